What follows belongs to an exercise in optimizing a design on an open flow for small area; a production flow would make more cautious choices.
The RTL was checked by simulation tests, not by an equivalence proof against the original design.
The runs stand in the order in which they began. Some may have run side by side, so a run need not build on the results above it, and the first need not be the original design.
Some runs may be left out. An edit can pass the tests and still lose a function that they never use.
Power is estimated from default activity; no workload was simulated.

==> flow/design.v <==
package arm_lite_pkg;
    localparam int XLEN       = 32;
    localparam int REG_ADDR_W = 4;
    localparam int NUM_REGS   = 16;
    localparam int COND_LSB      = 28;
    localparam int TYPE_LSB      = 26;   
    localparam int IMM_BIT       = 25;
    localparam int OPC_LSB       = 21;
    localparam int S_BIT         = 20;
    localparam int RN_LSB        = 16;
    localparam int RD_LSB        = 12;
    localparam int ROT_LSB       = 8;    
    localparam int IMM8_LSB      = 0;
    localparam int SHAMT_LSB     = 7;    
    localparam int SHIFT_LSB     = 5;
    localparam int REG_SHIFT_BIT = 4;    
    localparam int RM_LSB        = 0;
    localparam logic [3:0] COND_EQ = 4'd0;
    localparam logic [3:0] COND_NE = 4'd1;
    localparam logic [3:0] COND_CS = 4'd2;
    localparam logic [3:0] COND_CC = 4'd3;
    localparam logic [3:0] COND_MI = 4'd4;
    localparam logic [3:0] COND_PL = 4'd5;
    localparam logic [3:0] COND_VS = 4'd6;
    localparam logic [3:0] COND_VC = 4'd7;
    localparam logic [3:0] COND_HI = 4'd8;
    localparam logic [3:0] COND_LS = 4'd9;
    localparam logic [3:0] COND_GE = 4'd10;
    localparam logic [3:0] COND_LT = 4'd11;
    localparam logic [3:0] COND_GT = 4'd12;
    localparam logic [3:0] COND_LE = 4'd13;
    localparam logic [3:0] COND_AL = 4'd14;
    localparam logic [3:0] COND_NV = 4'd15;
    localparam logic [3:0] OP_AND = 4'b0000;
    localparam logic [3:0] OP_EOR = 4'b0001;
    localparam logic [3:0] OP_SUB = 4'b0010;
    localparam logic [3:0] OP_ADD = 4'b0100;
    localparam logic [3:0] OP_TST = 4'b1000;
    localparam logic [3:0] OP_CMP = 4'b1010;
    localparam logic [3:0] OP_ORR = 4'b1100;
    localparam logic [3:0] OP_MOV = 4'b1101;
    localparam logic [3:0] OP_MVN = 4'b1111;
    localparam logic [2:0] ALU_PASS_B = 3'd0;
    localparam logic [2:0] ALU_NOT_B  = 3'd1;
    localparam logic [2:0] ALU_ADD    = 3'd2;
    localparam logic [2:0] ALU_SUB    = 3'd3;
    localparam logic [2:0] ALU_AND    = 3'd4;
    localparam logic [2:0] ALU_ORR    = 3'd5;
    localparam logic [2:0] ALU_EOR    = 3'd6;
    localparam logic [1:0] SH_LSL = 2'd0;
    localparam logic [1:0] SH_LSR = 2'd1;
    localparam logic [1:0] SH_ASR = 2'd2;
    localparam logic [1:0] SH_ROR = 2'd3;
endpackage
`timescale 1ns/1ps
module ins_decoder (
    input  logic        clk,
    input  logic        i_reset_n,
    input  logic        i_ins_valid,
    input  logic [31:0] i_ins,
    output logic        o_valid,       
    output logic [3:0]  o_cond,
    output logic [2:0]  o_alu_op,
    output logic        o_wb_en,       
    output logic        o_set_flags,
    output logic [3:0]  o_rd,
    output logic [3:0]  o_rn,
    output logic        o_is_imm,
    output logic [7:0]  o_imm8,
    output logic [3:0]  o_rot4,        
    output logic [1:0]  o_sh,
    output logic [4:0]  o_shamt5,      
    output logic [3:0]  o_rm
);
    logic [3:0] opc;
    logic [2:0] alu_op;
    logic       is_dp;        
    logic       known_op;
    logic       is_compare;   
    assign opc   = i_ins[arm_lite_pkg::OPC_LSB +: 4];
    assign is_dp = (i_ins[arm_lite_pkg::TYPE_LSB +: 2] == 2'b00) &&
                   (i_ins[arm_lite_pkg::IMM_BIT] || !i_ins[arm_lite_pkg::REG_SHIFT_BIT]);
    always_comb begin
        known_op   = 1'b1;
        is_compare = 1'b0;
        alu_op     = arm_lite_pkg::ALU_PASS_B;
        case (opc)
            arm_lite_pkg::OP_MOV: alu_op = arm_lite_pkg::ALU_PASS_B;
            arm_lite_pkg::OP_MVN: alu_op = arm_lite_pkg::ALU_NOT_B;
            arm_lite_pkg::OP_ADD: alu_op = arm_lite_pkg::ALU_ADD;
            arm_lite_pkg::OP_SUB: alu_op = arm_lite_pkg::ALU_SUB;
            arm_lite_pkg::OP_AND: alu_op = arm_lite_pkg::ALU_AND;
            arm_lite_pkg::OP_ORR: alu_op = arm_lite_pkg::ALU_ORR;
            arm_lite_pkg::OP_EOR: alu_op = arm_lite_pkg::ALU_EOR;
            arm_lite_pkg::OP_CMP: begin
                alu_op     = arm_lite_pkg::ALU_SUB;
                is_compare = 1'b1;
            end
            arm_lite_pkg::OP_TST: begin
                alu_op     = arm_lite_pkg::ALU_AND;
                is_compare = 1'b1;
            end
            default: known_op = 1'b0;   
        endcase
    end
    always_ff @(posedge clk) begin
        if (!i_reset_n) begin
            o_valid <= 1'b0;
        end else begin
            o_valid <= i_ins_valid;
        end
    end
    always_ff @(posedge clk) begin
        if (i_ins_valid) begin
            o_cond      <= i_ins[arm_lite_pkg::COND_LSB +: 4];
            o_alu_op    <= alu_op;
            o_wb_en     <= is_dp && known_op && !is_compare;
            o_set_flags <= is_dp && known_op && (i_ins[arm_lite_pkg::S_BIT] || is_compare);
            o_rd        <= i_ins[arm_lite_pkg::RD_LSB +: 4];
            o_rn        <= i_ins[arm_lite_pkg::RN_LSB +: 4];
            o_is_imm    <= i_ins[arm_lite_pkg::IMM_BIT];
            o_imm8      <= i_ins[arm_lite_pkg::IMM8_LSB +: 8];
            o_rot4      <= i_ins[arm_lite_pkg::ROT_LSB +: 4];
            o_sh        <= i_ins[arm_lite_pkg::SHIFT_LSB +: 2];
            o_shamt5    <= i_ins[arm_lite_pkg::SHAMT_LSB +: 5];
            o_rm        <= i_ins[arm_lite_pkg::RM_LSB +: 4];
        end
    end
endmodule
`timescale 1ns/1ps
module reg_bank (
    input  logic        clk,
    input  logic        i_reset_n,
    input  logic [3:0]  i_rd_addr_a,   
    output logic [31:0] o_rd_data_a,
    input  logic [3:0]  i_rd_addr_b,   
    output logic [31:0] o_rd_data_b,
    input  logic        i_wr_en,
    input  logic [3:0]  i_wr_addr,
    input  logic [31:0] i_wr_data
);
    logic [31:0] regs [0:15];
    assign o_rd_data_a = regs[i_rd_addr_a];
    assign o_rd_data_b = regs[i_rd_addr_b];
    always_ff @(posedge clk) begin
        if (!i_reset_n) begin
            for (int i = 0; i < 16; i++) begin
                regs[i] <= '0;
            end
        end else if (i_wr_en) begin
            regs[i_wr_addr] <= i_wr_data;
        end
    end
endmodule
`timescale 1ns/1ps
module operand2_shifter (
    input  logic        i_is_imm,
    input  logic [7:0]  i_imm8,
    input  logic [3:0]  i_rot4,     
    input  logic [1:0]  i_sh,
    input  logic [4:0]  i_shamt5,   
    input  logic [31:0] i_rm_val,
    output logic [31:0] o_value
);
    logic [31:0] imm_value;
    logic [31:0] reg_value;
    logic [63:0] imm_doubled;
    logic [63:0] rm_doubled;
    assign imm_doubled = {24'd0, i_imm8, 24'd0, i_imm8} >> {i_rot4, 1'b0};
    assign imm_value   = imm_doubled[31:0];
    assign rm_doubled  = {i_rm_val, i_rm_val} >> i_shamt5;
    always_comb begin
        reg_value = i_rm_val;
        case (i_sh)
            arm_lite_pkg::SH_LSL: reg_value = i_rm_val << i_shamt5;
            arm_lite_pkg::SH_LSR: reg_value = i_rm_val >> i_shamt5;
            arm_lite_pkg::SH_ASR: reg_value = $unsigned($signed(i_rm_val) >>> i_shamt5);
            arm_lite_pkg::SH_ROR: reg_value = rm_doubled[31:0];
            default: reg_value = i_rm_val;
        endcase
    end
    assign o_value = i_is_imm ? imm_value : reg_value;
endmodule
`timescale 1ns/1ps
module execute_stage (
    input  logic        clk,
    input  logic        i_reset_n,
    input  logic        i_valid,
    input  logic [3:0]  i_cond,
    input  logic [2:0]  i_alu_op,
    input  logic        i_wb_en,
    input  logic        i_set_flags,
    input  logic [3:0]  i_rd,
    input  logic [3:0]  i_rn,
    input  logic        i_is_imm,
    input  logic [7:0]  i_imm8,
    input  logic [3:0]  i_rot4,
    input  logic [1:0]  i_sh,
    input  logic [4:0]  i_shamt5,
    input  logic [3:0]  i_rm,
    output logic [3:0]  o_rd_addr_a,
    input  logic [31:0] i_rd_data_a,
    output logic [3:0]  o_rd_addr_b,
    input  logic [31:0] i_rd_data_b,
    output logic        o_wr_en,
    output logic [3:0]  o_wr_addr,
    output logic [31:0] o_wr_data,
    output logic        o_wb_valid,
    output logic        o_wb_en,
    output logic [3:0]  o_wb_addr,
    output logic [31:0] o_wb_data,
    output logic [3:0]  o_nzcv
);
    logic [3:0]  flags_q;
    logic [3:0]  flags_d;
    logic [31:0] op_a;
    logic [31:0] op_b;
    logic [31:0] alu_res;
    logic        carry;
    logic        ovf;
    logic        cond_ok;
    logic        do_exec;   
    logic        wr_en;
    logic        fn;
    logic        fz;
    logic        fc;
    logic        fv;
    assign {fn, fz, fc, fv} = flags_q;
    always_comb begin
        case (i_cond)
            arm_lite_pkg::COND_EQ: cond_ok = fz;
            arm_lite_pkg::COND_NE: cond_ok = !fz;
            arm_lite_pkg::COND_CS: cond_ok = fc;
            arm_lite_pkg::COND_CC: cond_ok = !fc;
            arm_lite_pkg::COND_MI: cond_ok = fn;
            arm_lite_pkg::COND_PL: cond_ok = !fn;
            arm_lite_pkg::COND_VS: cond_ok = fv;
            arm_lite_pkg::COND_VC: cond_ok = !fv;
            arm_lite_pkg::COND_HI: cond_ok = fc && !fz;
            arm_lite_pkg::COND_LS: cond_ok = !fc || fz;
            arm_lite_pkg::COND_GE: cond_ok = fn == fv;
            arm_lite_pkg::COND_LT: cond_ok = fn != fv;
            arm_lite_pkg::COND_GT: cond_ok = !fz && (fn == fv);
            arm_lite_pkg::COND_LE: cond_ok = fz || (fn != fv);
            arm_lite_pkg::COND_AL: cond_ok = 1'b1;
            default:               cond_ok = 1'b0;   
        endcase
    end
    assign o_rd_addr_a = i_rn;
    assign o_rd_addr_b = i_rm;
    assign op_a        = i_rd_data_a;
    operand2_shifter u_operand2_shifter (
        .i_is_imm (i_is_imm),
        .i_imm8   (i_imm8),
        .i_rot4   (i_rot4),
        .i_sh     (i_sh),
        .i_shamt5 (i_shamt5),
        .i_rm_val (i_rd_data_b),
        .o_value  (op_b)
    );
    always_comb begin
        carry   = flags_q[1];   
        ovf     = flags_q[0];
        alu_res = op_b;
        case (i_alu_op)
            arm_lite_pkg::ALU_PASS_B: alu_res = op_b;
            arm_lite_pkg::ALU_NOT_B:  alu_res = ~op_b;
            arm_lite_pkg::ALU_ADD: begin
                {carry, alu_res} = {1'b0, op_a} + {1'b0, op_b};
                ovf = (op_a[31] == op_b[31]) && (alu_res[31] != op_a[31]);
            end
            arm_lite_pkg::ALU_SUB: begin
                {carry, alu_res} = {1'b0, op_a} + {1'b0, ~op_b} + 33'd1;
                ovf = (op_a[31] != op_b[31]) && (alu_res[31] != op_a[31]);
            end
            arm_lite_pkg::ALU_AND: alu_res = op_a & op_b;
            arm_lite_pkg::ALU_ORR: alu_res = op_a | op_b;
            arm_lite_pkg::ALU_EOR: alu_res = op_a ^ op_b;
            default: alu_res = op_b;
        endcase
    end
    assign flags_d = {alu_res[31], alu_res == 32'd0, carry, ovf};
    assign do_exec = i_valid && cond_ok;
    assign wr_en   = do_exec && i_wb_en;
    assign o_wr_en   = wr_en;
    assign o_wr_addr = i_rd;
    assign o_wr_data = alu_res;
    always_ff @(posedge clk) begin
        if (!i_reset_n) begin
            flags_q    <= 4'd0;
            o_wb_valid <= 1'b0;
            o_wb_en    <= 1'b0;
        end else begin
            o_wb_valid <= i_valid;   
            o_wb_en    <= wr_en;
            if (do_exec && i_set_flags) begin
                flags_q <= flags_d;
            end
        end
    end
    always_ff @(posedge clk) begin
        if (i_valid) begin
            o_wb_addr <= i_rd;
            o_wb_data <= alu_res;
        end
    end
    assign o_nzcv = flags_q;
endmodule
`timescale 1ns/1ps
module arm_lite_core (
    input  logic        clk,
    input  logic        i_reset_n,
    input  logic        i_ins_valid,
    input  logic [31:0] i_ins,
    output logic        o_wb_valid,
    output logic        o_wb_en,
    output logic [3:0]  o_wb_addr,
    output logic [31:0] o_wb_data,
    output logic [3:0]  o_nzcv
);
    logic        dec_valid;
    logic [3:0]  dec_cond;
    logic [2:0]  dec_alu_op;
    logic        dec_wb_en;
    logic        dec_set_flags;
    logic [3:0]  dec_rd;
    logic [3:0]  dec_rn;
    logic        dec_is_imm;
    logic [7:0]  dec_imm8;
    logic [3:0]  dec_rot4;
    logic [1:0]  dec_sh;
    logic [4:0]  dec_shamt5;
    logic [3:0]  dec_rm;
    logic [3:0]  rf_rd_addr_a;
    logic [31:0] rf_rd_data_a;
    logic [3:0]  rf_rd_addr_b;
    logic [31:0] rf_rd_data_b;
    logic        rf_wr_en;
    logic [3:0]  rf_wr_addr;
    logic [31:0] rf_wr_data;
    ins_decoder u_ins_decoder (
        .clk          (clk),
        .i_reset_n    (i_reset_n),
        .i_ins_valid  (i_ins_valid),
        .i_ins        (i_ins),
        .o_valid      (dec_valid),
        .o_cond       (dec_cond),
        .o_alu_op     (dec_alu_op),
        .o_wb_en      (dec_wb_en),
        .o_set_flags  (dec_set_flags),
        .o_rd         (dec_rd),
        .o_rn         (dec_rn),
        .o_is_imm     (dec_is_imm),
        .o_imm8       (dec_imm8),
        .o_rot4       (dec_rot4),
        .o_sh         (dec_sh),
        .o_shamt5     (dec_shamt5),
        .o_rm         (dec_rm)
    );
    reg_bank u_reg_bank (
        .clk        (clk),
        .i_reset_n  (i_reset_n),
        .i_rd_addr_a(rf_rd_addr_a),
        .o_rd_data_a(rf_rd_data_a),
        .i_rd_addr_b(rf_rd_addr_b),
        .o_rd_data_b(rf_rd_data_b),
        .i_wr_en    (rf_wr_en),
        .i_wr_addr  (rf_wr_addr),
        .i_wr_data  (rf_wr_data)
    );
    execute_stage u_execute_stage (
        .clk          (clk),
        .i_reset_n    (i_reset_n),
        .i_valid      (dec_valid),
        .i_cond       (dec_cond),
        .i_alu_op     (dec_alu_op),
        .i_wb_en      (dec_wb_en),
        .i_set_flags  (dec_set_flags),
        .i_rd         (dec_rd),
        .i_rn         (dec_rn),
        .i_is_imm     (dec_is_imm),
        .i_imm8       (dec_imm8),
        .i_rot4       (dec_rot4),
        .i_sh         (dec_sh),
        .i_shamt5     (dec_shamt5),
        .i_rm         (dec_rm),
        .o_rd_addr_a  (rf_rd_addr_a),
        .i_rd_data_a  (rf_rd_data_a),
        .o_rd_addr_b  (rf_rd_addr_b),
        .i_rd_data_b  (rf_rd_data_b),
        .o_wr_en      (rf_wr_en),
        .o_wr_addr    (rf_wr_addr),
        .o_wr_data    (rf_wr_data),
        .o_wb_valid   (o_wb_valid),
        .o_wb_en      (o_wb_en),
        .o_wb_addr    (o_wb_addr),
        .o_wb_data    (o_wb_data),
        .o_nzcv       (o_nzcv)
    );
endmodule
==> flow/config.mk <==
export PLATFORM = sky130hd
export DESIGN_NAME = arm_lite_core
export DESIGN_NICKNAME = arm_lite_core
export VERILOG_FILES = /design/flow/design.v
export SDC_FILE = /design/flow/constraint.sdc
export NUM_CORES = 4
export LEC_CHECK = 0
export CAP_MARGIN = 20
export CORE_MARGIN = 2
export CORE_UTILIZATION = 40
export SLEW_MARGIN = 20
==> flow/constraint.sdc <==
create_clock -name core_clock -period 12.0 [get_ports {clk}]
set_input_delay 2.4000 -clock core_clock [delete_from_list [all_inputs] [get_ports {clk}]]
set_output_delay 2.4000 -clock core_clock [all_outputs]
set_load 0.01 [all_outputs]
==> flow/run.sh <==
#!/bin/bash
# synth_recipe.tcl (not shown) runs the flow's synth.tcl, then flattens the netlist and writes it again
# the make line also repeats each setting of config.mk as NAME=value (left out here)
make -C /OpenROAD-flow-scripts/flow DESIGN_CONFIG=/design/flow/config.mk WORK_HOME=/design/flow/orfs CLKGATE_MAP_FILE= SYNTH_SCRIPT=/design/flow/synth_recipe.tcl finish
==> results of run 1 <==
[cells in the final DEF, fill, tap and decap left out, types with 19 or more instances in the layout]
cell type,n
a211oi_1,35
a21oi_1,159
a221oi_1,26
a22oi_1,92
a31oi_1,31
and2_1,64
buf_4,152
clkbuf_16,70
clkdlybuf4s50_1,74
clkinv_1,19
edfxtp_1,578
ha_1,100
inv_1,135
mux2_2,39
mux2i_1,196
mux4_2,242
nand2_1,252
nand2_2,28
nand2b_1,30
nand3_1,109
nand4_1,28
nor2_1,702
nor2b_1,28
nor3_1,88
o211ai_1,38
o21ai_0,116
o21bai_1,22
o221ai_1,28
o22ai_1,66
o31ai_1,28
xnor2_1,20
[cell families (layout without fill, tap and decap cells)]
| group | count (synthesis) | after routing | share of synthesized area (%) |
|---|---|---|---|
| compound gates | 922 | 922 | 15.7 |
| fa+ha+maj | 102 | 102 | 3.06 |
| flops | 593 | 593 | 41.8 |
| simple gates | 1434 | 1434 | 15.0 |
| xor+xnor | 25 | 25 | 0.518 |
| other cells | 0 | 4 | 0 |
| mux | 481 | 481 | 18.7 |
| buf+inv | 504 | 503 | 5.18 |
[routing by layer]
metal	wire (µm)	GRT usage, %	vias up
met4	12700	19.4	16
met1	76900	48.3	19000
li1	-	-	15400
met5	137	0	-
met2	86800	54.3	2844
met3	24900	11.0	586
[how the worst max path moves through the flow]
stage | cells after the start | to | start | slack [ns]
after global routing | 27 | u_execute_stage.flags_q[2]$_SDFFE_PN0P_ | flip-flop | 1.42
after floorplan | 28 | u_reg_bank.regs[10][26]$_SDFFCE_PN0P_ | flip-flop | 4.97
after detailed placement | 27 | u_execute_stage.flags_q[2]$_SDFFE_PN0P_ | flip-flop | 2.13
final | 27 | u_execute_stage.flags_q[2]$_SDFFE_PN0P_ | flip-flop | 1.72
after CTS | 27 | u_execute_stage.flags_q[2]$_SDFFE_PN0P_ | flip-flop | 2.08
after global placement | 27 | u_execute_stage.flags_q[2]$_SDFFE_PN0P_ | flip-flop | 2.15
[final cells by class]
type                    instances  share of cell area, %
repair buffers                233                   4.23
diodes                          4                 0.0215
clock buffers                  88                   3.90
clock inverters                36                  0.668
well taps                    1391                   3.73
flip-flops and latches        593                   37.9
multi-input cells            2964                   48.3
inverters                     146                   1.18
[registers in the layout (all words and copies together), names as in the netlist, 3 cells and up, named ones only]
| register | count |
|---|---|
| u_ins_decoder.o_shamt5 | 4 |
| u_execute_stage.o_wb_addr | 4 |
| u_ins_decoder.o_imm8 | 3 |
| u_ins_decoder.o_rm | 3 |
| u_execute_stage.flags_q | 4 |
| u_execute_stage.o_wb_data | 32 |
| u_reg_bank.regs | 512 |
| u_ins_decoder.o_rn | 4 |
| u_ins_decoder.o_rd | 4 |
| u_ins_decoder.o_cond | 4 |
| u_ins_decoder.o_alu_op | 3 |
[where the power goes]
part	switching (W)	internal, W	total [W]
Combinational	0.00203	0.000896	0.00292
Sequential	0.0000852	0.00238	0.00246
Clock	0.000878	0.00115	0.00202
Total	0.00299	0.00442	0.00741
[worst max-delay path: cells and delay by family, from the launching register on]
family | cells | cell delay, ns
XOR/XNOR | 1 | 0.15
AND/OR/NAND/NOR | 10 | 2.56
buffers and inverters | 3 | 1.05
AO/OA/AOI/OAI | 11 | 4.88
multiplexers | 1 | 0.10
adder cells (fa/ha/maj) | 1 | 0.42
flip-flops | 1 | 0.95
[through the flow]
| step | std cells | util (%) | power [W] |
|---|---|---|---|
| final | 5455 | 44.4 | 0.00741 |
| after global routing | 5451 | 44.4 | 0.00761 |
| after CTS | 5450 | 44.4 | 0.00730 |
| after detailed placement | 5326 | 42.4 | 0.00529 |
| after global placement | 5325 | 42.3 | 0.00529 |
| after floorplan | 4061 | - | 0.00418 |
==> flow_metrics.env, run 1 <==
export IMPL_finClkSkew_ns=0.0231
export IMPL_preCtsSetupSlack_ns=2.13
export IMPL_clock_fmax_ghz=0.0973
export IMPL_ys_types=108
export IMPL_required_ns=12.57
export IMPL_dr_pass1_iters=7
export IMPL_drtIter0Drc=5846
export IMPL_clk_pin_slew_ns=0.06
export IMPL_worstMarginPinSlew_ns=1.22
export IMPL_io_buffers=76
export IMPL_grt_pass1_vias=36000
export IMPL_slew_headroom_pct=18.9
export IMPL_synthesis_instances=4061
export IMPL_cpPeakStageDelay_ns=0.95
export IMPL_clkLatencyLatePin_ns=0.64
export IMPL_seq_area_frac_synth_pct=41.8
export IMPL_multi_input_area_um2=22500
export IMPL_setup_viol=0
export IMPL_post_cts_resized=0
export IMPL_antenna_found_initial=10
export IMPL_cts_tree="built"
export IMPL_synth_top_area_share_pct=41.1
export IMPL_dieWidth_um=329
export IMPL_ys_flop_type="edfxtp_1"
export IMPL_setup_tns_ns=0
export IMPL_synth_nets=4198
export IMPL_slowest_stage="dfxtp_4"
export IMPL_ctsHtreeMaxLevel=3
export IMPL_syn_area_um2=42200
export IMPL_fillers=9968
export IMPL_fp_dieArea_um2=108000
export IMPL_synth_edf_count=578
export IMPL_vias_per_cell=6.95
export IMPL_synth_common_cells="nor2_1, edfxtp_1, nand2_1, mux4_2, clkbuf_1"
export IMPL_yosys_top_cells_area="edfxtp_1, mux4_2, nor2_1"
export IMPL_nets=4144
export IMPL_drv_slew=0
export IMPL_r2r_cells=27
export IMPL_fin_crit_ns=10.28
export IMPL_seqCellArea_um2=17700
export IMPL_layout_setup_ws_ns=1.72
export IMPL_gp_congestion=1.08
export IMPL_hold_depth=1
export IMPL_io_pins=77
export IMPL_clock_sinks=593
export IMPL_power_density_nw_per_um2=159
export IMPL_async_flop_share_pct=0
export IMPL_place_hpwl_um=140000
export IMPL_cp_end_kind="flip-flop"
export IMPL_place_area_um2=44500
export IMPL_grt_usage_pct=36.6
export IMPL_ir_drop_mv=0.166
export IMPL_holdWs_ns=0.475
export IMPL_yosys_warnings=4
export IMPL_rsz0062_at_grt="no"
export IMPL_synth_area_leader_cell="edfxtp_1"
export IMPL_grt_start_max_net_pins=119
export IMPL_fin_area_um2=46600
export IMPL_status="timing/DRC/antenna clean"
export IMPL_r2r_slack_ns=1.72
export IMPL_post_cts_buffers=0
export IMPL_core_region_area_um2=105000
export IMPL_postRouteWirelength_um=201000
export IMPL_worst_setup_path_start_kind="flip-flop"
export IMPL_p_leak_nw=17.2
export IMPL_drc=0
export IMPL_wl_per_cell_um=36.9
export IMPL_avgSynthCellArea_um2=10.4
export IMPL_num_vias=37900
export IMPL_ys_ff_latch=593
export IMPL_hold_viol=0
export IMPL_min_from="u_ins_decoder.o_rn[1]$_DFFE_PP_"
export IMPL_hold_path_class="reg2reg"
export IMPL_drive_gt1_share_pct=15.5
export IMPL_area_growth_pct=10.3
export IMPL_ant_nets=0
export IMPL_cap_violations=0
export IMPL_cp_max_fo=48
export IMPL_cp_arrival_ns=10.85
export IMPL_path_common_cell="or3_1"
export IMPL_root_buffer="clkbuf_16"
export IMPL_ctsHoldBuffers=0
export IMPL_numCtsBuffers=69
export IMPL_clk_path_buf_depth=3
export IMPL_grt_overflow_total=0
export IMPL_die_h_um=329
export IMPL_grt_pass1_wl_um=281000
export IMPL_start_util_pct=40.2
export IMPL_reg2reg_to="u_execute_stage.flags_q[2]$_SDFFE_PN0P_"
export IMPL_synth_most_common_cell="nor2_1"
export IMPL_rows=119
export IMPL_critical_path_class="reg2reg"
export IMPL_period_share_pct=85.7
==> inputs of run 2 (changes only) <==
==> flow/design.v (replaced) <==
package arm_lite_pkg;
    localparam int XLEN       = 32;
    localparam int REG_ADDR_W = 4;
    localparam int NUM_REGS   = 16;
    localparam int COND_LSB      = 28;
    localparam int TYPE_LSB      = 26;   
    localparam int IMM_BIT       = 25;
    localparam int OPC_LSB       = 21;
    localparam int S_BIT         = 20;
    localparam int RN_LSB        = 16;
    localparam int RD_LSB        = 12;
    localparam int ROT_LSB       = 8;    
    localparam int IMM8_LSB      = 0;
    localparam int SHAMT_LSB     = 7;    
    localparam int SHIFT_LSB     = 5;
    localparam int REG_SHIFT_BIT = 4;    
    localparam int RM_LSB        = 0;
    localparam logic [3:0] COND_EQ = 4'd0;
    localparam logic [3:0] COND_NE = 4'd1;
    localparam logic [3:0] COND_CS = 4'd2;
    localparam logic [3:0] COND_CC = 4'd3;
    localparam logic [3:0] COND_MI = 4'd4;
    localparam logic [3:0] COND_PL = 4'd5;
    localparam logic [3:0] COND_VS = 4'd6;
    localparam logic [3:0] COND_VC = 4'd7;
    localparam logic [3:0] COND_HI = 4'd8;
    localparam logic [3:0] COND_LS = 4'd9;
    localparam logic [3:0] COND_GE = 4'd10;
    localparam logic [3:0] COND_LT = 4'd11;
    localparam logic [3:0] COND_GT = 4'd12;
    localparam logic [3:0] COND_LE = 4'd13;
    localparam logic [3:0] COND_AL = 4'd14;
    localparam logic [3:0] COND_NV = 4'd15;
    localparam logic [3:0] OP_AND = 4'b0000;
    localparam logic [3:0] OP_EOR = 4'b0001;
    localparam logic [3:0] OP_SUB = 4'b0010;
    localparam logic [3:0] OP_ADD = 4'b0100;
    localparam logic [3:0] OP_TST = 4'b1000;
    localparam logic [3:0] OP_CMP = 4'b1010;
    localparam logic [3:0] OP_ORR = 4'b1100;
    localparam logic [3:0] OP_MOV = 4'b1101;
    localparam logic [3:0] OP_MVN = 4'b1111;
    localparam logic [2:0] ALU_PASS_B = 3'd0;
    localparam logic [2:0] ALU_NOT_B  = 3'd1;
    localparam logic [2:0] ALU_ADD    = 3'd2;
    localparam logic [2:0] ALU_SUB    = 3'd3;
    localparam logic [2:0] ALU_AND    = 3'd4;
    localparam logic [2:0] ALU_ORR    = 3'd5;
    localparam logic [2:0] ALU_EOR    = 3'd6;
    localparam logic [1:0] SH_LSL = 2'd0;
    localparam logic [1:0] SH_LSR = 2'd1;
    localparam logic [1:0] SH_ASR = 2'd2;
    localparam logic [1:0] SH_ROR = 2'd3;
endpackage
`timescale 1ns/1ps
module ins_decoder (
    input  logic        clk,
    input  logic        i_reset_n,
    input  logic        i_ins_valid,
    input  logic [31:0] i_ins,
    output logic        o_valid,       
    output logic [3:0]  o_cond,
    output logic        o_wb_en,       
    output logic        o_set_flags,
    output logic        o_arith,       
    output logic        o_inv,         
    output logic        o_zero_a,      
    output logic        o_keep_p,      
    output logic        o_keep_g,      
    output logic [3:0]  o_rd,
    output logic [3:0]  o_rn,
    output logic        o_is_imm,
    output logic [11:0] o_op2          
);
    logic [3:0] opc;
    logic       is_dp;
    logic       known_op;
    logic       is_compare;
    assign opc   = i_ins[24:21];
    assign is_dp = (i_ins[27:26] == 2'b00) && (i_ins[25] || !i_ins[4]);
    always_comb begin
        case (opc)
            arm_lite_pkg::OP_AND, arm_lite_pkg::OP_EOR, arm_lite_pkg::OP_SUB,
            arm_lite_pkg::OP_ADD, arm_lite_pkg::OP_TST, arm_lite_pkg::OP_CMP,
            arm_lite_pkg::OP_ORR, arm_lite_pkg::OP_MOV, arm_lite_pkg::OP_MVN: known_op = 1'b1;
            default: known_op = 1'b0;
        endcase
    end
    assign is_compare = opc[3] && !opc[2] && !opc[0];   
    always_ff @(posedge clk) begin
        o_valid <= i_reset_n && i_ins_valid;
    end
    always_ff @(posedge clk) begin
        o_cond      <= i_ins[31:28];
        o_wb_en     <= is_dp && known_op && !is_compare;
        o_set_flags <= is_dp && known_op && (i_ins[20] || is_compare);
        o_arith     <= (opc[1] && !opc[0]) || (!opc[3] && opc[2]);
        o_inv       <= opc[1];
        o_zero_a    <= opc[3] && opc[2] && opc[0];
        o_keep_p    <= opc[2] || opc[1] || opc[0];
        o_keep_g    <= !opc[1] && !opc[0] && (!opc[2] || opc[3]);
        o_rd        <= i_ins[15:12];
        o_rn        <= i_ins[19:16];
        o_is_imm    <= i_ins[25];
        o_op2       <= i_ins[11:0];
    end
endmodule
`timescale 1ns/1ps
module reg_bank (
    input  logic        clk,
    input  logic [15:0] i_sel_a,
    output logic [31:0] o_rd_data_a,
    input  logic [15:0] i_sel_b,
    output logic [31:0] o_rd_data_b,
    input  logic [15:0] i_wr_en,       
    input  logic [31:0] i_wr_data
);
    logic [31:0] regs [0:15];
    always_comb begin
        o_rd_data_a = '0;
        o_rd_data_b = '0;
        for (int i = 0; i < 16; i++) begin
            o_rd_data_a = o_rd_data_a | (regs[i] & {32{i_sel_a[i]}});
            o_rd_data_b = o_rd_data_b | (regs[i] & {32{i_sel_b[i]}});
        end
    end
    for (genvar i = 0; i < 16; i++) begin : g_reg
        always_ff @(posedge clk) begin
            if (i_wr_en[i]) begin
                regs[i] <= i_wr_data;
            end
        end
    end
endmodule
`timescale 1ns/1ps
module operand2_shifter (
    input  logic        i_is_imm,
    input  logic [11:0] i_op2,      
    input  logic [31:0] i_rm_val,   
    output logic [31:0] o_value
);
    logic [31:0] x;
    logic [4:0]  shamt;
    logic [1:0]  sh;
    logic [4:0]  amt;
    logic [31:0] r;
    logic [31:0] thermo;   
    logic [31:0] mask;
    logic        left;
    logic        right;
    logic        fill;
    assign shamt = i_op2[11:7];
    assign sh    = i_op2[6:5];
    assign x     = i_rm_val | {24'd0, i_op2[7:0] & {8{i_is_imm}}};
    always_comb begin
        if (i_is_imm)                          amt = {i_op2[11:8], 1'b0};
        else if (sh == arm_lite_pkg::SH_LSL)   amt = 5'd0 - shamt;
        else                                   amt = shamt;
    end
    always_comb begin
        r = x;
        if (amt[0]) r = {r[0],    r[31:1]};
        if (amt[1]) r = {r[1:0],  r[31:2]};
        if (amt[2]) r = {r[3:0],  r[31:4]};
        if (amt[3]) r = {r[7:0],  r[31:8]};
        if (amt[4]) r = {r[15:0], r[31:16]};
    end
    assign left  = !i_is_imm && (sh == arm_lite_pkg::SH_LSL);
    assign right = !i_is_imm && (sh == arm_lite_pkg::SH_LSR || sh == arm_lite_pkg::SH_ASR);
    assign fill  = (sh == arm_lite_pkg::SH_ASR) && i_rm_val[31];
    always_comb begin
        for (int k = 0; k < 32; k++) thermo[k] = (shamt > k);
        for (int i = 0; i < 32; i++) mask[i] = (left && thermo[i]) || (right && thermo[31 - i]);
    end
    always_comb begin
        for (int i = 0; i < 32; i++) o_value[i] = mask[i] ? fill : r[i];
    end
endmodule
`timescale 1ns/1ps
module execute_stage (
    input  logic        clk,
    input  logic        i_reset_n,
    input  logic        i_valid,
    input  logic [3:0]  i_cond,
    input  logic        i_wb_en,
    input  logic        i_set_flags,
    input  logic        i_arith,
    input  logic        i_inv,
    input  logic        i_keep_p,
    input  logic        i_keep_g,
    input  logic [3:0]  i_rd,
    input  logic [31:0] i_op_a,
    input  logic [31:0] i_op_b,
    output logic        o_wr,        
    output logic [31:0] o_result,    
    output logic        o_wb_valid,
    output logic        o_wb_en,
    output logic [3:0]  o_wb_addr,
    output logic [31:0] o_wb_data,
    output logic [3:0]  o_nzcv
);
    logic [3:0]  flags_q;
    logic        fn, fz, fc, fv;
    logic        cond_ok;
    logic        do_exec;
    logic [31:0] bx, p, g;
    logic [32:0] c;
    logic        arith, keep_p, keep_g;
    assign {fn, fz, fc, fv} = flags_q;
    always_comb begin
        case (i_cond)
            arm_lite_pkg::COND_EQ: cond_ok = fz;
            arm_lite_pkg::COND_NE: cond_ok = !fz;
            arm_lite_pkg::COND_CS: cond_ok = fc;
            arm_lite_pkg::COND_CC: cond_ok = !fc;
            arm_lite_pkg::COND_MI: cond_ok = fn;
            arm_lite_pkg::COND_PL: cond_ok = !fn;
            arm_lite_pkg::COND_VS: cond_ok = fv;
            arm_lite_pkg::COND_VC: cond_ok = !fv;
            arm_lite_pkg::COND_HI: cond_ok = fc && !fz;
            arm_lite_pkg::COND_LS: cond_ok = !fc || fz;
            arm_lite_pkg::COND_GE: cond_ok = fn == fv;
            arm_lite_pkg::COND_LT: cond_ok = fn != fv;
            arm_lite_pkg::COND_GT: cond_ok = !fz && (fn == fv);
            arm_lite_pkg::COND_LE: cond_ok = fz || (fn != fv);
            arm_lite_pkg::COND_AL: cond_ok = 1'b1;
            default:               cond_ok = 1'b0;
        endcase
    end
    assign arith  = i_arith  && i_reset_n;
    assign keep_p = i_keep_p && i_reset_n;
    assign keep_g = i_keep_g && i_reset_n;
    assign bx   = i_op_b ^ {32{i_inv}};
    assign p    = i_op_a ^ bx;
    assign g    = i_op_a & bx;
    assign c[0] = i_inv;
    always_comb begin
        for (int i = 0; i < 32; i++) c[i+1] = g[i] | (p[i] & c[i]);
    end
    assign o_result = ((p & {32{keep_p}}) | (g & {32{keep_g}})) ^ (c[31:0] & {32{arith}});
    assign do_exec = i_valid && cond_ok;
    assign o_wr    = do_exec && i_wb_en;
    always_ff @(posedge clk) begin
        if (!i_reset_n) begin
            flags_q <= 4'd0;
        end else if (do_exec && i_set_flags) begin
            flags_q[3] <= o_result[31];
            flags_q[2] <= o_result == 32'd0;
            if (i_arith) begin
                flags_q[1] <= c[32];
                flags_q[0] <= c[32] ^ c[31];
            end
        end
    end
    always_ff @(posedge clk) begin
        o_wb_valid <= i_reset_n && i_valid;
        o_wb_en    <= i_reset_n && o_wr;
        o_wb_addr  <= i_rd;
        o_wb_data  <= o_result;
    end
    assign o_nzcv = flags_q;
endmodule
`timescale 1ns/1ps
module arm_lite_core (
    input  logic        clk,
    input  logic        i_reset_n,
    input  logic        i_ins_valid,
    input  logic [31:0] i_ins,
    output logic        o_wb_valid,
    output logic        o_wb_en,
    output logic [3:0]  o_wb_addr,
    output logic [31:0] o_wb_data,
    output logic [3:0]  o_nzcv
);
    logic        dec_valid;
    logic [3:0]  dec_cond;
    logic        dec_wb_en;
    logic        dec_set_flags;
    logic        dec_arith;
    logic        dec_inv;
    logic        dec_zero_a;
    logic        dec_keep_p;
    logic        dec_keep_g;
    logic [3:0]  dec_rd;
    logic [3:0]  dec_rn;
    logic        dec_is_imm;
    logic [11:0] dec_op2;
    logic [15:0] sel_a;
    logic [15:0] sel_b;
    logic [15:0] wr_en;
    logic [31:0] op_a;
    logic [31:0] rm_val;
    logic [31:0] op_b;
    logic        ex_wr;
    logic [31:0] result;
    ins_decoder u_ins_decoder (
        .clk         (clk),
        .i_reset_n   (i_reset_n),
        .i_ins_valid (i_ins_valid),
        .i_ins       (i_ins),
        .o_valid     (dec_valid),
        .o_cond      (dec_cond),
        .o_wb_en     (dec_wb_en),
        .o_set_flags (dec_set_flags),
        .o_arith     (dec_arith),
        .o_inv       (dec_inv),
        .o_zero_a    (dec_zero_a),
        .o_keep_p    (dec_keep_p),
        .o_keep_g    (dec_keep_g),
        .o_rd        (dec_rd),
        .o_rn        (dec_rn),
        .o_is_imm    (dec_is_imm),
        .o_op2       (dec_op2)
    );
    always_comb begin
        for (int i = 0; i < 16; i++) begin
            sel_a[i] = (dec_rn == 4'(i)) && !dec_zero_a;
            sel_b[i] = (dec_op2[3:0] == 4'(i)) && !dec_is_imm;
            wr_en[i] = ((dec_rd == 4'(i)) && ex_wr) || !i_reset_n;
        end
    end
    reg_bank u_reg_bank (
        .clk         (clk),
        .i_sel_a     (sel_a),
        .o_rd_data_a (op_a),
        .i_sel_b     (sel_b),
        .o_rd_data_b (rm_val),
        .i_wr_en     (wr_en),
        .i_wr_data   (result)
    );
    operand2_shifter u_operand2_shifter (
        .i_is_imm (dec_is_imm),
        .i_op2    (dec_op2),
        .i_rm_val (rm_val),
        .o_value  (op_b)
    );
    execute_stage u_execute_stage (
        .clk         (clk),
        .i_reset_n   (i_reset_n),
        .i_valid     (dec_valid),
        .i_cond      (dec_cond),
        .i_wb_en     (dec_wb_en),
        .i_set_flags (dec_set_flags),
        .i_arith     (dec_arith),
        .i_inv       (dec_inv),
        .i_keep_p    (dec_keep_p),
        .i_keep_g    (dec_keep_g),
        .i_rd        (dec_rd),
        .i_op_a      (op_a),
        .i_op_b      (op_b),
        .o_wr        (ex_wr),
        .o_result    (result),
        .o_wb_valid  (o_wb_valid),
        .o_wb_en     (o_wb_en),
        .o_wb_addr   (o_wb_addr),
        .o_wb_data   (o_wb_data),
        .o_nzcv      (o_nzcv)
    );
endmodule
--- a/flow/config.mk
+++ b/flow/config.mk
@@ -5,6 +5,7 @@
 export SDC_FILE = /design/flow/constraint.sdc
 export NUM_CORES = 4
 export LEC_CHECK = 0
+export ABC_AREA = 1
 export CAP_MARGIN = 20
 export CORE_MARGIN = 2
 export CORE_UTILIZATION = 40
==> run 2 against run 1 <==
Still clean. Clock power about the same. Sequential cell count fell by 6. Cell area shrank 26%. Synthesized cell count decreased by 19%. Total power shrank 11%. Non-clock buffer count fell by 60. Critical path depth grew 52. Via count shrank 30%. Worst setup slack better by 0.50 ns. First-iteration DRC count is 30% lower. Combinational power is 53% lower. Highest routed layer is now met4.
==> flow_metrics.env, run 2 <==
export IMPL_status="timing/DRC/antenna clean"
export IMPL_cp_max_fo=35
export IMPL_ctsHoldBuffers=0
export IMPL_synth_top_area_share_pct=51.6
export IMPL_synth_common_cells="nand2_1, edfxtp_1, nand3_1, nor2_1, inv_1"
export IMPL_cp_endpoint="u_execute_stage.flags_q[2]$_SDFFE_PN0P_"
export IMPL_die_h_um=277
export IMPL_cts_tree="built"
export IMPL_cp_depth=79
export IMPL_p_leak_nw=13.7
export IMPL_hold_viol=0
export IMPL_setup_viol=0
export IMPL_root_buffer="clkbuf_16"
export IMPL_drtIter0Drc=4074
export IMPL_setup_tns_ns=0
export IMPL_worstMarginPinSlew_ns=1.18
export IMPL_period_share_pct=81.5
export IMPL_top_register="u_reg_bank.regs"
export IMPL_layout_common_cells="nand2_1, edfxtp_1, nand3_1"
export IMPL_area_growth_pct=15.4
export IMPL_cp_end_kind="flip-flop"
export IMPL_numCtsBuffers=68
export IMPL_post_cts_buffers=0
export IMPL_io_pins=77
export IMPL_ir_drop_mv=0.148
export IMPL_largest_reg_flops=512
export IMPL_antenna_found_initial=4
export IMPL_ant_nets=0
export IMPL_num_vias=26500
export IMPL_drive_gt1_share_pct=8.40
export IMPL_io_buffers=76
export IMPL_synth_nets=3369
export IMPL_path_common_cell="nand2_1"
export IMPL_finClkSkew_ns=0.0325
export IMPL_hold_path_class="reg2reg"
export IMPL_fillers=7044
export IMPL_post_cts_resized=0
export IMPL_reg2reg_to="u_execute_stage.flags_q[2]$_SDFFE_PN0P_"
export IMPL_place_hpwl_um=79000
export IMPL_dieWidth_um=277
export IMPL_dr_pass1_iters=6
export IMPL_largestRegisters="u_reg_bank.regs (512), u_execute_stage.o_wb_data (32), u_ins_decoder.o_op2 (12)"
export IMPL_clk_pin_slew_ns=0.06
export IMPL_fp_dieArea_um2=76700
export IMPL_grt_usage_pct=31.5
export IMPL_cp_arrival_ns=10.33
export IMPL_postRouteWirelength_um=123000
export IMPL_yosys_top_cells_area="edfxtp_1, nand2_1, dfxtp_1"
export IMPL_synthesis_instances=3296
export IMPL_cp_top_family="simple AND/OR/NAND/NOR gates"
export IMPL_critical_path_class="reg2reg"
export IMPL_ys_ff_latch=587
export IMPL_final_common_cell="nand2_1"
export IMPL_ys_flop_type="edfxtp_1"
export IMPL_seq_area_frac_synth_pct=56.6
export IMPL_power_density_nw_per_um2=192
export IMPL_crit_reg2reg_launch="u_ins_decoder.o_is_imm$_DFF_P_"
export IMPL_clock_sinks=587
export IMPL_core_region_area_um2=74100
export IMPL_holdWs_ns=0.386
export IMPL_crit_start="u_ins_decoder.o_is_imm$_DFF_P_"
export IMPL_yosys_warnings=6
export IMPL_r2r_slack_ns=2.22
export IMPL_worst_setup_path_start_kind="flip-flop"
export IMPL_ys_types=49
export IMPL_clk_path_buf_depth=3
export IMPL_cpPeakStageDelay_ns=0.86
export IMPL_slew_headroom_pct=21.3
export IMPL_required_ns=12.55
export IMPL_synth_edf_count=512
export IMPL_avgSynthCellArea_um2=9.04
export IMPL_grt_pass1_vias=24500
export IMPL_wl_per_cell_um=28.1
export IMPL_drv_slew=0
export IMPL_rsz0062_at_grt="no"
export IMPL_synth_most_common_cell="nand2_1"
export IMPL_vias_per_cell=6.03
export IMPL_clkLatencyLatePin_ns=0.63
export IMPL_start_util_pct=40.2
export IMPL_drc=0
export IMPL_syn_area_um2=29800
export IMPL_r2r_cells=79
export IMPL_gp_congestion=1.03
export IMPL_grt_pass1_wl_um=173000
export IMPL_clock_fmax_ghz=0.102
export IMPL_ctsHtreeMaxLevel=3
export IMPL_path_buf_inv=3
export IMPL_rows=100
export IMPL_synth_area_leader_cell="edfxtp_1"
export IMPL_nets=3437
export IMPL_cap_violations=0
export IMPL_grt_start_max_net_pins=73
export IMPL_fin_crit_ns=9.78
export IMPL_async_flop_share_pct=0
export IMPL_slowest_stage="clkinv_1"
export IMPL_grt_overflow_total=0
run 2: cell count changes in the layout (fill, tap and decap cells not counted), sizes merged, moves of 99 or more:
cell / delta
mux4: -242
nand3: +188
mux2i: -193
nor2: -470
a21oi: -99
nand2: +861
run 2: cell families (layout without fill, tap and decap cells):
group | Yosys count | after routing | synth area share (%)
AND/OR/NAND/NOR | 1769 | 1769 | 24.7
flip-flops | 587 | 587 | 56.6
AO/OA/AOI/OAI | 474 | 474 | 10.2
buffers and inverters | 361 | 483 | 4.91
XOR/XNOR | 63 | 63 | 1.85
adder cells (fa/ha/maj) | 38 | 38 | 1.60
multiplexers | 4 | 4 | 0.134
other | 0 | 5 | 0
run 2: where the power goes:
part	total, W	internal (W)	switching (W)
registers	0.00321	0.00294	0.000266
clock network	0.00205	0.00118	0.000872
logic	0.00136	0.000400	0.000957
total	0.00662	0.00452	0.00209
run 2: cell type report:
cell class | count | area [µm²] | share of cell area (%)
Clock inverter | 35 | 315 | 0.917
Timing Repair Buffer | 173 | 1510 | 4.40
Tap cell | 969 | 1210 | 3.53
Multi-Input combinational cell | 2348 | 11900 | 34.6
Inverter | 186 | 698 | 2.03
Clock buffer | 89 | 1850 | 5.39
Sequential cell | 587 | 16900 | 49.1
Antenna cell | 5 | 12.5 | 0.0364
run 2: worst min-delay path by stage:
| stage | from | slack (ns) | depth (start not counted) | to |
|---|---|---|---|---|
| 2_1_floorplan | u_ins_decoder.o_rd[1]$_DFF_P_ | 0.36 | 0 | u_execute_stage.o_wb_addr[1]$_DFF_P_ |
| 3_3_place_gp | u_ins_decoder.o_rd[2]$_DFF_P_ | 0.38 | 0 | u_execute_stage.o_wb_addr[2]$_DFF_P_ |
| 3_5_place_dp | u_ins_decoder.o_rd[3]$_DFF_P_ | 0.38 | 0 | u_execute_stage.o_wb_addr[3]$_DFF_P_ |
| 4_1_cts | u_ins_decoder.o_rd[2]$_DFF_P_ | 0.39 | 0 | u_execute_stage.o_wb_addr[2]$_DFF_P_ |
| 5_1_grt | u_ins_decoder.o_rd[0]$_DFF_P_ | 0.40 | 0 | u_execute_stage.o_wb_addr[0]$_DFF_P_ |
| 6_report | u_ins_decoder.o_rd[2]$_DFF_P_ | 0.39 | 0 | u_execute_stage.o_wb_addr[2]$_DFF_P_ |
run 2: per-stage QoR:
stage	instance area (µm²)	cells	worst slack [ns]	utilization (%)	power, W
after global routing	34400	4389	1.16	46.4	0.00685
after floorplan	29800	3296	4.98	-	0.00387
after global placement	32200	4263	2.50	43.4	0.00455
final	34400	4392	2.22	46.4	0.00662
after CTS	34300	4387	2.45	46.4	0.00658
after detailed placement	32200	4263	2.50	43.4	0.00455
run 2: routing by layer:
layer | up-vias | part of all wire [%] | GRT usage (%)
met2 | 1789 | 44 | 49.1
li1 | 11600 | - | -
met1 | 12700 | 38 | 41.0
met4 | 0 | 6.3 | 17.3
met3 | 406 | 12 | 6.93
met5 | - | 0 | 0
run 2: worst register-to-register path: cells and delay by family (launching register included):
kind                       cells  cell delay [ns]
adders and majority gates      1             0.35
xor gates and xnor gates       1             0.10
AOI/OAI and AO/OA              7             1.28
buffers and inverters          3             1.56
DFF                            1             0.33
and+or+nand+nor               67             6.01
==> inputs of run 3 (changes only) <==
==> flow/flow/run.sh (new file) <==
#!/bin/bash
# Own layout flow: the standard synthesis with an area-oriented ABC mapping script, then the
# standard ORFS layout with leaner port buffers and clock tree. Each tool's output goes to a log here.
set -euo pipefail
W=$(pwd)
F=$W/flow

# synthesis: synth_recipe.tcl unchanged, except that ABC gets flow/area.abc as its script
cat > "$W/synth_area.tcl" <<EOT
proc abc {args} {
  set i [lsearch -exact \$args -script]
  if {\$i >= 0} { set args [lreplace \$args \$i [expr {\$i + 1}] -script $F/area.abc] }
  yosys abc {*}\$args
}
source $W/synth_recipe.tcl
EOT
sed "s#SYNTH_SCRIPT=[^ ]*#SYNTH_SCRIPT=$W/synth_area.tcl#" standard.sh > "$W/area_standard.sh"

bash "$W/area_standard.sh" synth > "$W/synth.log" 2>&1

bash "$W/area_standard.sh" \
  "BUFFER_PORTS_ARGS=-buffer_cell sky130_fd_sc_hd__buf_1" \
  "CTS_ARGS=-sink_clustering_enable -repair_clock_nets -dont_use_dummy_load" \
  finish > "$W/layout.log" 2>&1
==> flow/flow/area.abc (new file) <==
strash
&get -n
&st
&dch
&nf -R 1000
&put
==> flow/standard.sh (new file) <==
#!/bin/bash
# synth_recipe.tcl (not shown) runs the flow's synth.tcl, then flattens the netlist and writes it again
# the make line also repeats each setting of config.mk as NAME=value (left out here)
make -C /OpenROAD-flow-scripts/flow DESIGN_CONFIG=/design/flow/config.mk WORK_HOME=/design/flow/orfs CLKGATE_MAP_FILE= SYNTH_SCRIPT=/design/flow/synth_recipe.tcl "${@:-finish}"
--- a/flow/config.mk
+++ b/flow/config.mk
@@ -5,7 +5,6 @@
 export SDC_FILE = /design/flow/constraint.sdc
 export NUM_CORES = 4
 export LEC_CHECK = 0
-export ABC_AREA = 1
 export CAP_MARGIN = 20
 export CORE_MARGIN = 2
 export CORE_UTILIZATION = 40
removed: flow/run.sh
==> run 3 against run 2 <==
Sequential power up 3%. Synthesized area down 10%. Register-to-register slack worse by 1.6 ns. Largest power group unchanged.
==> flow_metrics.env, run 3 <==
export IMPL_status="timing/DRC/antenna clean"
export IMPL_post_cts_resized=0
export IMPL_numCtsBuffers=66
export IMPL_grt_usage_pct=28.3
export IMPL_drtIter0Drc=4111
export IMPL_fin_cells=2997
export IMPL_ctsHoldBuffers=0
export IMPL_fillers=5714
export IMPL_largestRegisters="u_reg_bank.regs (512), u_execute_stage.o_wb_data (32), u_ins_decoder.o_op2 (12)"
export IMPL_hold_viol=0
export IMPL_holdWs_ns=0.465
export IMPL_cts_tree="built"
export IMPL_synth_area_leader_cell="edfxtp_1"
export IMPL_p_clk_share_pct=26.8
export IMPL_ys_ff_latch=587
export IMPL_synth_common_cells="edfxtp_1, nand2_1, a222oi_1, mux2i_1, a22oi_1"
export IMPL_worst_setup_path_start_kind="flip-flop"
export IMPL_ys_types=46
export IMPL_seqPwrFrac_pct=52.0
export IMPL_grt_pass1_wl_um=141000
export IMPL_setup_viol=0
export IMPL_drive_gt1_share_pct=11.8
export IMPL_r2r_cells=58
export IMPL_area_growth_pct=16.4
export IMPL_yosys_top_cells_area="edfxtp_1, dfxtp_1, a222oi_1"
export IMPL_io_pins=77
export IMPL_antenna_cells=0
export IMPL_yosys_warnings=6
export IMPL_synthesis_instances=1882
export IMPL_period_share_pct=95.2
export IMPL_top_register="u_reg_bank.regs"
export IMPL_synth_edf_count=512
export IMPL_grt_overflow_total=0
export IMPL_postRouteWirelength_um=101000
export IMPL_cp_end_kind="flip-flop"
export IMPL_avgSynthCellArea_um2=14.2
export IMPL_critical_path_class="reg2reg"
export IMPL_ir_drop_mv=0.0836
export IMPL_clock_fmax_ghz=0.0875
export IMPL_nets=2208
export IMPL_core_region_area_um2=66000
export IMPL_grt_pass1_vias=20600
export IMPL_finClkSkew_ns=0.0581
export IMPL_wl_per_cell_um=33.6
export IMPL_seq_area_frac_synth_pct=63.2
export IMPL_clk_pin_slew_ns=0.06
export IMPL_gp_congestion=0.915
export IMPL_clk_path_buf_depth=3
export IMPL_place_hpwl_um=59900
export IMPL_post_cts_buffers=0
export IMPL_switching_share_pct=30.6
export IMPL_clkLatencyLatePin_ns=0.63
export IMPL_required_ns=12.52
export IMPL_io_buffers=76
export IMPL_synth_most_common_cell="edfxtp_1"
export IMPL_worstMarginPinSlew_ns=1.19
export IMPL_cp_arrival_ns=11.94
export IMPL_drc=0
export IMPL_dr_pass1_iters=12
export IMPL_synth_nets=1955
export IMPL_fin_crit_ns=11.42
export IMPL_dp_cells=2929
export IMPL_async_flop_share_pct=0
export IMPL_cap_violations=0
export IMPL_grt_start_max_net_pins=35
export IMPL_fin_area_um2=31100
export IMPL_slew_headroom_pct=20.4
export IMPL_drv_slew=0
export IMPL_power_density_nw_per_um2=205
export IMPL_slowest_stage="dfxtp_1"
export IMPL_ys_flop_type="edfxtp_1"
export IMPL_die_h_um=262
export IMPL_ctsHtreeMaxLevel=3
export IMPL_rows=94
export IMPL_ant_nets=0
export IMPL_dieWidth_um=262
export IMPL_syn_area_um2=26700
export IMPL_internal_power_w=0.00443
export IMPL_vias_per_cell=7.03
export IMPL_root_buffer="clkbuf_16"
export IMPL_synth_top_area_share_pct=57.5
export IMPL_pwr_share_comb_pct=21.2
export IMPL_layout_common_cells="edfxtp_1, nand2_1, a222oi_1"
export IMPL_path_common_cell="a21o_1"
export IMPL_p_leak_nw=11.1
export IMPL_p_sw_w=0.00195
export IMPL_fp_dieArea_um2=68900
export IMPL_clock_sinks=587
export IMPL_hold_path_class="reg2reg"
export IMPL_hold_depth=0
export IMPL_cp_max_fo=19
export IMPL_largest_reg_flops=512
export IMPL_place_area_um2=29400
export IMPL_final_common_cell="edfxtp_1"
export IMPL_antenna_found_initial=2
export IMPL_cpPeakStageDelay_ns=0.44
export IMPL_start_util_pct=40.5
export IMPL_num_vias=21100
## run 3: changes by cell type after synthesis, sizes merged, moves of 141 or more
cell,change
o21ai,-163
a222oi,+148
nand2,-967
inv,-184
nor2,-183
nand3,-262
mux2i,+141
## run 3: metal layers
metal | share of wire [%] | wire (µm) | vias up | GRT usage [%]
met2 | 45 | 45700 | 1630 | 44.8
met4 | 5.0 | 5020 | 4 | 13.5
li1 | - | - | 8651 | -
met3 | 12 | 12500 | 360 | 7.49
met5 | 0.068 | 68 | - | 0
met1 | 37 | 37400 | 10400 | 36.1
## run 3: area by class of cell
| cell class | instances | area (µm²) | share of cell area [%] |
|---|---|---|---|
| Clock buffer | 66 | 1650 | 5.31 |
| Inverter | 9 | 33.8 | 0.109 |
| Sequential cell | 587 | 16900 | 54.3 |
| Timing Repair Buffer | 187 | 1130 | 3.64 |
| Multi-Input combinational cell | 1284 | 10300 | 33.2 |
| Tap cell | 864 | 1080 | 3.48 |
## run 3: power groups by stage
stage	sequential, W	clock [W]	combinational, W
after floorplan	0.00328	0	0.000747
after global placement	0.00332	0	0.00129
after detailed placement	0.00334	0	0.00132
after CTS	0.00330	0.00173	0.00132
after global routing	0.00337	0.00180	0.00145
final	0.00332	0.00171	0.00135
## run 3: metrics by stage
step	TNS [ns]	power, W	utilization [%]	setup WS, ns
5_1_grt	-0.00647	0.00662	47.1	-0.00647
3_5_place_dp	0	0.00465	44.5	0.492
4_1_cts	0	0.00636	47.0	0.407
2_1_floorplan	0	0.00403	-	0.0791
3_3_place_gp	0	0.00461	44.5	0.522
6_report	0	0.00638	47.1	0.578
## run 3: worst paths after layout
check	endpoint	slack (ns)	startpoint
setup reg to reg	u_execute_stage.flags_q[2]$_SDFFE_PN0P_	0.58	u_ins_decoder.o_op2[0]$_DFF_P_
hold / removal	u_execute_stage.o_wb_addr[2]$_DFF_P_	0.46	u_ins_decoder.o_rd[2]$_DFF_P_
setup / recovery	u_execute_stage.flags_q[2]$_SDFFE_PN0P_	0.58	u_ins_decoder.o_op2[0]$_DFF_P_
hold reg to reg	u_execute_stage.o_wb_addr[2]$_DFF_P_	0.46	u_ins_decoder.o_rd[2]$_DFF_P_
## run 3: kinds of logic after synthesis
group / after synthesis / share of synthesized area [%]
AOI/OAI and AO/OA: 593 / 18.6
xor gates and xnor gates: 69 / 2.26
adders and majority gates: 38 / 1.78
buffers and inverters: 13 / 0.239
DFF: 587 / 63.2
muxes: 173 / 6.61
and+or+nand+nor: 409 / 7.35
## run 3: worst max-delay path: cells and delay by family (launching register included)
kind,cells,cell delay [ns]
XOR/XNOR,2,0.30
buffers and inverters,3,0.46
multiplexers,6,0.88
adder cells (fa/ha/maj),1,0.34
flip-flops,1,0.44
AND/OR/NAND/NOR,9,1.22
AO/OA/AOI/OAI,37,7.64
==> inputs of run 4 (changes only) <==
--- a/flow/design.v
+++ b/flow/design.v
@@ -58,10 +58,10 @@
     input  logic        i_reset_n,
     input  logic        i_ins_valid,
     input  logic [31:0] i_ins,
+    input  logic [3:0]  i_nzcv_next,   
     output logic        o_valid,       
-    output logic [3:0]  o_cond,
-    output logic        o_wb_en,       
-    output logic        o_set_flags,
+    output logic        o_write,       
+    output logic        o_set_flags,   
     output logic        o_arith,       
     output logic        o_inv,         
     output logic        o_zero_a,      
@@ -76,6 +76,30 @@
     logic       is_dp;
     logic       known_op;
     logic       is_compare;
+    logic       cond_ok;
+    logic       go;
+    logic       fn, fz, fc, fv;
+    assign {fn, fz, fc, fv} = i_nzcv_next;
+    always_comb begin
+        case (i_ins[31:28])
+            arm_lite_pkg::COND_EQ: cond_ok = fz;
+            arm_lite_pkg::COND_NE: cond_ok = !fz;
+            arm_lite_pkg::COND_CS: cond_ok = fc;
+            arm_lite_pkg::COND_CC: cond_ok = !fc;
+            arm_lite_pkg::COND_MI: cond_ok = fn;
+            arm_lite_pkg::COND_PL: cond_ok = !fn;
+            arm_lite_pkg::COND_VS: cond_ok = fv;
+            arm_lite_pkg::COND_VC: cond_ok = !fv;
+            arm_lite_pkg::COND_HI: cond_ok = fc && !fz;
+            arm_lite_pkg::COND_LS: cond_ok = !fc || fz;
+            arm_lite_pkg::COND_GE: cond_ok = fn == fv;
+            arm_lite_pkg::COND_LT: cond_ok = fn != fv;
+            arm_lite_pkg::COND_GT: cond_ok = !fz && (fn == fv);
+            arm_lite_pkg::COND_LE: cond_ok = fz || (fn != fv);
+            arm_lite_pkg::COND_AL: cond_ok = 1'b1;
+            default:               cond_ok = 1'b0;   
+        endcase
+    end
     assign opc   = i_ins[24:21];
     assign is_dp = (i_ins[27:26] == 2'b00) && (i_ins[25] || !i_ins[4]);
     always_comb begin
@@ -87,13 +111,13 @@
         endcase
     end
     assign is_compare = opc[3] && !opc[2] && !opc[0];   
+    assign go         = i_reset_n && i_ins_valid && cond_ok && is_dp && known_op;
     always_ff @(posedge clk) begin
-        o_valid <= i_reset_n && i_ins_valid;
+        o_valid     <= i_reset_n && i_ins_valid;
+        o_write     <= go && !is_compare;
+        o_set_flags <= go && (i_ins[20] || is_compare);
     end
     always_ff @(posedge clk) begin
-        o_cond      <= i_ins[31:28];
-        o_wb_en     <= is_dp && known_op && !is_compare;
-        o_set_flags <= is_dp && known_op && (i_ins[20] || is_compare);
         o_arith     <= (opc[1] && !opc[0]) || (!opc[3] && opc[2]);
         o_inv       <= opc[1];
         o_zero_a    <= opc[3] && opc[2] && opc[0];
@@ -181,8 +205,7 @@
     input  logic        clk,
     input  logic        i_reset_n,
     input  logic        i_valid,
-    input  logic [3:0]  i_cond,
-    input  logic        i_wb_en,
+    input  logic        i_write,
     input  logic        i_set_flags,
     input  logic        i_arith,
     input  logic        i_inv,
@@ -191,8 +214,8 @@
     input  logic [3:0]  i_rd,
     input  logic [31:0] i_op_a,
     input  logic [31:0] i_op_b,
-    output logic        o_wr,        
-    output logic [31:0] o_result,    
+    output logic [31:0] o_result,      
+    output logic [3:0]  o_nzcv_next,   
     output logic        o_wb_valid,
     output logic        o_wb_en,
     output logic [3:0]  o_wb_addr,
@@ -200,61 +223,50 @@
     output logic [3:0]  o_nzcv
 );
     logic [3:0]  flags_q;
-    logic        fn, fz, fc, fv;
-    logic        cond_ok;
-    logic        do_exec;
     logic [31:0] bx, p, g;
     logic [32:0] c;
     logic        arith, keep_p, keep_g;
-    assign {fn, fz, fc, fv} = flags_q;
-    always_comb begin
-        case (i_cond)
-            arm_lite_pkg::COND_EQ: cond_ok = fz;
-            arm_lite_pkg::COND_NE: cond_ok = !fz;
-            arm_lite_pkg::COND_CS: cond_ok = fc;
-            arm_lite_pkg::COND_CC: cond_ok = !fc;
-            arm_lite_pkg::COND_MI: cond_ok = fn;
-            arm_lite_pkg::COND_PL: cond_ok = !fn;
-            arm_lite_pkg::COND_VS: cond_ok = fv;
-            arm_lite_pkg::COND_VC: cond_ok = !fv;
-            arm_lite_pkg::COND_HI: cond_ok = fc && !fz;
-            arm_lite_pkg::COND_LS: cond_ok = !fc || fz;
-            arm_lite_pkg::COND_GE: cond_ok = fn == fv;
-            arm_lite_pkg::COND_LT: cond_ok = fn != fv;
-            arm_lite_pkg::COND_GT: cond_ok = !fz && (fn == fv);
-            arm_lite_pkg::COND_LE: cond_ok = fz || (fn != fv);
-            arm_lite_pkg::COND_AL: cond_ok = 1'b1;
-            default:               cond_ok = 1'b0;
-        endcase
-    end
     assign arith  = i_arith  && i_reset_n;
     assign keep_p = i_keep_p && i_reset_n;
     assign keep_g = i_keep_g && i_reset_n;
     assign bx   = i_op_b ^ {32{i_inv}};
     assign p    = i_op_a ^ bx;
     assign g    = i_op_a & bx;
-    assign c[0] = i_inv;
+    logic [7:0] bg, bp;
     always_comb begin
-        for (int i = 0; i < 32; i++) c[i+1] = g[i] | (p[i] & c[i]);
+        for (int j = 0; j < 8; j++) begin
+            bg[j] = g[4*j+3] | (p[4*j+3] & g[4*j+2]) | (p[4*j+3] & p[4*j+2] & g[4*j+1]) |
+                    (p[4*j+3] & p[4*j+2] & p[4*j+1] & g[4*j]);
+            bp[j] = &p[4*j +: 4];
+        end
+        c[0] = i_inv;
+        for (int j = 0; j < 8; j++) begin
+            for (int k = 0; k < 3; k++) c[4*j+k+1] = g[4*j+k] | (p[4*j+k] & c[4*j+k]);
+            c[4*j+4] = bg[j] | (bp[j] & c[4*j]);
+        end
     end
     assign o_result = ((p & {32{keep_p}}) | (g & {32{keep_g}})) ^ (c[31:0] & {32{arith}});
-    assign do_exec = i_valid && cond_ok;
-    assign o_wr    = do_exec && i_wb_en;
+    always_comb begin
+        o_nzcv_next = flags_q;
+        if (i_set_flags) begin
+            o_nzcv_next[3] = o_result[31];
+            o_nzcv_next[2] = o_result == 32'd0;
+            if (i_arith) begin
+                o_nzcv_next[1] = c[32];
+                o_nzcv_next[0] = c[32] ^ c[31];
+            end
+        end
+    end
     always_ff @(posedge clk) begin
         if (!i_reset_n) begin
             flags_q <= 4'd0;
-        end else if (do_exec && i_set_flags) begin
-            flags_q[3] <= o_result[31];
-            flags_q[2] <= o_result == 32'd0;
-            if (i_arith) begin
-                flags_q[1] <= c[32];
-                flags_q[0] <= c[32] ^ c[31];
-            end
+        end else begin
+            flags_q <= o_nzcv_next;
         end
     end
     always_ff @(posedge clk) begin
         o_wb_valid <= i_reset_n && i_valid;
-        o_wb_en    <= i_reset_n && o_wr;
+        o_wb_en    <= i_reset_n && i_write;
         o_wb_addr  <= i_rd;
         o_wb_data  <= o_result;
     end
@@ -273,8 +285,7 @@
     output logic [3:0]  o_nzcv
 );
     logic        dec_valid;
-    logic [3:0]  dec_cond;
-    logic        dec_wb_en;
+    logic        dec_write;
     logic        dec_set_flags;
     logic        dec_arith;
     logic        dec_inv;
@@ -291,16 +302,16 @@
     logic [31:0] op_a;
     logic [31:0] rm_val;
     logic [31:0] op_b;
-    logic        ex_wr;
+    logic [3:0]  nzcv_next;
     logic [31:0] result;
     ins_decoder u_ins_decoder (
         .clk         (clk),
         .i_reset_n   (i_reset_n),
         .i_ins_valid (i_ins_valid),
         .i_ins       (i_ins),
+        .i_nzcv_next (nzcv_next),
         .o_valid     (dec_valid),
-        .o_cond      (dec_cond),
-        .o_wb_en     (dec_wb_en),
+        .o_write     (dec_write),
         .o_set_flags (dec_set_flags),
         .o_arith     (dec_arith),
         .o_inv       (dec_inv),
@@ -316,7 +327,7 @@
         for (int i = 0; i < 16; i++) begin
             sel_a[i] = (dec_rn == 4'(i)) && !dec_zero_a;
             sel_b[i] = (dec_op2[3:0] == 4'(i)) && !dec_is_imm;
-            wr_en[i] = ((dec_rd == 4'(i)) && ex_wr) || !i_reset_n;
+            wr_en[i] = ((dec_rd == 4'(i)) && dec_write) || !i_reset_n;
         end
     end
     reg_bank u_reg_bank (
@@ -338,8 +349,7 @@
         .clk         (clk),
         .i_reset_n   (i_reset_n),
         .i_valid     (dec_valid),
-        .i_cond      (dec_cond),
-        .i_wb_en     (dec_wb_en),
+        .i_write     (dec_write),
         .i_set_flags (dec_set_flags),
         .i_arith     (dec_arith),
         .i_inv       (dec_inv),
@@ -348,8 +358,8 @@
         .i_rd        (dec_rd),
         .i_op_a      (op_a),
         .i_op_b      (op_b),
-        .o_wr        (ex_wr),
         .o_result    (result),
+        .o_nzcv_next (nzcv_next),
         .o_wb_valid  (o_wb_valid),
         .o_wb_en     (o_wb_en),
         .o_wb_addr   (o_wb_addr),
--- a/flow/flow/run.sh
+++ b/flow/flow/run.sh
@@ -18,7 +18,9 @@
 
 bash "$W/area_standard.sh" synth > "$W/synth.log" 2>&1
 
+CTS_ARGS=${X_CTS_ARGS:-"-sink_clustering_enable -repair_clock_nets -dont_use_dummy_load -buf_list sky130_fd_sc_hd__clkbuf_8 -sink_clustering_size 18 -sink_clustering_max_diameter 70"}
 bash "$W/area_standard.sh" \
   "BUFFER_PORTS_ARGS=-buffer_cell sky130_fd_sc_hd__buf_1" \
-  "CTS_ARGS=-sink_clustering_enable -repair_clock_nets -dont_use_dummy_load" \
-  finish > "$W/layout.log" 2>&1
+  "CTS_ARGS=$CTS_ARGS" \
+  ${X_EXTRA:-} \
+  ${X_TARGET:-finish} > "$W/layout.log" 2>&1
==> flow/flow/area.abc (replaced) <==
strash
&get -n
&st
&dch
&nf -R 1000 -p
&put
mfs2
strash
&get -n
&dch
&nf -R 1000 -p
&put
mfs2
strash
&get -n
&dch
&nf -R 1000 -p
&put
mfs2
strash
&get -n
&dch
&nf -R 1000 -p
&put
mfs2
strash
&get -n
&dch
&nf -R 1000 -p
&put
--- a/flow/config.mk
+++ b/flow/config.mk
@@ -5,7 +5,7 @@
 export SDC_FILE = /design/flow/constraint.sdc
 export NUM_CORES = 4
 export LEC_CHECK = 0
-export CAP_MARGIN = 20
+export CAP_MARGIN = 5
 export CORE_MARGIN = 2
-export CORE_UTILIZATION = 40
-export SLEW_MARGIN = 20
+export CORE_UTILIZATION = 50
+export SLEW_MARGIN = 5
==> run 4 against run 3 <==
Total power is 13% lower. Still clean. Critical endpoint is now u_ins_decoder.o_set_flags$_DFF_P_. Clock power down 47%. Register-to-register slack improved by 0.89 ns. Largest power group unchanged. Cell count fell by 9.1%. Worst setup slack better by 0.89 ns. Utilization rose by 9.1 points. Critical path type unchanged.
==> flow_metrics.env, run 4 <==
export IMPL_status="timing/DRC/antenna clean"
export IMPL_nets=2117
export IMPL_grt_pass1_wl_um=144000
export IMPL_clock_sinks=583
export IMPL_synth_edf_count=512
export IMPL_synthAdderAreaFrac_pct=1.82
export IMPL_postLayoutCoreUtil_pct=56.3
export IMPL_fin_crit_ns=10.53
export IMPL_pwr_share_comb_pct=23.6
export IMPL_fp_dieArea_um2=54000
export IMPL_slew_headroom_pct=14.1
export IMPL_seq_area_frac_synth_pct=64.4
export IMPL_synth_xor_area_share_pct=2.35
export IMPL_start_util_pct=50.7
export IMPL_grt_overflow_total=0
export IMPL_grt_usage_pct=37.5
export IMPL_seqPwrFrac_pct=60.1
export IMPL_wl_per_cell_um=37.3
export IMPL_numCtsBuffers=41
export IMPL_gp_congestion=0.987
export IMPL_postRouteWirelength_um=102000
export IMPL_ys_ff_latch=583
export IMPL_cp_max_fo=20
export IMPL_top_register="u_reg_bank.regs"
export IMPL_worst_setup_path_start_kind="flip-flop"
export IMPL_cp_arrival_ns=11.12
export IMPL_hold_viol=0
export IMPL_yosys_area_share_simple_pct=7.43
export IMPL_hold_path_class="reg2reg"
export IMPL_clk_path_buf_depth=3
export IMPL_preCtsSetupSlack_ns=1.77
export IMPL_core_region_area_um2=51400
export IMPL_die_h_um=232
export IMPL_period_share_pct=87.8
export IMPL_slowest_stage="nor2_4"
export IMPL_path_buf_inv=2
export IMPL_area_growth_pct=11.0
export IMPL_cts_tree="built"
export IMPL_grt_start_max_net_pins=33
export IMPL_drtIter0Drc=5688
export IMPL_critical_path_class="reg2reg"
export IMPL_path_common_cell="a21oi_1"
export IMPL_layout_common_cells="edfxtp_1, a222oi_1, a22oi_1"
export IMPL_finClkSkew_ns=0.0953
export IMPL_num_vias=21100
export IMPL_setup_viol=0
export IMPL_switching_share_pct=32.8
export IMPL_worstMarginPinSlew_ns=1.28
export IMPL_cp_end_kind="flip-flop"
export IMPL_ctsHtreeMaxLevel=2
export IMPL_synth_nets=1905
export IMPL_post_cts_buffers=0
export IMPL_drive_gt1_share_pct=9.40
export IMPL_setup_tns_ns=0
export IMPL_power_density_nw_per_um2=192
export IMPL_dr_pass1_iters=14
export IMPL_avgSynthCellArea_um2=14.2
export IMPL_p_sw_w=0.00183
export IMPL_ir_drop_mv=0.119
export IMPL_syn_area_um2=26100
export IMPL_yosys_top_cells_area="edfxtp_1, a222oi_1, dfxtp_1"
export IMPL_rsz0062_at_grt="no"
export IMPL_clk_pin_slew_ns=0.12
export IMPL_drc=0
export IMPL_clock_fmax_ghz=0.0950
export IMPL_io_pins=77
export IMPL_ant_nets=0
export IMPL_antenna_found_initial=2
export IMPL_largestRegisters="u_reg_bank.regs (512), u_execute_stage.o_wb_data (32), u_ins_decoder.o_op2 (12)"
export IMPL_required_ns=12.59
export IMPL_synth_compound_area_share_pct=18.6
export IMPL_synth_area_leader_cell="edfxtp_1"
export IMPL_largest_reg_flops=512
export IMPL_post_cts_resized=0
export IMPL_synth_comb_area_leader="compound AO/OA/AOI/OAI gates"
export IMPL_cp_top_family="compound AO/OA/AOI/OAI gates"
export IMPL_yosys_mux_area_fraction_pct=5.11
export IMPL_p_clk_share_pct=16.3
export IMPL_rows=83
export IMPL_holdWs_ns=0.400
export IMPL_synth_most_common_cell="edfxtp_1"
export IMPL_clkLatencyLatePin_ns=0.68
export IMPL_root_buffer="clkbuf_8"
export IMPL_ys_types=41
export IMPL_p_leak_nw=9.85
export IMPL_synth_common_cells="edfxtp_1, a222oi_1, nor2_1, a22oi_1, nand3_1"
export IMPL_io_buffers=76
export IMPL_internal_power_w=0.00374
export IMPL_dieWidth_um=232
export IMPL_synthesis_instances=1832
export IMPL_vias_per_cell=7.73
export IMPL_yosys_warnings=6
export IMPL_synth_top_area_share_pct=59.0
export IMPL_layout_setup_ws_ns=1.47
export IMPL_cap_violations=0
export IMPL_cpPeakStageDelay_ns=0.85
export IMPL_ctsHoldBuffers=0
export IMPL_async_flop_share_pct=0
export IMPL_grt_pass1_vias=20400
export IMPL_place_hpwl_um=58600
export IMPL_fillers=4154
export IMPL_drv_slew=0
export IMPL_ys_flop_type="edfxtp_1"
export IMPL_final_common_cell="edfxtp_1"
-- run 4: routing by layer --
| metal | track usage (%) | wire length (µm) | part of all wire [%] |
|---|---|---|---|
| met1 | 50.8 | 37000 | 36 |
| met2 | 56.7 | 44500 | 44 |
| met3 | 9.70 | 14400 | 14 |
| met4 | 17.4 | 5580 | 5.5 |
| met5 | 0 | 0 | 0 |
-- run 4: through the flow --
| stage | cell area (µm²) | total power (W) | instances |
|---|---|---|---|
| after detailed placement | 28300 | 0.00464 | 2680 |
| after floorplan | 26100 | 0.00402 | 1832 |
| after global placement | 28300 | 0.00462 | 2680 |
| final | 28900 | 0.00557 | 2724 |
| after CTS | 28900 | 0.00552 | 2721 |
| after global routing | 28900 | 0.00577 | 2723 |
-- run 4: layout make-up --
type	count	area (µm²)	area share, %
diodes	2	5.00	0.0173
clock buffers	41	564	1.95
inverters	16	60.1	0.208
multi-input cells	1233	9670	33.4
flip-flops and latches	583	16800	58.0
well taps	680	851	2.94
repair buffers	169	985	3.40
-- run 4: kinds of logic (layout without fill, tap and decap cells) --
family                     Yosys count  in the layout
DFF                                583            583
AOI/OAI and AO/OA                  593            593
other                                0              2
muxes                              129            129
and+or+nand+nor                    403            403
xor gates and xnor gates            70             70
buffers and inverters               16            226
adders and majority gates           38             38
-- run 4: final timing paths --
path / from / end / slack (ns) / cells past startpoint
setup / recovery: u_ins_decoder.o_is_imm$_DFF_P_ / u_ins_decoder.o_set_flags$_DFF_P_ / 1.47 / 48
hold / removal: u_ins_decoder.o_rd[3]$_DFF_P_ / u_execute_stage.o_wb_addr[3]$_DFF_P_ / 0.40 / 0
setup reg to reg: u_ins_decoder.o_is_imm$_DFF_P_ / u_ins_decoder.o_set_flags$_DFF_P_ / 1.47 / 48
hold reg to reg: u_ins_decoder.o_rd[3]$_DFF_P_ / u_execute_stage.o_wb_addr[3]$_DFF_P_ / 0.40 / 0
-- run 4: power by group through the flow --
stage	sequential, W	clock, W	combinational, W
detailed placement	0.00336	0	0.00128
global route	0.00339	0.000982	0.00140
global placement	0.00336	0	0.00126
floorplan	0.00328	0	0.000734
CTS	0.00332	0.000913	0.00128
finish	0.00335	0.000908	0.00131
==> inputs of run 5 (changes only) <==
--- a/flow/flow/run.sh
+++ b/flow/flow/run.sh
@@ -18,7 +18,7 @@
 
 bash "$W/area_standard.sh" synth > "$W/synth.log" 2>&1
 
-CTS_ARGS=${X_CTS_ARGS:-"-sink_clustering_enable -repair_clock_nets -dont_use_dummy_load -buf_list sky130_fd_sc_hd__clkbuf_8 -sink_clustering_size 18 -sink_clustering_max_diameter 70"}
+CTS_ARGS=${X_CTS_ARGS:-"-sink_clustering_enable -repair_clock_nets -dont_use_dummy_load -buf_list sky130_fd_sc_hd__clkbuf_8 -sink_clustering_size 16 -sink_clustering_max_diameter 60"}
 bash "$W/area_standard.sh" \
   "BUFFER_PORTS_ARGS=-buffer_cell sky130_fd_sc_hd__buf_1" \
   "CTS_ARGS=$CTS_ARGS" \
--- a/flow/config.mk
+++ b/flow/config.mk
@@ -5,7 +5,7 @@
 export SDC_FILE = /design/flow/constraint.sdc
 export NUM_CORES = 4
 export LEC_CHECK = 0
-export CAP_MARGIN = 5
+export CAP_MARGIN = 0
 export CORE_MARGIN = 2
 export CORE_UTILIZATION = 50
-export SLEW_MARGIN = 5
+export SLEW_MARGIN = 0
==> run 5 against run 4 <==
Largest cell class unchanged. Still clean on timing, DRC and antenna. Routed wire length is 0.34% higher. Non-clock buffer count fell by 1. First-iteration DRC count down 2.6%. Combinational power about the same. Synthesized cell count is the same. Register-to-register slack gained 0.04 ns. Cell count rose by 0.15%. Sequential share of layout area shrank 0.13 points. Utilization up 0.13 points. Highest routed layer unchanged. Clock power increased by 6.3%.
==> flow_metrics.env, run 5 <==
export IMPL_status="timing/DRC/antenna clean"
export IMPL_synth_most_common_cell="edfxtp_1"
export IMPL_antenna_found_initial=1
export IMPL_synthAdderAreaFrac_pct=1.82
export IMPL_synth_xor_area_share_pct=2.35
export IMPL_ant_nets=0
export IMPL_io_buffers=76
export IMPL_area_growth_pct=11.3
export IMPL_cpPeakStageDelay_ns=0.75
export IMPL_period_share_pct=87.5
export IMPL_numCtsBuffers=47
export IMPL_dp_cells=2680
export IMPL_syn_area_um2=26100
export IMPL_yosys_warnings=6
export IMPL_top_register="u_reg_bank.regs"
export IMPL_holdWs_ns=0.400
export IMPL_dr_pass1_iters=10
export IMPL_vias_per_cell=7.77
export IMPL_post_cts_resized=0
export IMPL_yosys_top_cells_area="edfxtp_1, a222oi_1, dfxtp_1"
export IMPL_grt_start_max_net_pins=33
export IMPL_clk_path_buf_depth=3
export IMPL_layout_common_cells="edfxtp_1, a222oi_1, a22oi_1"
export IMPL_nets=2122
export IMPL_power_density_nw_per_um2=194
export IMPL_io_pins=77
export IMPL_worstMarginPinSlew_ns=1.32
export IMPL_synth_comb_area_leader="compound AO/OA/AOI/OAI gates"
export IMPL_num_vias=21200
export IMPL_ys_types=41
export IMPL_critical_path_class="reg2reg"
export IMPL_rsz0062_at_grt="no"
export IMPL_avgSynthCellArea_um2=14.2
export IMPL_wl_per_cell_um=37.3
export IMPL_hold_path_class="reg2reg"
export IMPL_synthesis_instances=1832
export IMPL_synth_compound_area_share_pct=18.6
export IMPL_ys_ff_latch=583
export IMPL_postRouteWirelength_um=102000
export IMPL_cts_tree="built"
export IMPL_synth_common_cells="edfxtp_1, a222oi_1, nor2_1, a22oi_1, nand3_1"
export IMPL_fillers=4176
export IMPL_async_flop_share_pct=0
export IMPL_dieWidth_um=232
export IMPL_seq_area_frac_synth_pct=64.4
export IMPL_drc=0
export IMPL_setup_viol=0
export IMPL_slowest_stage="dfxtp_1"
export IMPL_finClkSkew_ns=0.0981
export IMPL_start_util_pct=50.7
export IMPL_synth_top_area_share_pct=59.0
export IMPL_synth_area_leader_cell="edfxtp_1"
export IMPL_die_h_um=232
export IMPL_ctsHoldBuffers=0
export IMPL_largestRegisters="u_reg_bank.regs (512), u_execute_stage.o_wb_data (32), u_ins_decoder.o_op2 (12)"
export IMPL_final_common_cell="edfxtp_1"
export IMPL_clkLatencyLatePin_ns=0.71
export IMPL_fin_cells=2728
export IMPL_cp_arrival_ns=11.10
export IMPL_ys_flop_type="edfxtp_1"
export IMPL_path_common_cell="a21oi_1"
export IMPL_ir_drop_mv=0.119
export IMPL_grt_pass1_vias=20500
export IMPL_gp_congestion=0.987
export IMPL_post_cts_buffers=0
export IMPL_fp_dieArea_um2=54000
export IMPL_synth_nets=1905
export IMPL_hold_viol=0
export IMPL_clock_sinks=583
export IMPL_drv_slew=0
export IMPL_rows=83
export IMPL_yosys_area_share_simple_pct=7.43
export IMPL_ctsHtreeMaxLevel=2
export IMPL_fin_crit_ns=10.49
export IMPL_drive_gt1_share_pct=9.57
export IMPL_grt_usage_pct=37.6
export IMPL_cp_end_kind="flip-flop"
export IMPL_required_ns=12.61
export IMPL_clock_fmax_ghz=0.0953
export IMPL_cap_violations=0
export IMPL_largest_reg_flops=512
export IMPL_grt_pass1_wl_um=144000
export IMPL_yosys_mux_area_fraction_pct=5.11
export IMPL_worst_setup_path_start_kind="flip-flop"
export IMPL_slew_headroom_pct=11.7
export IMPL_place_hpwl_um=58600
export IMPL_grt_overflow_total=0
export IMPL_setup_tns_ns=0
export IMPL_root_buffer="clkbuf_8"
export IMPL_p_leak_nw=9.88
export IMPL_drtIter0Drc=5539
export IMPL_clk_pin_slew_ns=0.09
export IMPL_core_region_area_um2=51400
export IMPL_synth_edf_count=512
export IMPL_cp_max_fo=19
run 5: cell counts after synthesis:
No cell type changed its count.
run 5: worst paths after layout:
kind                                   from                                    to  slack [ns]  depth (start not counted)
max reg2reg  u_ins_decoder.o_is_imm$_DFF_P_     u_ins_decoder.o_set_flags$_DFF_P_        1.51                         48
min reg2reg   u_ins_decoder.o_rd[3]$_DFF_P_  u_execute_stage.o_wb_addr[3]$_DFF_P_        0.40                          0
max          u_ins_decoder.o_is_imm$_DFF_P_     u_ins_decoder.o_set_flags$_DFF_P_        1.51                         48
min           u_ins_decoder.o_rd[3]$_DFF_P_  u_execute_stage.o_wb_addr[3]$_DFF_P_        0.40                          0
run 5: critical path, delay by kind of cell, from the launching register on:
family	cells	cell delay (ns)
buffers and inverters	2	0.50
AO/OA/AOI/OAI	28	5.61
XOR/XNOR	2	0.29
AND/OR/NAND/NOR	11	2.02
adder cells (fa/ha/maj)	1	0.33
multiplexers	4	0.94
flip-flops	1	0.75
run 5: metrics by stage:
step | cell area [µm²] | setup WS (ns) | total power (W) | util, %
floorplan | 26100 | 1.33 | 0.00402 | -
global placement | 28300 | 1.98 | 0.00462 | 55.1
detailed placement | 28300 | 1.77 | 0.00464 | 55.1
CTS | 29000 | 1.74 | 0.00558 | 56.4
global route | 29000 | 0.732 | 0.00583 | 56.4
finish | 29000 | 1.51 | 0.00562 | 56.4
run 5: where the power goes:
group          internal (W)  total (W)  switching [W]
sequential          0.00302    0.00335       0.000329
clock              0.000349   0.000965       0.000616
combinational      0.000410    0.00131       0.000899
total               0.00378    0.00562        0.00184
run 5: layer usage:
layer,track usage (%),wire [µm]
met5,0,0
met4,18.5,5820
met3,9.54,14400
met2,56.8,44600
met1,50.6,37000
run 5: cells by family (layout without fill, tap and decap cells):
group,Yosys count,count (layout)
muxes,129,129
AOI/OAI and AO/OA,593,593
adders and majority gates,38,38
other,0,1
and+or+nand+nor,403,403
DFF,583,583
buffers and inverters,16,231
xor gates and xnor gates,70,70
run 5: layout make-up:
class	count	area (µm²)	area share, %
multi-input combinational	1233	9670	33.3
antenna	1	2.50	0.00863
timing repair buffer	168	977	3.37
tap	680	851	2.93
inverter	16	60.1	0.207
clock buffer	47	647	2.23
sequential	583	16800	57.9
==> inputs of run 6 (changes only) <==
--- a/flow/flow/run.sh
+++ b/flow/flow/run.sh
@@ -22,5 +22,6 @@
 bash "$W/area_standard.sh" \
   "BUFFER_PORTS_ARGS=-buffer_cell sky130_fd_sc_hd__buf_1" \
   "CTS_ARGS=$CTS_ARGS" \
+  "POST_RESIZE_TCL=$F/downsize.tcl" \
   ${X_EXTRA:-} \
   ${X_TARGET:-finish} > "$W/layout.log" 2>&1
==> flow/flow/downsize.tcl (new file) <==
# Downsize gates that repair left larger than their loads need: try each smaller drive of the
# same cell, keep it only if slews stay under 80% of the library limit, no slew or capacitance
# violation appears and setup slack stays above a margin.
proc ds_pin_slew {pin} {
  set s 0
  foreach pr {slew_max_rise slew_max_fall} {
    set v [get_property $pin $pr]
    if {$v > $s} {set s $v}
  }
  return $s
}
proc ds_ok {inst} {
  foreach out [get_pins -of_objects $inst -filter "direction==output"] {
    set net [get_nets -of_objects $out]
    if {$net == ""} continue
    foreach p [concat [list $out] [get_pins -of_objects $net -filter "direction==input"]] {
      if {[ds_pin_slew $p] > 1.2} {return 0}
    }
  }
  foreach in [get_pins -of_objects $inst -filter "direction==input"] {
    if {[ds_pin_slew $in] > 1.2} {return 0}
  }
  return 1
}
set ds_slack_min 0.8e-9
estimate_parasitics -placement
set ds_a0 [rsz::design_area]
set ds_sv [sta::max_slew_violation_count]
set ds_cv [sta::max_capacitance_violation_count]
set ds_kept 0
set cands {}
foreach inst [get_cells *] {
  set m [get_property $inst ref_name]
  if {[regexp {^(sky130_fd_sc_hd__[a-z0-9]+)_([0-9]+)$} $m -> base sz] && $sz > 1} {
    if {[string match "*dfx*" $base] || [string match "*edf*" $base] || [string match "*clkbuf*" $base] || [string match "*tap*" $base] || [string match "*conb*" $base]} continue
    lappend cands [list $inst $base $sz $m]
  }
}
puts "downsize: [llength $cands] candidates, area $ds_a0, slack [sta::worst_slack_cmd max]"
foreach c $cands {
  lassign $c inst base sz m
  foreach s {0 1 2 4} {
    if {$s >= $sz} break
    set lc [get_lib_cells -quiet */${base}_$s]
    if {$lc == ""} continue
    if {[lsearch -exact $::env(DONT_USE_CELLS) ${base}_$s] >= 0} continue
    replace_cell $inst $lc
    estimate_parasitics -placement
    if {[ds_ok $inst] && [sta::max_slew_violation_count] <= $ds_sv && [sta::max_capacitance_violation_count] <= $ds_cv && [sta::worst_slack_cmd max] >= $ds_slack_min} {
      incr ds_kept
      break
    }
    replace_cell $inst [get_lib_cells */$m]
  }
}
estimate_parasitics -placement
puts "downsize: kept $ds_kept, area [rsz::design_area] (was $ds_a0), slack [sta::worst_slack_cmd max], slew viol [sta::max_slew_violation_count], cap viol [sta::max_capacitance_violation_count]"
--- a/flow/config.mk
+++ b/flow/config.mk
@@ -5,7 +5,7 @@
 export SDC_FILE = /design/flow/constraint.sdc
 export NUM_CORES = 4
 export LEC_CHECK = 0
-export CAP_MARGIN = 0
+export CAP_MARGIN = 5
 export CORE_MARGIN = 2
 export CORE_UTILIZATION = 50
-export SLEW_MARGIN = 0
+export SLEW_MARGIN = 5
==> run 6 against run 5 <==
Fmax fell by 7.0%. Total power fell by 0.53%. Synthesized cell count did not move. Non-clock buffer count rose by 1. Worst setup slack got worse by 0.80 ns. Combinational power fell by 3%. Utilization fell by 1.1 points. Synthesized area did not move. Sequential share of layout area rose by 1.2 points. Cell area fell by 2.0%. Worst hold slack got worse by 0.0042 ns. Critical path type unchanged. Largest cell class unchanged. Largest power group unchanged.
==> flow_metrics.env, run 6 <==
export IMPL_status="timing/DRC/antenna clean"
export IMPL_numCtsBuffers=47
export IMPL_power_density_nw_per_um2=197
export IMPL_r2r_cells=46
export IMPL_reg2reg_to="u_ins_decoder.o_set_flags$_DFF_P_"
export IMPL_postLayoutCoreUtil_pct=55.3
export IMPL_clock_fmax_ghz=0.0886
export IMPL_yosys_top_cells_area="edfxtp_1, a222oi_1, dfxtp_1"
export IMPL_num_vias=21300
export IMPL_clkLatencyLatePin_ns=0.70
export IMPL_ys_ff_latch=583
export IMPL_clock_sinks=583
export IMPL_cap_violations=0
export IMPL_r2r_slack_ns=0.71
export IMPL_crit_reg2reg_launch="u_ins_decoder.o_is_imm$_DFF_P_"
export IMPL_crit_start="u_ins_decoder.o_is_imm$_DFF_P_"
export IMPL_holdWs_ns=0.396
export IMPL_io_buffers=76
export IMPL_cp_end_kind="flip-flop"
export IMPL_synth_nets=1905
export IMPL_critical_path_class="reg2reg"
export IMPL_grt_overflow_total=0
export IMPL_place_hpwl_um=58500
export IMPL_async_flop_share_pct=0
export IMPL_ctsHtreeMaxLevel=2
export IMPL_core_region_area_um2=51400
export IMPL_synth_common_cells="edfxtp_1, a222oi_1, nor2_1, a22oi_1, nand3_1"
export IMPL_grt_start_max_net_pins=33
export IMPL_dp_cells=2680
export IMPL_synth_edf_count=512
export IMPL_dr_pass1_iters=13
export IMPL_gp_congestion=0.987
export IMPL_synth_most_common_cell="edfxtp_1"
export IMPL_grt_usage_pct=37.3
export IMPL_cp_endpoint="u_ins_decoder.o_set_flags$_DFF_P_"
export IMPL_slowest_stage="nor2_2"
export IMPL_start_util_pct=50.7
export IMPL_fin_area_um2=28400
export IMPL_final_common_cell="edfxtp_1"
export IMPL_finClkSkew_ns=0.107
export IMPL_setup_viol=0
export IMPL_fin_cells=2729
export IMPL_syn_area_um2=26100
export IMPL_worstMarginPinSlew_ns=1.39
export IMPL_place_area_um2=27800
export IMPL_p_leak_nw=9.67
export IMPL_synthesis_instances=1832
export IMPL_clk_path_buf_depth=3
export IMPL_grt_pass1_wl_um=143000
export IMPL_io_pins=77
export IMPL_ir_drop_mv=0.112
export IMPL_drc=0
export IMPL_drv_slew=0
export IMPL_ant_nets=0
export IMPL_post_cts_resized=0
export IMPL_die_h_um=232
export IMPL_clk_pin_slew_ns=0.10
export IMPL_cp_arrival_ns=11.83
export IMPL_postRouteWirelength_um=102000
export IMPL_post_cts_buffers=0
export IMPL_yosys_warnings=6
export IMPL_area_growth_pct=9.08
export IMPL_ys_flop_type="edfxtp_1"
export IMPL_root_buffer="clkbuf_8"
export IMPL_path_common_cell="a21oi_1"
export IMPL_largestRegisters="u_reg_bank.regs (512), u_execute_stage.o_wb_data (32), u_ins_decoder.o_op2 (12)"
export IMPL_seq_area_frac_synth_pct=64.4
export IMPL_rows=83
export IMPL_worst_setup_path_start_kind="flip-flop"
export IMPL_antenna_found_initial=0
export IMPL_cts_tree="built"
export IMPL_fp_dieArea_um2=54000
export IMPL_fin_crit_ns=11.29
export IMPL_drtIter0Drc=5333
export IMPL_hold_path_class="reg2reg"
export IMPL_nets=2123
export IMPL_drive_gt1_share_pct=6.10
export IMPL_min_from="u_ins_decoder.o_rd[3]$_DFF_P_"
export IMPL_vias_per_cell=7.80
export IMPL_top_register="u_reg_bank.regs"
export IMPL_hold_viol=0
export IMPL_layout_common_cells="edfxtp_1, a222oi_1, a22oi_1"
export IMPL_synth_area_leader_cell="edfxtp_1"
export IMPL_synth_top_area_share_pct=59.0
export IMPL_ctsHoldBuffers=0
export IMPL_ys_types=41
export IMPL_rsz0062_at_grt="no"
export IMPL_avgSynthCellArea_um2=14.2
export IMPL_slew_headroom_pct=7.24
export IMPL_grt_pass1_vias=20500
export IMPL_largest_reg_flops=512
export IMPL_dieWidth_um=232
export IMPL_cp_max_fo=19
export IMPL_cpPeakStageDelay_ns=1.12
export IMPL_fillers=4272
export IMPL_required_ns=12.54
export IMPL_setup_tns_ns=0
export IMPL_period_share_pct=94.1
export IMPL_wl_per_cell_um=37.3
==> run 6: final cells by class <==
| class | count | area [µm²] | area share [%] |
|---|---|---|---|
| Timing Repair Buffer | 169 | 751 | 2.64 |
| Multi-Input combinational cell | 1233 | 9320 | 32.8 |
| Sequential cell | 583 | 16800 | 59.1 |
| Tap cell | 680 | 851 | 2.99 |
| Clock buffer | 47 | 647 | 2.28 |
| Inverter | 16 | 60.1 | 0.211 |
| Antenna cell | 1 | 2.50 | 0.00880 |
==> run 6: worst max-delay path, delay by kind of cell (launching register included) <==
kind                       cells  cell delay [ns]
and+or+nand+nor               11             2.69
buffers and inverters          3             1.39
AOI/OAI and AO/OA             23             4.35
DFF                            1             0.52
muxes                          5             1.32
xor gates and xnor gates       3             0.51
adders and majority gates      1             0.34
==> run 6: worst min-delay path by stage <==
| stage | endpoint | depth (start not counted) |
|---|---|---|
| finish | u_execute_stage.o_wb_addr[3]$_DFF_P_ | 0 |
| global route | u_execute_stage.o_wb_addr[2]$_DFF_P_ | 0 |
| CTS | u_execute_stage.o_wb_addr[3]$_DFF_P_ | 0 |
| detailed placement | u_execute_stage.o_wb_addr[3]$_DFF_P_ | 0 |
| global placement | u_execute_stage.o_wb_addr[2]$_DFF_P_ | 0 |
| floorplan | u_execute_stage.o_wb_addr[2]$_DFF_P_ | 0 |
==> run 6: cell families after synthesis <==
| family | synth area share, % |
|---|---|
| AO/OA/AOI/OAI | 18.6 |
| XOR/XNOR | 2.35 |
| adder cells (fa/ha/maj) | 1.82 |
| buffers and inverters | 0.230 |
| flip-flops | 64.4 |
| multiplexers | 5.11 |
| AND/OR/NAND/NOR | 7.43 |
==> run 6: through the flow <==
stage	setup WS, ns	power, W
floorplan	1.33	0.00402
global placement	1.98	0.00462
detailed placement	1.19	0.00460
CTS	1.12	0.00554
global route	0.0100	0.00580
finish	0.710	0.00559
==> run 6: routing by layer <==
layer / track usage (%) / vias to the layer above / routed length, µm
met5: 0 / - / 0
met4: 19.0 / 0 / 6260
met3: 9.41 / 450 / 15000
met2: 56.0 / 2132 / 43800
met1: 50.3 / 10200 / 36800
li1: - / 8494 / -
==> run 6: report_power, final <==
group	total [W]	switching, W	internal, W
logic	0.00127	0.000898	0.000372
clock network	0.000967	0.000617	0.000350
registers	0.00336	0.000329	0.00303
==> inputs of run 7 (changes only) <==
--- a/flow/config.mk
+++ b/flow/config.mk
@@ -7,5 +7,5 @@
 export LEC_CHECK = 0
 export CAP_MARGIN = 5
 export CORE_MARGIN = 2
-export CORE_UTILIZATION = 50
+export CORE_UTILIZATION = 60
 export SLEW_MARGIN = 5
==> run 7 against run 6 <==
First-iteration DRC count is 21% higher. Routed wire length shrank 3.6%. Worst setup slack lost 0.068 ns. Combinational power about the same. Sequential power hardly changed. Utilization up 11 points. Critical endpoint unchanged. Largest cell class unchanged. Largest power group unchanged.
==> flow_metrics.env, run 7 <==
export IMPL_cp_end_kind="flip-flop"
export IMPL_synth_area_leader_cell="edfxtp_1"
export IMPL_grt_overflow_total=0
export IMPL_area_growth_pct=8.58
export IMPL_cap_violations=0
export IMPL_syn_area_um2=26100
export IMPL_grt_pass1_wl_um=138000
export IMPL_fillers=3242
export IMPL_fin_crit_ns=11.36
export IMPL_grt_usage_pct=43.3
export IMPL_numCtsBuffers=44
export IMPL_dr_pass1_iters=14
export IMPL_power_density_nw_per_um2=197
export IMPL_wl_per_cell_um=37.3
export IMPL_dieWidth_um=212
export IMPL_clkLatencyLatePin_ns=0.69
export IMPL_ctsHtreeMaxLevel=2
export IMPL_cpPeakStageDelay_ns=0.87
export IMPL_cp_max_fo=19
export IMPL_synth_nets=1905
export IMPL_nets=2120
export IMPL_grt_start_max_net_pins=33
export IMPL_clock_fmax_ghz=0.0880
export IMPL_clk_pin_slew_ns=0.10
export IMPL_holdWs_ns=0.416
export IMPL_post_cts_buffers=0
export IMPL_clk_path_buf_depth=3
export IMPL_yosys_top_cells_area="edfxtp_1, a222oi_1, dfxtp_1"
export IMPL_hold_path_class="reg2reg"
export IMPL_status="timing/DRC/antenna clean"
export IMPL_min_from="u_ins_decoder.o_rd[2]$_DFF_P_"
export IMPL_vias_per_cell=8.15
export IMPL_total_power_w=0.00556
export IMPL_fp_dieArea_um2=45100
export IMPL_period_share_pct=94.7
export IMPL_drive_gt1_share_pct=5.97
export IMPL_start_util_pct=60.6
export IMPL_synth_edf_count=512
export IMPL_hold_viol=0
export IMPL_gp_congestion=1.03
export IMPL_cp_top_family="compound AO/OA/AOI/OAI gates"
export IMPL_drv_slew=0
export IMPL_avgSynthCellArea_um2=14.2
export IMPL_finClkSkew_ns=0.0961
export IMPL_hold_depth=0
export IMPL_r2r_cells=46
export IMPL_slew_headroom_pct=7.11
export IMPL_path_common_cell="a21oi_1"
export IMPL_final_common_cell="edfxtp_1"
export IMPL_r2r_slack_ns=0.64
export IMPL_ant_nets=0
export IMPL_async_flop_share_pct=0
export IMPL_rows=76
export IMPL_largest_reg_flops=512
export IMPL_critical_path_class="reg2reg"
export IMPL_synth_top_area_share_pct=59.0
export IMPL_crit_reg2reg_launch="u_ins_decoder.o_is_imm$_DFF_P_"
export IMPL_seq_area_frac_synth_pct=64.4
export IMPL_drc=0
export IMPL_die_h_um=212
export IMPL_ys_flop_type="edfxtp_1"
export IMPL_antenna_found_initial=3
export IMPL_io_pins=77
export IMPL_slowest_stage="nor2_2"
export IMPL_grt_pass1_vias=20500
export IMPL_postRouteWirelength_um=98100
export IMPL_setup_tns_ns=0
export IMPL_clock_sinks=583
export IMPL_yosys_warnings=6
export IMPL_worstMarginPinSlew_ns=1.39
export IMPL_drtIter0Drc=6439
export IMPL_synth_most_common_cell="edfxtp_1"
export IMPL_ir_drop_mv=0.146
export IMPL_io_buffers=76
export IMPL_setup_viol=0
export IMPL_required_ns=12.53
export IMPL_ys_ff_latch=583
export IMPL_cts_tree="built"
export IMPL_num_vias=21500
export IMPL_ys_types=41
export IMPL_top_register="u_reg_bank.regs"
export IMPL_core_region_area_um2=43000
export IMPL_layout_common_cells="edfxtp_1, a222oi_1, a22oi_1"
export IMPL_largestRegisters="u_reg_bank.regs (512), u_execute_stage.o_wb_data (32), u_ins_decoder.o_op2 (12)"
export IMPL_p_leak_nw=9.64
export IMPL_holdPathEnd="u_execute_stage.o_wb_addr[2]$_DFF_P_"
export IMPL_reg2reg_to="u_ins_decoder.o_set_flags$_DFF_P_"
export IMPL_rsz0062_at_grt="no"
export IMPL_place_area_um2=27600
export IMPL_cp_arrival_ns=11.88
export IMPL_fin_area_um2=28300
export IMPL_path_buf_inv=3
export IMPL_place_hpwl_um=57100
export IMPL_synth_common_cells="edfxtp_1, a222oi_1, nor2_1, a22oi_1, nand3_1"
export IMPL_worst_setup_path_start_kind="flip-flop"
export IMPL_root_buffer="clkbuf_8"
export IMPL_synthesis_instances=1832
run 7: worst register-to-register path: cells and delay by family (launching register included):
family	cells	cell delay [ns]
AO/OA/AOI/OAI	23	4.59
AND/OR/NAND/NOR	11	2.45
flip-flops	1	0.53
multiplexers	5	1.29
adder cells (fa/ha/maj)	1	0.34
XOR/XNOR	3	0.53
buffers and inverters	3	1.50
run 7: where the power goes:
group | internal, W | total, W | switching [W]
registers | 0.00303 | 0.00337 | 0.000341
clock network | 0.000329 | 0.000932 | 0.000603
logic | 0.000369 | 0.00126 | 0.000892
total | 0.00373 | 0.00556 | 0.00184
run 7: area by class of cell:
cell class	instances	area (µm²)	area share [%]
multi-input cells	1233	9350	33.0
inverters	16	60.1	0.212
flip-flops and latches	583	16800	59.4
repair buffers	169	748	2.64
well taps	585	732	2.59
diodes	2	5.00	0.0177
clock buffers	44	606	2.14
run 7: cell families (layout without fill, tap and decap cells):
| kind of cell | Yosys count | count (layout) | synth area share, % |
|---|---|---|---|
| other cells | 0 | 2 | 0 |
| mux | 129 | 129 | 5.11 |
| fa+ha+maj | 38 | 38 | 1.82 |
| flops | 583 | 583 | 64.4 |
| compound gates | 593 | 593 | 18.6 |
| simple gates | 403 | 403 | 7.43 |
| buf+inv | 16 | 229 | 0.230 |
| xor+xnor | 70 | 70 | 2.35 |
run 7: worst max-delay path by stage:
| stage | from | end | slack [ns] | depth (start not counted) |
|---|---|---|---|---|
| final | u_ins_decoder.o_is_imm$_DFF_P_ | u_ins_decoder.o_set_flags$_DFF_P_ | 0.64 | 46 |
| after floorplan | u_ins_decoder.o_is_imm$_DFF_P_ | u_ins_decoder.o_set_flags$_DFF_P_ | 1.33 | 38 |
| after detailed placement | u_ins_decoder.o_is_imm$_DFF_P_ | u_ins_decoder.o_write$_DFF_P_ | 1.08 | 47 |
| after global routing | u_ins_decoder.o_is_imm$_DFF_P_ | u_ins_decoder.o_write$_DFF_P_ | 0.05 | 46 |
| after global placement | u_ins_decoder.o_is_imm$_DFF_P_ | u_ins_decoder.o_set_flags$_DFF_P_ | 2.14 | 49 |
| after CTS | u_ins_decoder.o_is_imm$_DFF_P_ | u_ins_decoder.o_set_flags$_DFF_P_ | 1.03 | 46 |
run 7: through the flow:
step | setup WS, ns | util [%] | std cells
after global placement | 2.14 | 65.7 | 2585
after floorplan | 1.33 | - | 1832
final | 0.641 | 65.8 | 2632
after global routing | 0.0528 | 65.8 | 2631
after CTS | 1.03 | 65.7 | 2629
after detailed placement | 1.08 | 64.3 | 2585
run 7: per-layer routing:
layer	wire length [µm]	vias up	track usage, %
met5	0	-	0.222
met4	7080	0	24.8
met3	15500	577	12.4
met2	41800	2334	64.4
met1	33600	10100	57.0
li1	-	8492	-
run 7: timing repair:
item | 4_1_cts | 5_1_grt
setup endpoints to repair | 0 | 2
gates resized for setup | 0 | 1
hold buffers | 0 | 0

what the ideal ports hide:
In the flow no input, the clock included, has a driving cell. The finished layouts below were timed again as built, in two steps.
Step 1, drivers: a clkbuf_16 drives clk and a buf_2 each remaining input, both assumed.
Step 2 also shifts input and output timing later by t, the mid clock arrival at the registers, as if the neighbouring blocks saw the same clock.
Three values: no drivers, after step 1, after step 2; two values: the first two.
run | shift t [ns] | setup WS [ns] | hold slack, ns | worst setup path after step 2 | worst slew at a driven data input, ns
run 1 | 0.710 | 1.718 / 1.718 / 1.718 | 0.475 / 0.475 / 0.475 | register to register | 0.06
run 2 | 0.681 | 2.216 / 2.216 / 2.216 | 0.386 / 0.386 / 0.386 | register to register | 0.06
run 3 | 0.659 | 0.578 / 0.578 / 0.578 | 0.465 / 0.465 / 0.465 | register to register | 0.08
run 4 | 0.692 | 1.468 / 1.468 / 1.468 | 0.400 / 0.400 / 0.400 | register to register | 0.04
run 5 | 0.715 | 1.505 / 1.505 / 1.505 | 0.400 / 0.400 / 0.400 | register to register | 0.04
run 6 | 0.701 | 0.710 / 0.710 / 0.710 | 0.396 / 0.396 / 0.396 | register to register | 0.04
run 7 | 0.701 | 0.641 / 0.641 / 0.641 | 0.416 / 0.416 / 0.416 | register to register | 0.04
After both steps setup and hold are still met in every run listed.
